This design comes from an exercise in tuning for small area on the open sky130 flow, not from production work.
The RTL was checked by simulation tests, not by an equivalence proof against the original design.
Runs are listed by start time; runs that overlapped did not see each other's results, and the first one shown may already differ from the original design.
Not every run is shown, and edits may drop behaviour that the tests do not exercise.
No driver is modelled on the clock port, so clocking that relies on it looks cheaper here than on a real chip.
Power figures rest on the tool's default switching activity, not on a simulated workload.

File: design/flow/config.mk
export PLATFORM = sky130hd
export DESIGN_NAME = para_ram_banked
export DESIGN_NICKNAME = para_ram_banked
export VERILOG_FILES = /design/flow/design.v
export SDC_FILE = /design/flow/constraint.sdc
export NUM_CORES = 4
export LEC_CHECK = 0
export CAP_MARGIN = 20
export CORE_MARGIN = 2
export CORE_UTILIZATION = 40
export SLEW_MARGIN = 20
File: design/flow/constraint.sdc
create_clock -name core_clock -period 6.0 [get_ports {clk}]
set_input_delay 1.2000 -clock core_clock [delete_from_list [all_inputs] [get_ports {clk}]]
set_output_delay 1.2000 -clock core_clock [all_outputs]
set_load 0.01 [all_outputs]
File: design/flow/run.sh
#!/bin/bash
# synth_recipe.tcl (not shown) runs the flow's synth.tcl, then flattens the netlist and writes it again
# the make line also repeats each setting of config.mk as NAME=value (left out here)
make -C /OpenROAD-flow-scripts/flow DESIGN_CONFIG=/design/flow/config.mk WORK_HOME=/design/flow/orfs CLKGATE_MAP_FILE= SYNTH_SCRIPT=/design/flow/synth_recipe.tcl finish
File: design/flow/design.v
module para_ram_banked #(
   parameter int ADDR_WIDTH = 6,
   parameter int DATA_WIDTH = 24,
   parameter int NUM_PORTS  = 2,
   parameter int BANK_BITS  = 2
) (
   input  logic                            clk,
   input  logic                            rst_n,
   input  logic [NUM_PORTS-1:0]            req,
   input  logic [NUM_PORTS-1:0]            we,
   input  logic [NUM_PORTS*ADDR_WIDTH-1:0] addr,
   input  logic [NUM_PORTS*DATA_WIDTH-1:0] wdata,
   input  logic [NUM_PORTS*(DATA_WIDTH/8)-1:0] wmask,
   output logic [NUM_PORTS-1:0]            gnt,
   output logic [NUM_PORTS-1:0]            rvalid,
   output logic [NUM_PORTS*DATA_WIDTH-1:0] rdata,
   output logic                            init_busy
);
   localparam int NB    = 1 << BANK_BITS;
   localparam int RB    = ADDR_WIDTH - BANK_BITS;
   localparam int ROWS  = 1 << RB;
   localparam int LANES = DATA_WIDTH / 8;
   localparam int PW    = NUM_PORTS > 1 ? $clog2(NUM_PORTS) : 1;
   localparam logic INIT = 1'b0;
   localparam logic RUN  = 1'b1;
   logic                            state_q, state_d;
   logic [RB-1:0]                   cnt_q, cnt_d;
   logic [PW-1:0]                   ptr_q [NB];
   logic [PW-1:0]                   win_p [NB];
   logic [NB-1:0]                   win_v;
   logic [BANK_BITS-1:0]            bk [NUM_PORTS];
   logic [RB-1:0]                   rw [NUM_PORTS];
   logic [DATA_WIDTH-1:0]           mem_q [NB*ROWS];
   logic [NUM_PORTS-1:0]            rvalid_q;
   logic [NUM_PORTS*DATA_WIDTH-1:0] rdata_q;
   logic                            run;
   assign run       = state_q == RUN && rst_n;
   assign rvalid    = rvalid_q;
   assign rdata     = rdata_q;
   assign init_busy = state_q == INIT || !rst_n;
   always_comb begin
      state_d = state_q;
      cnt_d   = cnt_q;
      if (state_q == INIT) begin
         cnt_d   = cnt_q + 1'b1;
         state_d = cnt_q == RB'(ROWS - 1) ? RUN : INIT;
      end
   end
   always_comb begin
      win_v = '0;
      gnt   = '0;
      for (int p = 0; p < NUM_PORTS; p++) begin
         bk[p] = addr[p*ADDR_WIDTH +: BANK_BITS];
         rw[p] = addr[p*ADDR_WIDTH+BANK_BITS +: RB];
      end
      for (int b = 0; b < NB; b++) begin
         win_p[b] = '0;
         for (int p = 0; p < NUM_PORTS; p++)
            if (!win_v[b] && req[p] && bk[p] == BANK_BITS'(b) && PW'(p) >= ptr_q[b]) begin
               win_v[b] = 1'b1;
               win_p[b] = PW'(p);
            end
         for (int p = 0; p < NUM_PORTS; p++)
            if (!win_v[b] && req[p] && bk[p] == BANK_BITS'(b) && PW'(p) < ptr_q[b]) begin
               win_v[b] = 1'b1;
               win_p[b] = PW'(p);
            end
      end
      for (int p = 0; p < NUM_PORTS; p++)
         gnt[p] = run && win_v[bk[p]] && win_p[bk[p]] == PW'(p);
   end
   always_ff @(posedge clk) begin
      if (!rst_n) begin
         state_q  <= INIT;
         cnt_q    <= '0;
         rvalid_q <= '0;
         rdata_q  <= '0;
         for (int b = 0; b < NB; b++)
            ptr_q[b] <= '0;
      end else begin
         state_q <= state_d;
         cnt_q   <= cnt_d;
         for (int p = 0; p < NUM_PORTS; p++) begin
            rvalid_q[p] <= gnt[p] && !we[p];
            if (gnt[p] && !we[p])
               rdata_q[p*DATA_WIDTH +: DATA_WIDTH] <= mem_q[{bk[p], rw[p]}];
         end
         for (int b = 0; b < NB; b++)
            if (run && win_v[b])
               ptr_q[b] <= win_p[b] == PW'(NUM_PORTS - 1) ? '0 : win_p[b] + 1'b1;
      end
   end
   always_ff @(posedge clk) begin
      if (state_q == INIT) begin
         for (int b = 0; b < NB; b++)
            mem_q[{BANK_BITS'(b), cnt_q}] <= '0;
      end else begin
         for (int p = 0; p < NUM_PORTS; p++)
            for (int l = 0; l < LANES; l++)
               if (gnt[p] && we[p] && wmask[p*LANES+l])
                  mem_q[{bk[p], rw[p]}][8*l +: 8] <= wdata[p*DATA_WIDTH+8*l +: 8];
      end
   end
endmodule
==> qor.log, run 1 <==
INFO  cts            cts_tree=built
INFO  synth          post_synth_xor_area_fraction=0.0182%
INFO  timing         finClkSkew=0.0418ns
INFO  worst_setup_path critical_path_buf_inv_count=3
INFO  global_routing grt_pass1_vias=78502
INFO  power_and_ir_drop power_per_cell_area=232nW/um2
INFO  synth          ys_top_cells_by_area=edfxtp_1 24%, dfxtp_1 17%, mux4_2 16%
INFO  die            die_height=494um
INFO  die            placeableCoreArea=238000um2
INFO  synth          synth.ff_latch_count=1595
INFO  worst_setup_path path_class=in2out
INFO  worst_setup_path crit_chain=clkdlybuf4s50_1 > nand2_2 > nor3_1 > o31a_2 > nor2_2 > buf_4 > clkdlybuf4s50_1
INFO  worst_setup_path timing.critical_path.mode_cell=clkdlybuf4s50_1
INFO  timing         final.min_clock_period=5.26ns
INFO  global_routing global_route.usage.total=36.3%
INFO  cts            ctsLongestPathBuffers=3
INFO  cts            cts_hold_buffers=0
INFO  worst_setup_path required=4.80ns
INFO  global_routing grt_max_degree=98
INFO  worst_setup_path cp_slowest_cell=clkdlybuf4s50_1
INFO  synth          synth.lib_cells_used.distinct=82
INFO  worst_hold_path hold_path.startpoint=mem_q[41][22]
INFO  cts            post-cts-setup-buffer-count=0
INFO  cts            tritoncts_buffer_count=177
INFO  routing        routedWlPerCell=41.1um
INFO  synth          summed_instance_area_of_the_synthesized_netlist=96100um2
INFO  synth          post_synthesis_cells=7895
INFO  run            maxCapViolCount=0
INFO  die            die_w=494um
INFO  placed_design  portBuffers=124
INFO  global_routing grt_first_pass_wirelength=633000um
INFO  worst_hold_path whs_path_depth=2
INFO  die            num_rows=179
INFO  layout         layout_commonest_cell=mux2i_1
INFO  cts            cts-htree-levels=4
INFO  global_routing globalRoute.totalOverflow=0
INFO  placed_design  dpl_worst_slack=0.410ns
INFO  placed_design  dpl_cell_area=102000um2
INFO  synth          yosys-mux-area-fraction=32.4%
INFO  placed_design  finalWeightedCongestion=1.06
INFO  layout         layout_area_overhead=12.6%
INFO  timing         worst-slew-pin-transition=1.28ns
INFO  synth          synth.top_cell.area_share=24.0%
INFO  timing         setup_viol_count_final=0
INFO  worst_setup_path timing.reg2reg.worst_path_depth=6
INFO  cts            cts_sinks=1595
INFO  synth          synth_adder_area_share=0.0391%
INFO  routing        drtAntennaViolNets=0
INFO  power_and_ir_drop vdd_drop_max=325uV
INFO  layout         most-common-layout-cells=1500 x mux2i_1, 826 x dfxtp_1, 768 x edfxtp_1
INFO  power_and_ir_drop static-leakage-power=36.0nW
INFO  timing         grt_setup_unrepaired=no
INFO  timing         max_freq=190MHz
INFO  cts            clock_latency=0.91ns
INFO  synth          syn-mean-instance-area=12.2um2
INFO  global_routing grt_antenna_before_repair=27
INFO  routing        drt-vias-per-instance=7.49
INFO  worst_setup_path timing.critical_path.fanout_max=17
INFO  synth          synthSimpleGateAreaFrac=7.34%
INFO  layout         final_layout_size_suffix_gt1_share=23.1%
INFO  synth          synthesized_area_fraction_occupied_by_ao_oa_aoi_and_oai_cells=15.1%
INFO  routing        drt_pre_antenna_iters=9
INFO  routing        count_of_unresolved_drc_violations_after_routing=0
INFO  timing         setup_slack=0.737ns
INFO  layout         num-nets-final=7838
INFO  cts            cts.repair.resized=0
INFO  synth          synth_ff_type=dfxtp_1
INFO  synth          synth_comb_area_leader=multiplexers
INFO  worst_setup_path crit-reg2reg-capture=mem_q[29][11]
INFO  timing         layout_worst_path_cycle_share=87.7%
INFO  synth          async_flop_share=0%
INFO  worst_setup_path cp.arrival=4.06ns
INFO  placed_design  dpl.hpwl=312000um
INFO  timing         number_of_pins_exceeding_their_max_slew_limit_in_the_final_report=0
INFO  worst_setup_path worst_setup_path_end_kind=output port
INFO  synth          count_of_yosys_warnings_during_synthesis=5
INFO  timing         hold-worst-slack=0.516ns
INFO  worst_setup_path critical_path.startpoint_type=input pin
INFO  timing         final-hold-violation-count=0
INFO  die            ioPinCount=125
INFO  cts            cts.root.buffer_cell=clkbuf_16
INFO  die            initial_core_util=40.3%
INFO  timing         timing.setup.tns=0ns
INFO  worst_setup_path path_delay_family=buffers and inverters
INFO  worst_setup_path worst-r2r-setup-slack=1.80ns
INFO  synth          post-synth-top-area-cell=edfxtp_1
INFO  synth          synth_sequential_area_ratio=41.2%
INFO  worst_hold_path min_path_type=reg2reg
INFO  outcome        status=timing/DRC/antenna clean
INFO  synth          postSynthNetCount=7970
INFO  routing        route.final.wire_length=457000um
INFO  layout         design_area=108000um2
INFO  synth          post_synth_edffs=768
INFO  worst_setup_path r2r-start=state_q
INFO  routing        first_iter_violations=14353
INFO  die            dieArea=244000um2
INFO  timing         worst_slew_margin_rel=14.3%
INFO  worst_setup_path worst_path_largest_cell_delay=0.88ns
INFO  routing        routed-via-count=83135
INFO  worst_hold_path hold_end=mem_q[41][22]
INFO  cts            clk_pin_slew_worst_paths=0.06ns
==> registers in the layout, indices dropped and copies added, names as in the netlist <==
signal	flops
state_q	1
rdata_q	48
mem_q	1536
ptr_q	4
cnt_q	4
rvalid_q	2
==> worst max path at each step <==
stage | start | endpoint | slack, ns | cells past startpoint
detailed placement | addr[1] | mem_q[17][5] | 0.41 | 9
floorplan | addr[7] | mem_q[22][0] | 1.89 | 10
global route | addr[1] | gnt[0] | 0.64 | 7
CTS | addr[1] | gnt[0] | 0.82 | 7
global placement | addr[1] | mem_q[29][6] | 0.39 | 9
finish | addr[1] | gnt[0] | 0.74 | 7
==> kinds of logic after synthesis <==
family	Yosys count
AO/OA/AOI/OAI	1845
buffers and inverters	938
multiplexers	2241
XOR/XNOR	2
AND/OR/NAND/NOR	1271
flip-flops	1595
adder cells (fa/ha/maj)	3
==> cell type report <==
class	instances	area (um2)
Antenna cell	21	52.6
Clock buffer	244	4990
Clock inverter	84	858
Fill cell	21634	130000
Inverter	8	35.0
Multi-Input combinational cell	5362	53400
Sequential cell	1595	39600
Tap cell	3167	3960
Timing Repair Buffer	619	5270
==> synthesized netlist by cell type, types with 52 or more instances <==
| cell type | count |
|---|---|
| a21oi_1 | 56 |
| o22ai_1 | 58 |
| nor4_1 | 57 |
| nor4_4 | 52 |
| mux4_2 | 689 |
| buf_2 | 139 |
| nor2_1 | 139 |
| nand4_1 | 105 |
| mux2i_1 | 1504 |
| clkbuf_1 | 653 |
| a221oi_1 | 665 |
| a22oi_1 | 296 |
| dfxtp_1 | 827 |
| o21ai_0 | 226 |
| nand2_1 | 481 |
| edfxtp_1 | 768 |
| a211oi_1 | 154 |
| nor3_1 | 194 |
| buf_1 | 124 |
==> metrics by stage <==
stage	std cells	total power, mW	util (%)
final	11100	25.1	45.4
after global routing	11090	25.5	45.4
after CTS	11075	24.9	45.3
after detailed placement	10747	13.9	42.9
after global placement	10745	13.9	42.8
after floorplan	7895	12.9	-
==> worst register-to-register path, stage by stage (launching register included) <==
cell and delay (ns):
dfxtp_2 0.73, and2_1 0.39, o311ai_4 0.16, buf_4 0.22, nor3_1 0.67, nand2_1 0.69, o21bai_1 0.96
==> routing by layer <==
metal	routed length [um]	track usage (%)	part of all wire (%)	up-vias
met3	65500	12.8	14	1589
met1	163000	46.3	36	42070
met5	204	0.235	0.045	-
met4	38200	24.7	8.4	20
li1	-	-	-	32202
met2	190000	51.5	42	7254
==> report_power, final <==
part           total, mW  internal (mW)  switching, mW  leakage (nW)
registers           11.5           11.5         0.0873          13.8
logic               2.24          0.704           1.54          19.3
clock network       11.3           6.28           5.04          2.88
total               25.1           18.4           6.66          36.0
==> run 2, diff against run 1 <==
==> design/flow/design.v (replaced) <==
module prb_ao22 (input logic a, b, c, d, output logic y);
   assign y = (a & b) | (c & d);
endmodule
module prb_aoi222 (input logic a, b, c, d, e, f, output logic y);
   assign y = ~((a & b) | (c & d) | (e & f));
endmodule
module prb_nand2 (input logic a, b, output logic y);
   assign y = ~(a & b);
endmodule
module prb_nand3 (input logic a, b, c, output logic y);
   assign y = ~(a & b & c);
endmodule
module prb_or2 (input logic a, b, output logic y);
   assign y = a | b;
endmodule
module prb_inv (input logic a, output logic y);
   assign y = ~a;
endmodule
module prb_rowsel (
   input  logic [15:0] sel,
   input  logic [15:0] d,
   output logic        q
);
   logic [5:0] g;
   logic [1:0] h;
   for (genvar k = 0; k < 5; k++) begin : g_grp
      prb_aoi222 u (.a(sel[3*k]), .b(d[3*k]), .c(sel[3*k+1]), .d(d[3*k+1]),
                    .e(sel[3*k+2]), .f(d[3*k+2]), .y(g[k]));
   end
   prb_nand2 u_last (.a(sel[15]), .b(d[15]), .y(g[5]));
   prb_nand3 u_h0 (.a(g[0]), .b(g[1]), .c(g[2]), .y(h[0]));
   prb_nand3 u_h1 (.a(g[3]), .b(g[4]), .c(g[5]), .y(h[1]));
   prb_or2   u_o  (.a(h[0]), .b(h[1]), .y(q));
endmodule
module prb_portsel (
   input  logic [3:0] sel,
   input  logic [3:0] d,
   input  logic       hold,
   input  logic       q,
   output logic       y
);
   logic n0, n1, n2;
   prb_aoi222 u0 (.a(sel[0]), .b(d[0]), .c(sel[1]), .d(d[1]), .e(sel[2]), .f(d[2]), .y(n0));
   prb_nand2  u1 (.a(sel[3]), .b(d[3]), .y(n1));
   prb_nand2  u2 (.a(hold), .b(q), .y(n2));
   prb_nand3  u3 (.a(n0), .b(n1), .c(n2), .y(y));
endmodule
module para_ram_banked #(
   parameter int ADDR_WIDTH = 6,
   parameter int DATA_WIDTH = 24,
   parameter int NUM_PORTS  = 2,
   parameter int BANK_BITS  = 2
) (
   input  logic                            clk,
   input  logic                            rst_n,
   input  logic [NUM_PORTS-1:0]            req,
   input  logic [NUM_PORTS-1:0]            we,
   input  logic [NUM_PORTS*ADDR_WIDTH-1:0] addr,
   input  logic [NUM_PORTS*DATA_WIDTH-1:0] wdata,
   input  logic [NUM_PORTS*(DATA_WIDTH/8)-1:0] wmask,
   output logic [NUM_PORTS-1:0]            gnt,
   output logic [NUM_PORTS-1:0]            rvalid,
   output logic [NUM_PORTS*DATA_WIDTH-1:0] rdata,
   output logic                            init_busy
);
   localparam int NB    = 4;
   localparam int ROWS  = 16;
   localparam int LANES = 3;
   localparam int DW    = 24;
   logic            state_q;    
   logic [3:0]      cnt_q;
   logic [NB-1:0]   ptr_q;
   logic [1:0]      rvalid_q;
   logic [2*DW-1:0] rdata_q;
   logic [NB*ROWS*DW-1:0] mem_q;
   logic            run, clr;
   logic [1:0]      bk0, bk1;
   logic [3:0]      rw0, rw1, wrow0;
   logic            conflict;
   logic            g0, g1, rd0, rd1;
   assign bk0 = addr[1:0];
   assign rw0 = addr[5:2];
   assign bk1 = addr[7:6];
   assign rw1 = addr[11:8];
   assign clr       = ~state_q;
   assign run       = state_q & rst_n;
   assign init_busy = ~run;
   assign rvalid    = rvalid_q;
   assign rdata     = rdata_q;
   assign conflict = req[0] & req[1] & (bk0 == bk1);
   assign g0  = run & req[0] & ~(conflict & ptr_q[bk0]);
   assign g1  = run & req[1] & ~(conflict & ~ptr_q[bk1]);
   assign gnt = {g1, g0};
   assign rd0 = g0 & ~we[0];
   assign rd1 = g1 & ~we[1];
   assign wrow0 = clr ? cnt_q : rw0;
   logic [ROWS-1:0] d0, d1;
   always_comb
      for (int r = 0; r < ROWS; r++) begin
         d0[r] = wrow0 == 4'(r);
         d1[r] = rw1 == 4'(r);
      end
   logic [NB-1:0]    o0, o1, w0, w1;
   logic [LANES-1:0] wl0 [NB], wl1 [NB];
   always_comb
      for (int b = 0; b < NB; b++) begin
         o0[b] = g0 & (bk0 == 2'(b));
         o1[b] = g1 & (bk1 == 2'(b));
         w0[b] = o0[b] & we[0];
         w1[b] = o1[b] & we[1];
         for (int l = 0; l < LANES; l++) begin
            wl0[b][l] = clr | (w0[b] & wmask[l]);
            wl1[b][l] = w1[b] & wmask[LANES+l];
         end
      end
   logic [DW-1:0]   bank_wd [NB];
   logic [DW-1:0]   bank_rd [NB];
   logic [NB*ROWS*DW-1:0] mem_d;
   for (genvar b = 0; b < NB; b++) begin : g_bank
      logic [ROWS-1:0] rsel;
      for (genvar i = 0; i < DW; i++) begin : g_wd
         prb_ao22 u_wd (.a(w0[b]), .b(wdata[i]), .c(w1[b]), .d(wdata[DW+i]), .y(bank_wd[b][i]));
      end
      for (genvar r = 0; r < ROWS; r++) begin : g_row
         prb_ao22 u_rs (.a(o0[b]), .b(d0[r]), .c(o1[b]), .d(d1[r]), .y(rsel[r]));
         for (genvar l = 0; l < LANES; l++) begin : g_lane
            logic en_n, en;
            prb_ao22 u_en (.a(wl0[b][l]), .b(d0[r]), .c(wl1[b][l]), .d(d1[r]), .y(en));
            prb_inv  u_ei (.a(en), .y(en_n));
            for (genvar k = 0; k < 8; k++) begin : g_bit
               prb_ao22 u_m (.a(en), .b(bank_wd[b][8*l+k]), .c(en_n), .d(mem_q[(b*ROWS+r)*DW+8*l+k]),
                             .y(mem_d[(b*ROWS+r)*DW+8*l+k]));
            end
         end
      end
      for (genvar i = 0; i < DW; i++) begin : g_rd
         logic [ROWS-1:0] col;
         for (genvar r = 0; r < ROWS; r++) begin : g_col
            assign col[r] = mem_q[(b*ROWS+r)*DW+i];
         end
         prb_rowsel u_rd (.sel(rsel), .d(col), .q(bank_rd[b][i]));
      end
   end
   logic [NB-1:0]   ps0, ps1;
   logic            h0, h1;
   logic [2*DW-1:0] rdata_d;
   always_comb
      for (int b = 0; b < NB; b++) begin
         ps0[b] = rd0 & (bk0 == 2'(b));
         ps1[b] = rd1 & (bk1 == 2'(b));
      end
   assign h0 = rst_n & ~rd0;
   assign h1 = rst_n & ~rd1;
   for (genvar i = 0; i < DW; i++) begin : g_port
      prb_portsel u_p0 (.sel(ps0), .d({bank_rd[3][i], bank_rd[2][i], bank_rd[1][i], bank_rd[0][i]}),
                        .hold(h0), .q(rdata_q[i]), .y(rdata_d[i]));
      prb_portsel u_p1 (.sel(ps1), .d({bank_rd[3][i], bank_rd[2][i], bank_rd[1][i], bank_rd[0][i]}),
                        .hold(h1), .q(rdata_q[DW+i]), .y(rdata_d[DW+i]));
   end
   always_ff @(posedge clk) begin
      rdata_q  <= rdata_d;
      rvalid_q <= {rd1, rd0};
      if (!rst_n) begin
         state_q <= 1'b0;
         cnt_q   <= '0;
         ptr_q   <= '0;
      end else begin
         if (clr) begin
            cnt_q <= cnt_q + 1'b1;
            if (cnt_q == 4'd15) state_q <= 1'b1;
         end
         for (int b = 0; b < NB; b++) begin
            if (o0[b]) ptr_q[b] <= 1'b1;
            if (o1[b]) ptr_q[b] <= 1'b0;
         end
      end
   end
   always_ff @(posedge clk)
      mem_q <= mem_d;
endmodule
--- a/design/flow/config.mk
+++ b/design/flow/config.mk
@@ -8,4 +8,5 @@
 export CAP_MARGIN = 20
 export CORE_MARGIN = 2
-export CORE_UTILIZATION = 40
+export CORE_UTILIZATION = 65
 export SLEW_MARGIN = 20
+export SYNTH_HIERARCHICAL = 1
==> run 2 against run 1 <==
  * Still clean
  * Worst setup slack worse by 0.020 ns
  * Via count down 35%
  * Cell count down 40%
  * Critical path depth up 6
  * Die area down 62%
  * Register-to-register slack worse by 0.75 ns
  * Clock skew down 0.014 ns
  * Non-clock buffer count down 306
  * Largest power group unchanged
  * Highest routed layer unchanged
==> qor.log, run 2 <==
INFO  global_routing grt_antenna_before_repair=7
INFO  synth          syn-mean-instance-area=11.9um2
INFO  routing        drtAntennaViolNets=0
INFO  synth          yosys.cell_count.top_type=a22o_1
INFO  power_and_ir_drop vdd_drop_max=313uV
INFO  layout         fill_cell_count=5915
INFO  cts            cts_sinks=1595
INFO  synth          post-synth-top-area-cell=dfxtp_1
INFO  routing        first_iter_violations=11298
INFO  layout         layout_area_overhead=16.6%
INFO  layout         num-nets-final=5441
INFO  cts            clock_latency=0.79ns
INFO  synth          post_synth_edffs=0
INFO  cts            tritoncts_buffer_count=154
INFO  placed_design  portBuffers=124
INFO  layout         largest_reg_flops=1536
INFO  cts            post-cts-setup-buffer-count=0
INFO  die            placeableCoreArea=88600um2
INFO  routing        top_layer=met5
INFO  run            maxCapViolCount=0
INFO  timing         finClkSkew=0.0278ns
INFO  layout         final_layout_size_suffix_gt1_share=9.58%
INFO  worst_setup_path timing.critical_path.fanout_max=17
INFO  global_routing grt_max_degree=25
INFO  timing         final-hold-violation-count=0
INFO  timing         timing.setup.tns=0ns
INFO  layout         layout_commonest_cell=a22o_1
INFO  global_routing grt_first_pass_wirelength=331000um
INFO  worst_setup_path worst-r2r-setup-slack=1.05ns
INFO  worst_setup_path timing.reg2reg.worst_path_depth=11
INFO  die            num_rows=109
INFO  worst_setup_path path_class=in2reg
INFO  outcome        status=timing/DRC/antenna clean
INFO  power_and_ir_drop combinationalPowerShare=2.9%
INFO  routing        drt_pre_antenna_iters=15
INFO  layout         utilization=76.6%
INFO  synth          synth.lib_cells_used.distinct=49
INFO  worst_setup_path crit-reg2reg-capture=rdata_q[36]
INFO  die            ioPinCount=125
INFO  die            initial_core_util=65.7%
INFO  power_and_ir_drop static-leakage-power=25.8nW
INFO  placed_design  finalWeightedCongestion=1.07
INFO  routing        routedWlPerCell=34.7um
INFO  synth          async_flop_share=0%
INFO  synth          summed_instance_area_of_the_synthesized_netlist=58300um2
INFO  timing         layout_worst_path_cycle_share=88.1%
INFO  synth          count_of_yosys_warnings_during_synthesis=13
INFO  timing         final.min_clock_period=5.28ns
INFO  power_and_ir_drop share_of_total_power_in_the_clock_network=47.5%
INFO  routing        met2_wirelength=91500um
INFO  power_and_ir_drop seqPwrFrac=49.6%
INFO  timing         worst_slew_margin_rel=18.1%
INFO  die            die_w=303um
INFO  cts            cts.repair.resized=0
INFO  power_and_ir_drop internal-power=16.7mW
INFO  synth          synth_common_cells=1888 x a22o_1, 1595 x dfxtp_1, 528 x a222oi_1, 241 x nand3_1, 204 x nand2_1
INFO  routing        drt-vias-per-instance=8.08
INFO  worst_setup_path critical_path.startpoint_type=input pin
INFO  die            dieArea=92100um2
INFO  layout         register_name_with_the_most_flops=mem_q
INFO  worst_hold_path hold_end=mem_q[884]
INFO  worst_hold_path min_path_type=reg2reg
INFO  synth          synth_sequential_area_ratio=54.8%
INFO  power_and_ir_drop power_per_cell_area=314nW/um2
INFO  timing         number_of_pins_exceeding_their_max_slew_limit_in_the_final_report=0
INFO  routing        route.final.wire_length=231000um
INFO  worst_setup_path r2r-start=state_q
INFO  routing        wl_met1=85700um
INFO  worst_setup_path required=6.71ns
INFO  power_and_ir_drop p_sw_share=21.9%
INFO  synth          synth.top_cell.area_share=54.8%
INFO  cts            cts.root.buffer_cell=clkbuf_16
INFO  global_routing grt_pass1_vias=49836
INFO  routing        routed-wl-met3=38100um
INFO  cts            clk_pin_slew_worst_paths=0.06ns
INFO  cts            ctsLongestPathBuffers=3
INFO  timing         grt_setup_unrepaired=no
INFO  worst_setup_path worst_setup_path_end_kind=flop
INFO  timing         max_freq=189MHz
INFO  die            die_height=303um
INFO  synth          postSynthNetCount=4987
INFO  synth          post_synthesis_cells=4914
INFO  routing        routed-via-count=53789
INFO  synth          ys_top_cells_by_area=dfxtp_1 55%, a22o_1 28%, a222oi_1 9.1%
INFO  timing         setup_viol_count_final=0
INFO  global_routing globalRoute.totalOverflow=0
INFO  worst_hold_path hold_path.startpoint=mem_q[884]
INFO  synth          synth.ff_latch_count=1595
INFO  routing        count_of_unresolved_drc_violations_after_routing=0
INFO  placed_design  dpl.hpwl=155000um
INFO  worst_hold_path whs_path_depth=1
INFO  layout         biggestRegsByFlops=mem_q (1536), rdata_q (48)
INFO  cts            cts-htree-levels=4
INFO  worst_setup_path cp.arrival=6.00ns
INFO  layout         most-common-layout-cells=1886 x a22o_1, 1595 x dfxtp_1, 528 x a222oi_1
INFO  cts            cts_tree=built
INFO  cts            cts_hold_buffers=0
INFO  timing         worst-slew-pin-transition=1.23ns
INFO  synth          synth_ff_type=dfxtp_1
INFO  global_routing global_route.usage.total=48.2%
INFO  power_and_ir_drop power.net_switching=4.69mW
-- run 2: layer usage --
metal / vias to the layer above / global-route usage, %
met2: 4649 / 65.3
met3: 942 / 19.8
li1: 21991 / -
met5: - / 0.725
met4: 16 / 27.8
met1: 26191 / 64.2
-- run 2: layout make-up --
type                            count  area (um2)  share of cell area (%)
Timing Repair Buffer              313        2680                    3.94
Clock buffer                      231        4650                    6.84
Inverter                          196         736                    1.08
Antenna cell                        5        12.5                  0.0184
Sequential cell                  1595       31900                    47.0
Clock inverter                     45         642                   0.945
Tap cell                         1165        1460                    2.15
Multi-Input combinational cell   3108       25800                    38.0
-- run 2: worst max-delay path by stage --
stage / startpoint / to / slack (ns) / cells after the start
2_1_floorplan: addr[0] / mem_q[0] / 1.72 / 6
3_3_place_gp: addr[1] / rdata_q[12] / 0.34 / 12
3_5_place_dp: addr[6] / rdata_q[17] / 0.31 / 11
4_1_cts: addr[6] / rdata_q[17] / 1.10 / 11
5_1_grt: addr[0] / rdata_q[12] / 0.70 / 13
6_report: addr[0] / rdata_q[36] / 0.72 / 13
-- run 2: logic make-up (layout without fill, tap and decap cells) --
group | count (synthesis) | count (layout) | synth area share, %
mux | 3 | 3 | 0.101
compound gates | 2445 | 2445 | 37.8
simple gates | 655 | 655 | 5.70
fa+ha+maj | 1 | 1 | 0.0215
xor+xnor | 4 | 4 | 0.125
flops | 1595 | 1595 | 54.8
buf+inv | 211 | 785 | 1.42
other cells | 0 | 5 | 0
-- run 2: power by group through the flow --
stage / clock network, mW / registers [mW] / logic (mW)
after CTS: 10.1 / 10.6 / 0.567
after global routing: 10.5 / 10.6 / 0.612
after floorplan: 0 / 10.8 / 0.246
after global placement: 0 / 10.8 / 0.556
after detailed placement: 0 / 10.8 / 0.562
final: 10.2 / 10.6 / 0.621
-- run 2: stage by stage --
| stage | setup WS (ns) | hold slack (ns) | total power [mW] | cells | cell area (um2) |
|---|---|---|---|---|---|
| 4_1_cts | 1.10 | 0.470 | 21.3 | 6652 | 67900 |
| 6_report | 0.717 | 0.469 | 21.4 | 6658 | 67900 |
| 3_3_place_gp | 0.343 | 0.450 | 11.4 | 6376 | 62600 |
| 2_1_floorplan | 1.72 | 0.438 | 11.1 | 4914 | 58300 |
| 5_1_grt | 0.703 | 0.478 | 21.7 | 6653 | 67900 |
| 3_5_place_dp | 0.315 | 0.451 | 11.4 | 6376 | 62600 |
-- run 2: worst max-delay path: stages --
cell and delay, ns:
clkdlybuf4s50_1 0.59, buf_4 0.19, and4_1 0.26, nand2_1 0.37
nor2_1 1.06, buf_4 0.29, a22o_1 0.73, buf_4 0.29
a222oi_1 0.11, nand3_1 0.14, or2_1 0.51, nand2_1 0.13
nand3_1 0.11
-- run 2: per-module statistics from Yosys (local to each module, per instance), a selection --
| module | flops+latches | area (um2) |
|---|---|---|
| para_ram_banked | 1595 | 33200 |
| prb_aoi222 | 0 | 10.0 |
| prb_ao22 | 0 | 8.76 |
| prb_or2 | 0 | 6.26 |
| prb_nand3 | 0 | 5.00 |
| prb_inv | 0 | 3.75 |
| prb_nand2 | 0 | 3.75 |
==> run 3, diff against run 2 <==
--- a/design/flow/config.mk
+++ b/design/flow/config.mk
@@ -8,5 +8,7 @@
 export CAP_MARGIN = 20
 export CORE_MARGIN = 2
-export CORE_UTILIZATION = 65
+export CORE_UTILIZATION = 60
+export CTS_CLUSTER_DIAMETER = 50
+export CTS_CLUSTER_SIZE = 25
 export SLEW_MARGIN = 20
 export SYNTH_HIERARCHICAL = 1
==> run 3 against run 2 <==
  * Still clean on timing, DRC and antenna
  * First-iteration DRC count shrank 13%
  * Sequential cell count stayed put
  * Combinational power is 4.8% lower
  * Area after synthesis did not move
  * Wire length shrank 0.87%
  * Clock skew hardly changed
  * Critical path depth down 7
  * Clock power decreased by 6%
  * Fmax increased by 3.3%
  * Critical path type is now in2out
  * Largest cell class unchanged
==> qor.log, run 3 <==
INFO  synth          count_of_yosys_warnings_during_synthesis=13
INFO  worst_setup_path timing.critical_path.fanout_max=6
INFO  timing         number_of_pins_exceeding_their_max_slew_limit_in_the_final_report=0
INFO  power_and_ir_drop power_per_cell_area=306nW/um2
INFO  die            placeableCoreArea=96400um2
INFO  layout         most-common-layout-cells=1888 x a22o_1, 1594 x dfxtp_1, 528 x a222oi_1
INFO  layout         largest_reg_flops=1536
INFO  synth          synth_ff_type=dfxtp_1
INFO  synth          synth_comb_area_leader=compound AO/OA/AOI/OAI gates
INFO  synth          synth_adder_area_share=0.0215%
INFO  global_routing grt_max_degree=38
INFO  worst_setup_path critical_path.startpoint_type=input pin
INFO  global_routing grt_util_met2=62.1%
INFO  global_routing grt.busiest_layer=met2
INFO  timing         layout_worst_path_cycle_share=85.2%
INFO  synth          synth.lib_cells_used.distinct=49
INFO  power_and_ir_drop seqPwrFrac=50.9%
INFO  die            die_height=316um
INFO  layout         final_layout_size_suffix_gt1_share=10.1%
INFO  layout         design_area=68000um2
INFO  worst_setup_path worst_path_largest_cell_delay=0.74ns
INFO  synth          post_synth_xor_area_fraction=0.125%
INFO  worst_setup_path worst_setup_path_end_kind=output port
INFO  worst_setup_path cp.arrival=3.91ns
INFO  timing         grt_setup_unrepaired=no
INFO  power_and_ir_drop combinationalPowerShare=2.8%
INFO  synth          synth_common_cells=1888 x a22o_1, 1595 x dfxtp_1, 528 x a222oi_1, 241 x nand3_1, 204 x nand2_1
INFO  routing        drtAntennaViolNets=0
INFO  run            maxCapViolCount=0
INFO  synth          ys_top_cells_by_area=dfxtp_1 55%, a22o_1 28%, a222oi_1 9.1%
INFO  synth          synthesized_area_fraction_occupied_by_ao_oa_aoi_and_oai_cells=37.8%
INFO  synth          post_synth_edffs=0
INFO  synth          synth_sequential_area_ratio=54.8%
INFO  timing         timing.setup.tns=0ns
INFO  power_and_ir_drop share_of_total_power_in_the_clock_network=46.3%
INFO  global_routing grt_first_pass_wirelength=329000um
INFO  power_and_ir_drop static-leakage-power=25.8nW
INFO  synth          synth.ff_latch_count=1595
INFO  synth          postSynthNetCount=4987
INFO  synth          yosys.cell_count.top_type=a22o_1
INFO  global_routing grt_antenna_before_repair=13
INFO  worst_setup_path cp_slowest_cell=clkdlybuf4s50_1
INFO  timing         final.min_clock_period=5.11ns
INFO  placed_design  portBuffers=124
INFO  timing         finClkSkew=0.0281ns
INFO  timing         final-hold-violation-count=0
INFO  layout         register_name_with_the_most_flops=mem_q
INFO  layout         layout_area_overhead=16.6%
INFO  power_and_ir_drop internal-power=15.9mW
INFO  cts            cts-htree-levels=4
INFO  synth          post_synthesis_cells=4914
INFO  routing        drt-vias-per-instance=7.78
INFO  global_routing grt_use_met1=59.2%
INFO  cts            clk_pin_slew_worst_paths=0.07ns
INFO  global_routing global_route.usage.total=44.2%
INFO  cts            cts_tree=built
INFO  power_and_ir_drop p_sw_share=23.5%
INFO  synth          synthSimpleGateAreaFrac=5.70%
INFO  placed_design  finalWeightedCongestion=1.05
INFO  die            ioPinCount=125
INFO  synth          syn-mean-instance-area=11.9um2
INFO  outcome        status=timing/DRC/antenna clean
INFO  timing         worst-slew-pin-transition=1.18ns
INFO  routing        route.final.wire_length=229000um
INFO  cts            cts_hold_buffers=0
INFO  synth          yosys-mux-area-fraction=0.101%
INFO  global_routing grt_use_met3=16.7%
INFO  timing         max_freq=196MHz
INFO  worst_setup_path timing.critical_path.mode_cell=clkdlybuf4s50_1
INFO  routing        drt_pre_antenna_iters=12
INFO  die            die_w=316um
INFO  cts            cts_sinks=1595
INFO  synth          synth.top_cell.area_share=54.8%
INFO  die            dieArea=99600um2
INFO  power_and_ir_drop power.net_switching=4.89mW
INFO  worst_hold_path min_path_type=reg2reg
INFO  placed_design  dpl_cell_area=63000um2
INFO  global_routing globalRoute.totalOverflow=0
INFO  cts            cts.repair.resized=0
INFO  routing        count_of_unresolved_drc_violations_after_routing=0
INFO  synth          async_flop_share=0%
INFO  worst_setup_path crit_chain=clkdlybuf4s50_1 > buf_4 > mux4_2 > nor4b_2 > nor2_1 > clkdlybuf4s50_1
INFO  cts            post-cts-setup-buffer-count=0
INFO  synth          summed_instance_area_of_the_synthesized_netlist=58300um2
INFO  layout         biggestRegsByFlops=mem_q (1536), rdata_q (48)
INFO  placed_design  dpl.hpwl=159000um
INFO  die            initial_core_util=60.4%
INFO  cts            cts.root.buffer_cell=clkbuf_16
INFO  cts            tritoncts_buffer_count=136
INFO  routing        first_iter_violations=9850
INFO  timing         setup_viol_count_final=0
INFO  global_routing grt_pass1_vias=48620
INFO  worst_setup_path path_class=in2out
INFO  worst_setup_path required=4.80ns
INFO  cts            clock_latency=0.78ns
INFO  cts            ctsLongestPathBuffers=3
INFO  layout         num-nets-final=5449
INFO  synth          post-synth-top-area-cell=dfxtp_1
INFO  routing        routed-via-count=52719
INFO  timing         worst_slew_margin_rel=21.0%
INFO  routing        routedWlPerCell=33.8um
INFO  die            num_rows=114
INFO  layout         layout_commonest_cell=a22o_1
INFO  power_and_ir_drop vdd_drop_max=293uV
-- run 3: power groups by stage --
stage               logic [mW]  registers, mW  clock network [mW]
finish                   0.591           10.6                9.62
global route             0.593           10.6                10.0
CTS                      0.549           10.6                9.64
detailed placement       0.545           10.8                   0
global placement         0.542           10.8                   0
floorplan                0.246           10.8                   0
-- run 3: kinds of logic after synthesis --
logic type | after synthesis
XOR/XNOR | 4
buffers and inverters | 211
AO/OA/AOI/OAI | 2445
multiplexers | 3
AND/OR/NAND/NOR | 655
adder cells (fa/ha/maj) | 1
flip-flops | 1595
-- run 3: path summary, 6_finish.rpt --
kind,startpoint,slack [ns],depth (start not counted),to
worst max-delay path,addr[0],0.89,6,gnt[0]
worst min-delay path,mem_q[1471],0.47,1,mem_q[1471]
worst max register to register,state_q,1.39,10,rdata_q[44]
worst min register to register,mem_q[1471],0.47,1,mem_q[1471]
-- run 3: layout make-up --
class,instances,area (um2)
antenna,9,22.5
clock buffer,163,3780
clock inverter,91,1120
fill,7057,28500
inverter,196,736
multi-input combinational,3108,25800
sequential,1595,31900
tap,1276,1600
timing repair buffer,339,2940
-- run 3: layer usage --
metal | up-vias | wire, um
li1 | 22039 | -
met1 | 25629 | 87400
met2 | 4335 | 94000
met3 | 706 | 35100
met4 | 10 | 12500
met5 | - | 76
-- run 3: worst max-delay path: cells and delay by family --
kind	cells	cell delay, ns
simple gates	2	0.60
buf+inv	3	1.61
mux	1	0.49
-- run 3: per-module statistics from Yosys (local to each module, per instance), excerpt --
module,flip-flops and latches,times used
prb_inv,0,192
prb_nand3,0,240
prb_aoi222,0,528
prb_nand2,0,192
prb_or2,0,96
para_ram_banked,1595,1
prb_ao22,0,1888
-- run 3: through the flow --
step / cells / power [mW] / hold slack, ns / utilization [%] / setup slack (ns)
2_1_floorplan: 4914 / 11.1 / 0.438 / - / 1.72
3_3_place_gp: 6513 / 11.4 / 0.450 / 65.4 / 0.372
3_5_place_dp: 6514 / 11.4 / 0.451 / 65.4 / 0.473
4_1_cts: 6768 / 20.8 / 0.473 / 70.5 / 0.963
5_1_grt: 6768 / 21.2 / 0.479 / 70.5 / 0.862
6_report: 6777 / 20.8 / 0.472 / 70.5 / 0.885
==> run 4, diff against run 3 <==
==> design/flow/flow/run.sh (new file) <==
#!/bin/bash
# The standard layout (standard.sh), with two changes:
#  - ports are buffered with the smallest buffer (buf_1) instead of the default choice;
#  - clock tree synthesis inserts no dummy loads.
# The make output goes to flow.log; each ORFS step keeps its own log under orfs/logs/.
set -euo pipefail
export BUFFER_PORTS_ARGS="-buffer_cell sky130_fd_sc_hd__buf_1"
export CTS_ARGS="-sink_clustering_enable -repair_clock_nets -sink_clustering_size 25 -sink_clustering_max_diameter 50 -dont_use_dummy_load"
bash standard.sh > flow.log 2>&1
==> design/flow/standard.sh (new file) <==
#!/bin/bash
# synth_recipe.tcl (not shown) runs the flow's synth.tcl, then flattens the netlist and writes it again
# the make line also repeats each setting of config.mk as NAME=value (left out here)
make -C /OpenROAD-flow-scripts/flow DESIGN_CONFIG=/design/flow/config.mk WORK_HOME=/design/flow/orfs CLKGATE_MAP_FILE= SYNTH_SCRIPT=/design/flow/synth_recipe.tcl "${@:-finish}"
removed: design/flow/run.sh
==> run 4 against run 3 <==
  * Sequential cell count unchanged
  * Via count decreased by 1.6%
  * Cell count decreased by 2.2%
  * Clock skew increased by 0.033 ns
  * Highest routed layer unchanged
  * Clock-buffer cell count decreased by 21
  * Global-route usage decreased by 1.0 points
  * Sequential share of layout area increased by 1.8 points
  * Area after synthesis unchanged
  * Critical endpoint is now rdata_q[4]
  * First-iteration DRC count increased by 4.6%
  * Worst setup slack improved by 0.13 ns
  * Clock power decreased by 18%
  * Hold slack got worse by 0.0026 ns
==> qor.log, run 4 <==
INFO  outcome        status=timing/DRC/antenna clean
INFO  cts            tritoncts_buffer_count=142
INFO  placed_design  dpl_cell_area=61900um2
INFO  timing         final.min_clock_period=4.98ns
INFO  synth          async_flop_share=0%
INFO  cts            ctsLongestPathBuffers=3
INFO  routing        drt-vias-per-instance=7.83
INFO  timing         finClkSkew=0.0612ns
INFO  synth          post-synth-top-area-cell=dfxtp_1
INFO  cts            cts.repair.resized=0
INFO  routing        count_of_unresolved_drc_violations_after_routing=0
INFO  synth          count_of_yosys_warnings_during_synthesis=13
INFO  synth          postSynthNetCount=4987
INFO  die            placeableCoreArea=96400um2
INFO  worst_setup_path timing.critical_path.fanout_max=24
INFO  timing         setup_slack=1.02ns
INFO  global_routing grt_antenna_before_repair=8
INFO  layout         layout_area_overhead=12.4%
INFO  cts            cts.root.buffer_cell=clkbuf_16
INFO  layout         biggestRegsByFlops=mem_q (1536), rdata_q (48)
INFO  power_and_ir_drop combinationalPowerShare=3.0%
INFO  layout         final_layout_size_suffix_gt1_share=7.85%
INFO  routing        routedWlPerCell=33.7um
INFO  placed_design  dpl_worst_slack=0.560ns
INFO  timing         grt_setup_unrepaired=no
INFO  timing         setup_viol_count_final=0
INFO  timing         max_freq=201MHz
INFO  worst_hold_path whs_path_depth=1
INFO  worst_setup_path cp_slowest_cell=a222oi_1
INFO  power_and_ir_drop share_of_total_power_in_the_clock_network=41.3%
INFO  placed_design  portBuffers=124
INFO  routing        route.final.wire_length=223000um
INFO  layout         design_area=65500um2
INFO  worst_setup_path worst_setup_path_end_kind=flop
INFO  synth          synth.top_cell.area_share=54.8%
INFO  worst_setup_path worst_path_largest_cell_delay=0.65ns
INFO  worst_setup_path timing.reg2reg.worst_path_depth=11
INFO  power_and_ir_drop power_per_cell_area=290nW/um2
INFO  synth          yosys.cell_count.top_type=a22o_1
INFO  timing         final-hold-violation-count=0
INFO  synth          synth.lib_cells_used.distinct=49
INFO  worst_setup_path path_delay_family=compound AO/OA/AOI/OAI gates
INFO  die            num_rows=114
INFO  die            dieArea=99600um2
INFO  timing         number_of_pins_exceeding_their_max_slew_limit_in_the_final_report=0
INFO  power_and_ir_drop static-leakage-power=24.6nW
INFO  routing        drtAntennaViolNets=0
INFO  global_routing global_route.usage.total=43.2%
INFO  synth          syn-mean-instance-area=11.9um2
INFO  synth          summed_instance_area_of_the_synthesized_netlist=58300um2
INFO  worst_setup_path path_class=in2reg
INFO  synth          synth_sequential_area_ratio=54.8%
INFO  worst_setup_path required=6.58ns
INFO  synth          yosys-mux-area-fraction=0.101%
INFO  global_routing grt_pass1_vias=48372
INFO  cts            cts-htree-levels=4
INFO  synth          synth_ff_type=dfxtp_1
INFO  cts            cts_hold_buffers=0
INFO  synth          post_synth_edffs=0
INFO  worst_setup_path crit_chain=buf_1 > xor2_4 > nor4b_4 > nor2_1 > buf_4 > a22o_1 > a222oi_1 > nand3_1 > or2_1 > a222oi_1 > nand3_1
INFO  layout         largest_reg_flops=1536
INFO  worst_setup_path critical_path_depth=11
INFO  global_routing grt_max_degree=25
INFO  synth          synth_comb_area_leader=compound AO/OA/AOI/OAI gates
INFO  cts            clk_pin_slew_worst_paths=0.05ns
INFO  layout         layout_commonest_cell=a22o_1
INFO  timing         worst-slew-pin-transition=1.21ns
INFO  placed_design  dpl.hpwl=155000um
INFO  run            maxCapViolCount=0
INFO  power_and_ir_drop power.net_switching=4.19mW
INFO  synth          ys_top_cells_by_area=dfxtp_1 55%, a22o_1 28%, a222oi_1 9.1%
INFO  die            initial_core_util=60.4%
INFO  synth          post_synthesis_cells=4914
INFO  timing         timing.setup.tns=0ns
INFO  routing        drt_pre_antenna_iters=11
INFO  synth          synth_common_cells=1888 x a22o_1, 1595 x dfxtp_1, 528 x a222oi_1, 241 x nand3_1, 204 x nand2_1
INFO  cts            cts_tree=built
INFO  cts            clock_latency=0.76ns
INFO  power_and_ir_drop internal-power=14.8mW
INFO  synth          synthesized_area_fraction_occupied_by_ao_oa_aoi_and_oai_cells=37.8%
INFO  power_and_ir_drop seqPwrFrac=55.7%
INFO  die            ioPinCount=125
INFO  placed_design  finalWeightedCongestion=1.03
INFO  global_routing globalRoute.totalOverflow=0
INFO  worst_setup_path critical_path_buf_inv_count=2
INFO  layout         most-common-layout-cells=1884 x a22o_1, 1595 x dfxtp_1, 528 x a222oi_1
INFO  routing        routed-via-count=51878
INFO  power_and_ir_drop p_sw_share=22.0%
INFO  timing         layout_worst_path_cycle_share=83.1%
INFO  global_routing grt_first_pass_wirelength=323000um
INFO  synth          post_synth_xor_area_fraction=0.125%
INFO  timing         hold-worst-slack=0.469ns
INFO  power_and_ir_drop vdd_drop_max=242uV
INFO  worst_setup_path cp.arrival=5.57ns
INFO  die            die_w=316um
INFO  worst_setup_path critical_path.startpoint_type=input pin
INFO  synth          synth_adder_area_share=0.0215%
INFO  cts            post-cts-setup-buffer-count=0
INFO  cts            cts_sinks=1595
INFO  timing         worst_slew_margin_rel=19.5%
INFO  layout         num-nets-final=5423
INFO  synth          synthSimpleGateAreaFrac=5.70%
INFO  synth          synth.ff_latch_count=1595
INFO  worst_hold_path min_path_type=reg2reg
INFO  routing        first_iter_violations=10306
INFO  layout         register_name_with_the_most_flops=mem_q
INFO  die            die_height=316um
## run 4: cell families after synthesis
kind of cell    Yosys count
flops                  1595
mux                       3
xor+xnor                  4
buf+inv                 211
simple gates            655
compound gates         2445
fa+ha+maj                 1
## run 4: through the flow
| stage | util, % | cells | power (mW) |
|---|---|---|---|
| 2_1_floorplan | - | 4914 | 11.1 |
| 3_3_place_gp | 64.2 | 6481 | 11.4 |
| 3_5_place_dp | 64.2 | 6481 | 11.4 |
| 4_1_cts | 67.9 | 6623 | 19.0 |
| 5_1_grt | 67.9 | 6625 | 19.4 |
| 6_report | 67.9 | 6628 | 19.0 |
## run 4: worst register-to-register path, delay by kind of cell (launching register included)
family / cells / cell delay [ns]
simple gates: 6 / 2.10
compound gates: 3 / 1.33
flops: 1 / 0.81
buf+inv: 2 / 0.63
## run 4: worst paths after layout
| path | startpoint | endpoint | slack (ns) |
|---|---|---|---|
| min | mem_q[1079] | mem_q[1079] | 0.47 |
| max | addr[1] | rdata_q[4] | 1.02 |
| max reg2reg | state_q | rdata_q[6] | 1.05 |
| min reg2reg | mem_q[1079] | mem_q[1079] | 0.47 |
## run 4: cell type report
cell class                 count  area [um2]
antenna                        4        10.0
clock buffer                 142        3550
fill                        7421       30900
inverter                     196         736
multi-input combinational   3108       25800
sequential                  1595       31900
tap                         1276        1600
timing repair buffer         307        1840
## run 4: power groups by stage
| stage | Clock (mW) | Sequential [mW] | Combinational (mW) |
|---|---|---|---|
| 3_5_place_dp | 0 | 10.8 | 0.527 |
| 2_1_floorplan | 0 | 10.8 | 0.246 |
| 6_report | 7.85 | 10.6 | 0.578 |
| 3_3_place_gp | 0 | 10.8 | 0.526 |
| 5_1_grt | 8.26 | 10.6 | 0.576 |
| 4_1_cts | 7.87 | 10.6 | 0.530 |
## run 4: layer usage
layer / global-route usage [%] / routed length, um
met2: 59.6 / 89600
met5: 0 / 124
met3: 16.0 / 33900
met1: 59.3 / 87700
met4: 20.7 / 11800
## run 4: per-module statistics from Yosys (local to each module, per instance), excerpt
module / cell area, um2 / times used / cells / flip-flops and latches
prb_or2: 6.26 / 96 / 1 / 0
prb_aoi222: 10.0 / 528 / 1 / 0
prb_nand2: 3.75 / 192 / 1 / 0
prb_nand3: 5.00 / 240 / 1 / 0
prb_ao22: 8.76 / 1888 / 1 / 0
prb_inv: 3.75 / 192 / 1 / 0
para_ram_banked: 33200 / 1 / 1778 / 1595
==> run 5, diff against run 4 <==
--- a/design/flow/design.v
+++ b/design/flow/design.v
@@ -102,15 +102,13 @@
       end
    logic [NB-1:0]    o0, o1, w0, w1;
-   logic [LANES-1:0] wl0 [NB], wl1 [NB];
+   logic [LANES-1:0] wl [NB];
    always_comb
       for (int b = 0; b < NB; b++) begin
-         o0[b] = g0 & (bk0 == 2'(b));
+         o0[b] = clr | (g0 & (bk0 == 2'(b)));
          o1[b] = g1 & (bk1 == 2'(b));
-         w0[b] = o0[b] & we[0];
+         w0[b] = g0 & (bk0 == 2'(b)) & we[0];
          w1[b] = o1[b] & we[1];
-         for (int l = 0; l < LANES; l++) begin
-            wl0[b][l] = clr | (w0[b] & wmask[l]);
-            wl1[b][l] = w1[b] & wmask[LANES+l];
-         end
+         for (int l = 0; l < LANES; l++)
+            wl[b][l] = clr | (w0[b] & wmask[l]) | (w1[b] & wmask[LANES+l]);
       end
    logic [DW-1:0]   bank_wd [NB];
@@ -126,6 +124,6 @@
          for (genvar l = 0; l < LANES; l++) begin : g_lane
             logic en_n, en;
-            prb_ao22 u_en (.a(wl0[b][l]), .b(d0[r]), .c(wl1[b][l]), .d(d1[r]), .y(en));
-            prb_inv  u_ei (.a(en), .y(en_n));
+            prb_nand2 u_en (.a(rsel[r]), .b(wl[b][l]), .y(en_n));
+            prb_inv   u_ei (.a(en_n), .y(en));
             for (genvar k = 0; k < 8; k++) begin : g_bit
                prb_ao22 u_m (.a(en), .b(bank_wd[b][8*l+k]), .c(en_n), .d(mem_q[(b*ROWS+r)*DW+8*l+k]),
@@ -171,5 +169,5 @@
          end
          for (int b = 0; b < NB; b++) begin
-            if (o0[b]) ptr_q[b] <= 1'b1;
+            if (g0 && bk0 == 2'(b)) ptr_q[b] <= 1'b1;
             if (o1[b]) ptr_q[b] <= 1'b0;
          end
==> design/flow/flow/run.sh (replaced) <==
#!/bin/bash
# The standard layout (standard.sh), with two changes:
#  - ports are buffered with the smallest buffer (buf_1) instead of the default choice;
#  - clock tree synthesis uses larger sink clusters and inserts no dummy loads.
# The make output goes to flow.log; each ORFS step keeps its own log under orfs/logs/.
set -euo pipefail
export BUFFER_PORTS_ARGS="-buffer_cell sky130_fd_sc_hd__buf_1"
export CTS_ARGS="-sink_clustering_enable -repair_clock_nets -sink_clustering_size 22 -sink_clustering_max_diameter 70 -dont_use_dummy_load"
bash standard.sh > flow.log 2>&1
--- a/design/flow/config.mk
+++ b/design/flow/config.mk
@@ -6,9 +6,7 @@
 export NUM_CORES = 4
 export LEC_CHECK = 0
-export CAP_MARGIN = 20
+export CAP_MARGIN = 10
 export CORE_MARGIN = 2
 export CORE_UTILIZATION = 60
-export CTS_CLUSTER_DIAMETER = 50
-export CTS_CLUSTER_SIZE = 25
-export SLEW_MARGIN = 20
+export SLEW_MARGIN = 10
 export SYNTH_HIERARCHICAL = 1
==> run 5 against run 4 <==
  * Sequential share of layout area increased by 2.6 points
  * Utilization is 2.2 points lower
  * Cell count shrank 1.9%
  * Still clean
  * Global-route usage shrank 2.6 points
  * Wire length down 6.5%
  * Fmax increased by 3.0%
  * Critical path type unchanged
  * Sequential power barely moved
==> qor.log, run 5 <==
INFO  cts            cts_tree=built
INFO  global_routing grt_antenna_before_repair=25
INFO  routing        first_iter_violations=8944
INFO  cts            ctsLongestPathBuffers=3
INFO  global_routing grt_use_met1=56.8%
INFO  routing        route.final.wire_length=209000um
INFO  layout         utilization=65.7%
INFO  worst_setup_path path_class=in2reg
INFO  routing        drt_pre_antenna_iters=12
INFO  power_and_ir_drop power_per_cell_area=275nW/um2
INFO  worst_setup_path cp.arrival=5.38ns
INFO  synth          async_flop_share=0%
INFO  timing         max_freq=207MHz
INFO  global_routing grt_util_met2=55.6%
INFO  cts            cts.repair.resized=0
INFO  worst_setup_path timing.critical_path.fanout_max=19
INFO  die            dieArea=97700um2
INFO  routing        routedWlPerCell=32.1um
INFO  layout         area.sequential=31900um2
INFO  placed_design  dpl.hpwl=139000um
INFO  synth          synth_sequential_area_ratio=55.9%
INFO  synth          synth.lib_cells_used.distinct=42
INFO  cts            cts-htree-levels=3
INFO  cts            cts.root.buffer_cell=clkbuf_16
INFO  die            initial_core_util=60.3%
INFO  routing        drtAntennaViolNets=0
INFO  power_and_ir_drop vdd_drop_max=237uV
INFO  synth          postSynthNetCount=4998
INFO  global_routing global_route.usage.total=40.6%
INFO  layout         layout_commonest_cell=a22o_1
INFO  timing         grt_setup_unrepaired=no
INFO  cts            cts_sinks=1595
INFO  cts            clk_pin_slew_worst_paths=0.08ns
INFO  layout         final_layout_size_suffix_gt1_share=4.07%
INFO  global_routing grt_first_pass_wirelength=302000um
INFO  layout         num-nets-final=5303
INFO  synth          yosys-mux-area-fraction=0.0963%
INFO  placed_design  portBuffers=124
INFO  cts            post-cts-setup-buffer-count=0
INFO  timing         final-hold-violation-count=0
INFO  layout         layout_area_overhead=8.86%
INFO  placed_design  finalWeightedCongestion=1.11
INFO  synth          synthesized_area_fraction_occupied_by_ao_oa_aoi_and_oai_cells=35.7%
INFO  routing        drt-vias-per-instance=7.57
INFO  worst_setup_path required=6.54ns
INFO  synth          synth_adder_area_share=0.0219%
INFO  die            ioPinCount=125
INFO  timing         layout_worst_path_cycle_share=80.7%
INFO  global_routing grt_use_met3=15.0%
INFO  synth          post_synth_edffs=0
INFO  synth          synthSimpleGateAreaFrac=6.74%
INFO  die            num_rows=113
INFO  power_and_ir_drop static-leakage-power=24.9nW
INFO  timing         timing.setup.tns=0ns
INFO  worst_hold_path whs_path_depth=1
INFO  run            maxCapViolCount=0
INFO  synth          synth_ff_type=dfxtp_1
INFO  timing         final.min_clock_period=4.84ns
INFO  global_routing grt_max_degree=39
INFO  worst_setup_path critical_path.startpoint_type=input pin
INFO  die            placeableCoreArea=94700um2
INFO  timing         finClkSkew=0.0680ns
INFO  layout         biggestRegsByFlops=mem_q (1536), rdata_q (48)
INFO  cts            clock_latency=0.70ns
INFO  layout         most-common-layout-cells=1696 x a22o_1, 1595 x dfxtp_1, 528 x a222oi_1
INFO  die            die_height=313um
INFO  synth          synth.ff_latch_count=1595
INFO  synth          ys_top_cells_by_area=dfxtp_1 56%, a22o_1 26%, a222oi_1 9.2%
INFO  worst_setup_path timing.reg2reg.worst_path_depth=10
INFO  synth          yosys.cell_count.top_type=a22o_1
INFO  synth          count_of_yosys_warnings_during_synthesis=11
INFO  synth          synth_comb_area_leader=compound AO/OA/AOI/OAI gates
INFO  layout         multiInputGateArea=24400um2
INFO  synth          summed_instance_area_of_the_synthesized_netlist=57200um2
INFO  worst_hold_path min_path_type=reg2reg
INFO  synth          synth_common_cells=1696 x a22o_1, 1595 x dfxtp_1, 528 x a222oi_1, 394 x nand2_1, 255 x nand3_1
INFO  timing         worst_slew_margin_rel=13.5%
INFO  timing         hold-worst-slack=0.472ns
INFO  cts            tritoncts_buffer_count=86
INFO  global_routing grt.busiest_layer=met1
INFO  synth          syn-mean-instance-area=11.6um2
INFO  layout         fill_cell_count=7441
INFO  timing         number_of_pins_exceeding_their_max_slew_limit_in_the_final_report=0
INFO  worst_setup_path worst_setup_path_end_kind=flop
INFO  routing        count_of_unresolved_drc_violations_after_routing=0
INFO  timing         setup_viol_count_final=0
INFO  layout         largest_reg_flops=1536
INFO  synth          synth.top_cell.area_share=55.9%
INFO  layout         register_name_with_the_most_flops=mem_q
INFO  outcome        status=timing/DRC/antenna clean
INFO  synth          post-synth-top-area-cell=dfxtp_1
INFO  timing         worst-slew-pin-transition=1.29ns
INFO  synth          post_synthesis_cells=4925
INFO  global_routing grt_pass1_vias=44669
INFO  synth          post_synth_xor_area_fraction=0.0919%
INFO  die            die_w=313um
INFO  power_and_ir_drop totalPowerFinal=17.1mW
INFO  cts            cts_hold_buffers=0
INFO  routing        routed-via-count=49240
INFO  global_routing globalRoute.totalOverflow=0
run 5: logic make-up after synthesis:
kind of cell             count (synthesis)
flip-flops                            1595
multiplexers                             3
adder cells (fa/ha/maj)                  1
AND/OR/NAND/NOR                        844
AO/OA/AOI/OAI                         2257
buffers and inverters                  219
XOR/XNOR                                 6
run 5: layer usage:
layer | wire, um | up-vias
met4 | 10300 | 20
met1 | 83800 | 24159
li1 | - | 21215
met2 | 84600 | 3305
met5 | 283 | -
met3 | 29800 | 541
run 5: path summary, 6_finish.rpt:
| kind | from | endpoint | slack [ns] |
|---|---|---|---|
| max | addr[7] | rdata_q[35] | 1.16 |
| min | mem_q[427] | mem_q[427] | 0.47 |
| max reg2reg | ptr_q[0] | rdata_q[35] | 1.56 |
| min reg2reg | mem_q[427] | mem_q[427] | 0.47 |
run 5: final cells by class:
type | instances | area share, %
Antenna cell | 12 | 0.0483
Timing Repair Buffer | 236 | 2.18
Multi-Input combinational cell | 3111 | 39.2
Inverter | 200 | 1.21
Tap cell | 1265 | 2.54
Sequential cell | 1595 | 51.3
Clock buffer | 86 | 3.46
run 5: stage by stage:
stage                     area, um2  worst slack (ns)  cells
after floorplan               57200              1.39   4925
after global placement        60000             0.706   6407
after detailed placement      60000             0.729   6407
after CTS                     62200              1.42   6493
after global routing          62200              1.05   6499
final                         62200              1.16   6505
run 5: report_power, final:
group	internal, mW	leakage (nW)	switching [mW]
sequential	10.6	12.8	0.00509
combinational	0.0730	11.0	0.544
clock	2.56	1.06	3.37
total	13.2	24.9	3.92
run 5: per-module statistics from Yosys, one instance, submodules excluded, excerpt:
module | cells | copies in the design
para_ram_banked | 1789 | 1
prb_nand3 | 1 | 240
prb_aoi222 | 1 | 528
prb_or2 | 1 | 96
prb_inv | 1 | 192
prb_ao22 | 1 | 1696
prb_nand2 | 1 | 384
run 5: critical path: stages:
cell	delay, ns
buf_1	0.35
buf_4	0.24
xnor2_1	0.15
a41o_1	0.52
o21ai_1	0.51
a22o_1	0.72
buf_4	0.34
a222oi_1	0.35
nand3_1	0.10
or2_1	0.39
a222oi_1	0.36
nand3_1	0.12
==> run 6, diff against run 5 <==
==> design/flow/flow/run.sh (replaced) <==
#!/bin/bash
# The standard layout (standard.sh), with two changes:
#  - ports are buffered with the smallest buffer (buf_1) instead of the default choice;
#  - clock tree synthesis uses clkbuf_8 buffers and inserts no dummy loads.
# The make output goes to flow.log; each ORFS step keeps its own log under orfs/logs/.
set -euo pipefail
export BUFFER_PORTS_ARGS="-buffer_cell sky130_fd_sc_hd__buf_1"
export CTS_ARGS="-sink_clustering_enable -repair_clock_nets -buf_list sky130_fd_sc_hd__clkbuf_8 -sink_clustering_size 14 -sink_clustering_max_diameter 60 -dont_use_dummy_load"
bash standard.sh > flow.log 2>&1
==> run 6 against run 5 <==
  * Clock-buffer cell count rose by 52
  * Die area unchanged
  * First-iteration DRC count down 2.1%
  * Register-to-register slack hardly changed
  * Sequential power about the same
  * Power shrank 2.9%
  * Synthesized cell count unchanged
  * Sequential share of layout area is 0.20 points higher
  * Area after synthesis did not move
  * Critical path depth down 1
  * Via count grew 0.85%
  * Fmax up 2.9%
  * Largest power group unchanged
==> qor.log, run 6 <==
INFO  global_routing grt_first_pass_wirelength=303000um
INFO  power_and_ir_drop vdd_drop_max=221uV
INFO  synth          post_synth_edffs=0
INFO  synth          synth_ff_type=dfxtp_1
INFO  layout         num-nets-final=5355
INFO  timing         finClkSkew=0.0638ns
INFO  worst_setup_path cp.arrival=5.47ns
INFO  routing        drt_pre_antenna_iters=12
INFO  cts            cts.root.buffer_cell=clkbuf_8
INFO  routing        drt-vias-per-instance=7.57
INFO  synth          synth_sequential_area_ratio=55.9%
INFO  cts            clock_latency=0.87ns
INFO  timing         max_freq=213MHz
INFO  synth          post_synthesis_cells=4925
INFO  cts            cts_sinks=1595
INFO  worst_setup_path crit_path_end=rdata_q[35]
INFO  placed_design  dpl.hpwl=139000um
INFO  worst_setup_path timing.reg2reg.worst_path_depth=10
INFO  timing         grt_setup_unrepaired=no
INFO  synth          synth.lib_cells_used.distinct=42
INFO  synth          synth.top_cell.area_share=55.9%
INFO  synth          count_of_yosys_warnings_during_synthesis=11
INFO  timing         timing.setup.tns=0ns
INFO  die            die_w=313um
INFO  power_and_ir_drop static-leakage-power=24.8nW
INFO  worst_hold_path min_path_type=reg2reg
INFO  layout         largest_reg_flops=1536
INFO  worst_setup_path worst_setup_path_end_kind=flop
INFO  worst_setup_path r2r-start=ptr_q[0]
INFO  global_routing global_route.usage.total=40.9%
INFO  die            initial_core_util=60.3%
INFO  layout         most-common-layout-cells=1696 x a22o_1, 1595 x dfxtp_1, 528 x a222oi_1
INFO  run            maxCapViolCount=0
INFO  routing        route.final.wire_length=210000um
INFO  cts            clk_pin_slew_worst_paths=0.06ns
INFO  synth          synth_common_cells=1696 x a22o_1, 1595 x dfxtp_1, 528 x a222oi_1, 394 x nand2_1, 255 x nand3_1
INFO  layout         layout_commonest_cell=a22o_1
INFO  worst_setup_path required=6.76ns
INFO  timing         number_of_pins_exceeding_their_max_slew_limit_in_the_final_report=0
INFO  power_and_ir_drop totalPowerFinal=16.6mW
INFO  worst_setup_path path_class=in2reg
INFO  global_routing grt_pass1_vias=45151
INFO  die            die_height=313um
INFO  worst_setup_path timing.critical_path.fanout_max=19
INFO  cts            ctsLongestPathBuffers=3
INFO  die            ioPinCount=125
INFO  global_routing grt_max_degree=39
INFO  layout         register_name_with_the_most_flops=mem_q
INFO  cts            tritoncts_buffer_count=138
INFO  power_and_ir_drop power_per_cell_area=268nW/um2
INFO  worst_setup_path crit-reg2reg-capture=rdata_q[35]
INFO  synth          syn-mean-instance-area=11.6um2
INFO  placed_design  finalWeightedCongestion=1.11
INFO  die            num_rows=113
INFO  placed_design  dpl_worst_slack=0.729ns
INFO  global_routing grt_antenna_before_repair=26
INFO  layout         biggestRegsByFlops=mem_q (1536), rdata_q (48)
INFO  synth          synth.ff_latch_count=1595
INFO  die            placeableCoreArea=94700um2
INFO  worst_setup_path critical_path.startpoint_type=input pin
INFO  routing        routed-via-count=49658
INFO  placed_design  portBuffers=124
INFO  synth          summed_instance_area_of_the_synthesized_netlist=57200um2
INFO  outcome        status=timing/DRC/antenna clean
INFO  die            dieArea=97700um2
INFO  worst_setup_path timing.critical_path.from=addr[0]
INFO  timing         worst-slew-pin-transition=1.22ns
INFO  worst_hold_path whs_path_depth=1
INFO  worst_setup_path worst-r2r-setup-slack=1.55ns
INFO  cts            cts_tree=built
INFO  layout         final_layout_size_suffix_gt1_share=5.02%
INFO  routing        routedWlPerCell=32.0um
INFO  timing         worst_slew_margin_rel=18.4%
INFO  routing        count_of_unresolved_drc_violations_after_routing=0
INFO  timing         final-hold-violation-count=0
INFO  synth          ys_top_cells_by_area=dfxtp_1 56%, a22o_1 26%, a222oi_1 9.2%
INFO  cts            cts-htree-levels=4
INFO  routing        first_iter_violations=8752
INFO  synth          post-synth-top-area-cell=dfxtp_1
INFO  synth          yosys.cell_count.top_type=a22o_1
INFO  synth          async_flop_share=0%
INFO  global_routing globalRoute.totalOverflow=0
INFO  cts            cts_hold_buffers=0
INFO  layout         layout_area_overhead=8.43%
INFO  synth          postSynthNetCount=4998
INFO  timing         layout_worst_path_cycle_share=78.4%
INFO  cts            cts.repair.resized=0
INFO  timing         final.min_clock_period=4.71ns
INFO  timing         setup_slack=1.29ns
INFO  routing        drtAntennaViolNets=0
INFO  cts            post-cts-setup-buffer-count=0
INFO  timing         setup_viol_count_final=0
==> run 6: cell counts after synthesis <==
Identical to the previous run, type by type.
==> run 6: final cells by class <==
class	count	area [um2]
sequential	1595	31900
multi-input combinational	3111	24400
tap	1265	1580
clock buffer	138	1900
antenna	16	40.0
inverter	200	751
fill	7477	32800
timing repair buffer	236	1360
==> run 6: worst max-delay path: stages <==
cell and delay [ns]:
buf_1 0.18, mux4_2 0.56, a41o_1 0.44, o21ai_1 0.98, a22o_1 0.95, buf_4 0.31
a222oi_1 0.12, nand3_1 0.10, or2_1 0.33, a222oi_1 0.16, nand3_1 0.12
==> run 6: per-module statistics from Yosys, one instance, submodules excluded, a selection <==
module	area [um2]	cells inside	copies in the design	flops+latches
prb_nand2	3.75	1	384	0
prb_inv	3.75	1	192	0
prb_nand3	5.00	1	240	0
prb_or2	6.26	1	96	0
para_ram_banked	33100	1789	1	1595
prb_ao22	8.76	1	1696	0
prb_aoi222	10.0	1	528	0
==> run 6: power by group <==
group | switching [mW] | internal (mW) | leakage (nW)
registers | 0.00521 | 10.6 | 12.8
logic | 0.546 | 0.0730 | 11.0
clock network | 3.38 | 2.06 | 0.992
==> run 6: logic make-up (layout without fill, tap and decap cells) <==
group | Yosys count | in the layout | synth area share (%)
compound gates | 2257 | 2257 | 35.7
flops | 1595 | 1595 | 55.9
simple gates | 844 | 844 | 6.74
buf+inv | 219 | 574 | 1.49
xor+xnor | 6 | 6 | 0.0919
mux | 3 | 3 | 0.0963
fa+ha+maj | 1 | 1 | 0.0219
other cells | 0 | 16 | 0
==> run 6: layer usage <==
layer | track usage, % | up-vias | part of all wire, %
li1 | - | 21312 | -
met1 | 56.9 | 24230 | 40
met2 | 55.5 | 3518 | 40
met3 | 15.4 | 580 | 15
met4 | 19.6 | 18 | 5.0
met5 | 0 | - | 0.054
==> run 6: how the worst min path moves through the flow <==
stage                     start           to
floorplan              mem_q[0]     mem_q[0]
global placement     mem_q[309]   mem_q[309]
detailed placement  mem_q[1384]  mem_q[1384]
CTS                  mem_q[434]   mem_q[434]
global route         mem_q[409]   mem_q[409]
finish               mem_q[409]   mem_q[409]
==> run 6: stage by stage <==
| step | utilization [%] | instance area [um2] | hold slack, ns | cells |
|---|---|---|---|---|
| 5_1_grt | 65.4 | 62000 | 0.484 | 6553 |
| 2_1_floorplan | - | 57200 | 0.438 | 4925 |
| 4_1_cts | 65.4 | 61900 | 0.471 | 6545 |
| 3_3_place_gp | 63.4 | 60000 | 0.450 | 6407 |
| 6_report | 65.4 | 62000 | 0.473 | 6561 |
| 3_5_place_dp | 63.4 | 60000 | 0.451 | 6407 |
==> run 7, diff against run 6 <==
==> design/flow/flow/run.sh (replaced) <==
#!/bin/bash
# The standard layout (standard.sh), with these changes:
#  - ports are buffered with the smallest buffer (buf_1) instead of the default choice;
#  - clock tree synthesis uses clkbuf_8 buffers and inserts no dummy loads;
#  - the repair steps insert only small buffers (flow/small_bufs.tcl).
# The make output goes to flow.log; each ORFS step keeps its own log under orfs/logs/.
set -euo pipefail
export BUFFER_PORTS_ARGS="-buffer_cell sky130_fd_sc_hd__buf_1"
export CTS_ARGS="-sink_clustering_enable -repair_clock_nets -buf_list sky130_fd_sc_hd__clkbuf_8 -sink_clustering_size 16 -sink_clustering_max_diameter 60 -dont_use_dummy_load"
hook=$PWD/flow/small_bufs.tcl
export PRE_FLOORPLAN_TCL=$hook PRE_GLOBAL_PLACE_TCL=$hook PRE_RESIZE_TCL=$hook PRE_CTS_TCL=$hook
export PRE_GLOBAL_ROUTE_TCL=$hook PRE_REPAIR_TIMING_POST_PLACE_TCL=$hook PRE_DETAIL_ROUTE_TCL=$hook
bash standard.sh > flow.log 2>&1
==> design/flow/flow/small_bufs.tcl (new file) <==
# Repair (slew, capacitance, timing) buffers: only the small buffers buf_1 and buf_2.
set_dont_use [get_lib_cells {sky130_fd_sc_hd__buf_4 sky130_fd_sc_hd__buf_6 sky130_fd_sc_hd__buf_8 sky130_fd_sc_hd__buf_12 sky130_fd_sc_hd__buf_16 sky130_fd_sc_hd__bufbuf_8 sky130_fd_sc_hd__bufbuf_16}]
==> run 7 against run 6 <==
  * Utilization down 0.46 points
  * Register-to-register slack worse by 0.30 ns
  * Fmax down 3.5%
  * First-iteration DRC count up 10%
  * Wire length up 0.61%
  * Area after synthesis unchanged
  * Via count about the same
  * Combinational power down 4.5%
  * Non-clock buffer count up 58
  * Worst setup slack worse by 0.17 ns
  * Clock power down 7.2%
  * Synthesized cell count unchanged
  * Critical endpoint is now rdata_q[1]
  * Highest routed layer unchanged
==> qor.log, run 7 <==
INFO  worst_setup_path timing.critical_path.fanout_max=19
INFO  layout         largest_reg_flops=1536
INFO  routing        routed-wl-met3=29100um
INFO  worst_hold_path whs_path_depth=1
INFO  outcome        status=timing/DRC/antenna clean
INFO  cts            cts_sinks=1595
INFO  placed_design  finalWeightedCongestion=1.07
INFO  timing         number_of_pins_exceeding_their_max_slew_limit_in_the_final_report=0
INFO  layout         most-common-layout-cells=1695 x a22o_1, 1595 x dfxtp_1, 528 x a222oi_1
INFO  cts            clock_latency=0.84ns
INFO  synth          post-synth-top-area-cell=dfxtp_1
INFO  worst_setup_path worst-r2r-setup-slack=1.25ns
INFO  timing         final-hold-violation-count=0
INFO  routing        route.final.wire_length=211000um
INFO  die            die_height=313um
INFO  layout         final_layout_size_suffix_gt1_share=4.14%
INFO  die            die_w=313um
INFO  routing        drtAntennaViolNets=0
INFO  routing        routed-via-count=49702
INFO  timing         worst_slew_margin_rel=7.44%
INFO  worst_setup_path crit-reg2reg-capture=rdata_q[4]
INFO  cts            clk_pin_slew_worst_paths=0.07ns
INFO  worst_setup_path critical_path.startpoint_type=input pin
INFO  global_routing grt_max_degree=28
INFO  power_and_ir_drop power_per_cell_area=264nW/um2
INFO  worst_setup_path cp_slowest_cell=a22o_1
INFO  worst_setup_path worst_path_largest_cell_delay=0.70ns
INFO  routing        drt-vias-per-instance=7.54
INFO  synth          synth_common_cells=1696 x a22o_1, 1595 x dfxtp_1, 528 x a222oi_1, 394 x nand2_1, 255 x nand3_1
INFO  synth          synth_sequential_area_ratio=55.9%
INFO  timing         finClkSkew=0.0551ns
INFO  routing        drt_pre_antenna_iters=10
INFO  global_routing globalRoute.totalOverflow=0
INFO  die            initial_core_util=60.3%
INFO  synth          synth.top_cell.area_share=55.9%
INFO  worst_setup_path crit_chain=buf_1 > mux4_2 > o41ai_4 > nor3_1 > buf_1 > a22o_1 > buf_2 > a222oi_1 > nand3_1 > or2_1 > a222oi_1 > nand3_1
INFO  placed_design  dpl.hpwl=147000um
INFO  worst_setup_path required=6.67ns
INFO  synth          post_synthesis_cells=4925
INFO  routing        count_of_unresolved_drc_violations_after_routing=0
INFO  synth          yosys.cell_count.top_type=a22o_1
INFO  routing        met2_wirelength=85200um
INFO  cts            cts_tree=built
INFO  die            num_rows=113
INFO  synth          synth_ff_type=dfxtp_1
INFO  die            ioPinCount=125
INFO  synth          post_synth_edffs=0
INFO  worst_setup_path worst_setup_path_end_kind=flop
INFO  routing        top_layer=met5
INFO  synth          ys_top_cells_by_area=dfxtp_1 56%, a22o_1 26%, a222oi_1 9.2%
INFO  worst_setup_path critical_path_buf_inv_count=3
INFO  layout         layout_area_overhead=7.67%
INFO  worst_setup_path path_delay_family=compound AO/OA/AOI/OAI gates
INFO  timing         worst-slew-pin-transition=1.39ns
INFO  worst_setup_path timing.reg2reg.worst_path_depth=11
INFO  die            placeableCoreArea=94700um2
INFO  worst_setup_path r2r-start=state_q
INFO  timing         setup_viol_count_final=0
INFO  synth          async_flop_share=0%
INFO  cts            cts_hold_buffers=0
INFO  synth          count_of_yosys_warnings_during_synthesis=11
INFO  layout         register_name_with_the_most_flops=mem_q
INFO  timing         grt_setup_unrepaired=no
INFO  timing         layout_worst_path_cycle_share=81.2%
INFO  timing         max_freq=205MHz
INFO  cts            cts.repair.resized=0
INFO  die            dieArea=97700um2
INFO  worst_setup_path cp.arrival=5.54ns
INFO  layout         layout_commonest_cell=a22o_1
INFO  routing        wl_met1=84400um
INFO  worst_hold_path min_path_type=reg2reg
INFO  cts            tritoncts_buffer_count=118
INFO  layout         num-nets-final=5393
INFO  worst_hold_path hold_path.startpoint=mem_q[97]
INFO  cts            post-cts-setup-buffer-count=0
INFO  global_routing grt_antenna_before_repair=15
INFO  worst_hold_path hold_end=mem_q[97]
INFO  power_and_ir_drop static-leakage-power=24.6nW
INFO  routing        first_iter_violations=9666
INFO  placed_design  portBuffers=124
INFO  global_routing grt_pass1_vias=45074
INFO  synth          syn-mean-instance-area=11.6um2
INFO  global_routing grt_first_pass_wirelength=303000um
INFO  global_routing global_route.usage.total=41.0%
INFO  synth          synth.ff_latch_count=1595
INFO  run            maxCapViolCount=0
INFO  power_and_ir_drop totalPowerFinal=16.2mW
INFO  timing         final.min_clock_period=4.87ns
INFO  synth          summed_instance_area_of_the_synthesized_netlist=57200um2
INFO  layout         biggestRegsByFlops=mem_q (1536), rdata_q (48)
INFO  timing         timing.setup.tns=0ns
INFO  synth          postSynthNetCount=4998
INFO  worst_setup_path path_class=in2reg
INFO  power_and_ir_drop vdd_drop_max=241uV
INFO  routing        routedWlPerCell=32.0um
INFO  synth          synth.lib_cells_used.distinct=42
[run 7: changes by cell type in the layout (fill, tap and decap cells not counted), moves of 4 or more]
cell,before,now
buf_2,0,85
buf_12,4,0
buf_4,108,0
buf_1,124,209
diode_2,16,10
clkbuf_8,138,118
[run 7: power breakdown]
| group | internal [mW] | leakage [nW] | switching (mW) |
|---|---|---|---|
| registers | 10.6 | 12.8 | 0.00531 |
| clock network | 1.75 | 0.848 | 3.29 |
| logic | 0.0637 | 10.9 | 0.527 |
[run 7: kinds of logic after synthesis]
logic type / Yosys count / synth area share, %
AOI/OAI and AO/OA: 2257 / 35.7
DFF: 1595 / 55.9
and+or+nand+nor: 844 / 6.74
buffers and inverters: 219 / 1.49
xor gates and xnor gates: 6 / 0.0919
muxes: 3 / 0.0963
adders and majority gates: 1 / 0.0219
[run 7: layer usage]
| layer | track usage [%] | vias to the layer above |
|---|---|---|
| li1 | - | 21407 |
| met2 | 56.6 | 3382 |
| met3 | 15.3 | 584 |
| met4 | 19.8 | 18 |
| met1 | 56.1 | 24311 |
| met5 | 3.09 | - |
[run 7: worst max path at each step]
stage / slack, ns / cells after the start / to / start
global placement: 0.50 / 12 / rdata_q[25] / addr[6]
finish: 1.13 / 12 / rdata_q[1] / addr[6]
CTS: 1.31 / 12 / rdata_q[33] / addr[6]
global route: 1.09 / 12 / rdata_q[25] / addr[6]
detailed placement: 0.46 / 12 / rdata_q[33] / addr[6]
floorplan: 1.39 / 9 / mem_q[100] / addr[0]
[run 7: final cells by class]
| type | count | area, um2 |
|---|---|---|
| antenna | 10 | 25.0 |
| fill | 7590 | 33200 |
| sequential | 1595 | 31900 |
| inverter | 200 | 751 |
| multi-input combinational | 3111 | 24400 |
| clock buffer | 118 | 1620 |
| tap | 1265 | 1580 |
| timing repair buffer | 294 | 1210 |
[run 7: metrics by stage]
stage	util [%]	instances	setup WS (ns)	hold WS (ns)	instance area, um2
2_1_floorplan	-	4925	1.39	0.438	57200
5_1_grt	64.9	6585	1.09	0.488	61500
4_1_cts	64.9	6582	1.31	0.471	61500
3_3_place_gp	63.2	6463	0.498	0.450	59900
3_5_place_dp	63.2	6464	0.463	0.451	59900
6_report	65.0	6593	1.13	0.475	61500
[run 7: Yosys stat by module (local to each module, per instance), excerpt]
module,cell area (um2),times used,flip-flops and latches
prb_nand2,3.75,384,0
prb_inv,3.75,192,0
prb_or2,6.26,96,0
prb_nand3,5.00,240,0
prb_aoi222,10.0,528,0
para_ram_banked,33100,1,1595
prb_ao22,8.76,1696,0
==> run 8, diff against run 7 <==
--- a/design/flow/config.mk
+++ b/design/flow/config.mk
@@ -8,5 +8,6 @@
 export CAP_MARGIN = 10
 export CORE_MARGIN = 2
-export CORE_UTILIZATION = 60
+export CORE_UTILIZATION = 70
+export PLACE_DENSITY = 0.78
 export SLEW_MARGIN = 10
 export SYNTH_HIERARCHICAL = 1
==> run 8 against run 7 <==
  * Via count grew 0.83%
  * Largest power group unchanged
  * Cell count decreased by 3.5%
  * Critical path depth fell by 2
  * Fmax shrank 0.99%
  * Utilization up 11 points
  * Combinational power fell by 7.8%
  * Clock skew barely moved
  * Wire length shrank 7.7%
  * Register-to-register slack got worse by 0.16 ns
  * First-iteration DRC count is 11% higher
==> qor.log, run 8 <==
INFO  outcome        status=timing/DRC/antenna clean
INFO  cts            tritoncts_buffer_count=114
INFO  cts            cts_sinks=1595
INFO  routing        first_iter_violations=10686
INFO  cts            clk_pin_slew_worst_paths=0.10ns
INFO  synth          synth_ff_type=dfxtp_1
INFO  synth          synth_adder_area_share=0.0219%
INFO  worst_setup_path worst-r2r-setup-slack=1.09ns
INFO  synth          synth_sequential_area_ratio=55.9%
INFO  global_routing grt_first_pass_wirelength=286000um
INFO  die            die_height=290um
INFO  synth          synth.ff_latch_count=1595
INFO  placed_design  portBuffers=124
INFO  layout         final_layout_size_suffix_gt1_share=3.74%
INFO  die            num_rows=104
INFO  synth          yosys-mux-area-fraction=0.0963%
INFO  power_and_ir_drop vdd_drop_max=303uV
INFO  routing        drt-vias-per-instance=7.87
INFO  cts            cts.repair.resized=0
INFO  placed_design  dp_cells=6246
INFO  cts            post-cts-setup-buffer-count=0
INFO  worst_hold_path min_path_type=reg2reg
INFO  worst_setup_path path_class=in2reg
INFO  die            ioPinCount=125
INFO  routing        count_of_unresolved_drc_violations_after_routing=0
INFO  worst_setup_path required=6.66ns
INFO  worst_setup_path critical_path.startpoint_type=input pin
INFO  synth          synth_comb_area_leader=compound AO/OA/AOI/OAI gates
INFO  timing         timing.setup.tns=0ns
INFO  power_and_ir_drop power_per_cell_area=262nW/um2
INFO  routing        drt_pre_antenna_iters=13
INFO  worst_setup_path timing.critical_path.fanout_max=27
INFO  synth          synth.top_cell.area_share=55.9%
INFO  worst_setup_path cp.arrival=5.59ns
INFO  die            initial_core_util=70.8%
INFO  layout         biggestRegsByFlops=mem_q (1536), rdata_q (48)
INFO  timing         final.min_clock_period=4.92ns
INFO  routing        routed-via-count=50116
INFO  layout         utilization=75.8%
INFO  layout         layout_area_overhead=6.98%
INFO  global_routing globalRoute.totalOverflow=0
INFO  layout         fill_cell_count=5548
INFO  timing         setup_viol_count_final=0
INFO  placed_design  dpl.hpwl=136000um
INFO  timing         grt_setup_unrepaired=no
INFO  synth          synth.lib_cells_used.distinct=42
INFO  worst_setup_path worst_path_largest_cell_delay=0.68ns
INFO  synth          post_synth_edffs=0
INFO  synth          postSynthNetCount=4998
INFO  synth          synthesized_area_fraction_occupied_by_ao_oa_aoi_and_oai_cells=35.7%
INFO  layout         layout_commonest_cell=a22o_1
INFO  timing         worst-slew-pin-transition=1.30ns
INFO  worst_setup_path crit_chain=buf_1 > mux4_2 > o41ai_4 > nor3_2 > a22o_1 > a222oi_1 > nand3_1 > or2_1 > a222oi_1 > nand3_1
INFO  layout         most-common-layout-cells=1696 x a22o_1, 1595 x dfxtp_1, 528 x a222oi_1
INFO  synth          post-synth-top-area-cell=dfxtp_1
INFO  die            die_w=290um
INFO  global_routing grt_pass1_vias=45972
INFO  synth          syn-mean-instance-area=11.6um2
INFO  synth          async_flop_share=0%
INFO  timing         max_freq=203MHz
INFO  global_routing grt_antenna_before_repair=9
INFO  global_routing grt_max_degree=28
INFO  die            dieArea=84000um2
INFO  synth          post_synth_xor_area_fraction=0.0919%
INFO  synth          summed_instance_area_of_the_synthesized_netlist=57200um2
INFO  placed_design  dpl_cell_area=59600um2
INFO  power_and_ir_drop static-leakage-power=24.5nW
INFO  timing         hold-worst-slack=0.475ns
INFO  routing        drtAntennaViolNets=0
INFO  run            maxCapViolCount=0
INFO  worst_setup_path worst_setup_path_end_kind=flop
INFO  die            placeableCoreArea=80700um2
INFO  routing        route.final.wire_length=195000um
INFO  layout         fin_cells=6365
INFO  timing         worst_slew_margin_rel=13.2%
INFO  layout         design_area=61100um2
INFO  cts            clock_latency=0.80ns
INFO  layout         largest_reg_flops=1536
INFO  routing        routedWlPerCell=30.6um
INFO  timing         number_of_pins_exceeding_their_max_slew_limit_in_the_final_report=0
INFO  synth          post_synthesis_cells=4925
INFO  placed_design  finalWeightedCongestion=1.15
INFO  cts            cts_tree=built
INFO  timing         finClkSkew=0.0552ns
INFO  timing         layout_worst_path_cycle_share=82.1%
INFO  cts            cts_hold_buffers=0
INFO  layout         register_name_with_the_most_flops=mem_q
INFO  timing         final-hold-violation-count=0
INFO  synth          ys_top_cells_by_area=dfxtp_1 56%, a22o_1 26%, a222oi_1 9.2%
INFO  synth          synth_common_cells=1696 x a22o_1, 1595 x dfxtp_1, 528 x a222oi_1, 394 x nand2_1, 255 x nand3_1
INFO  worst_setup_path cp_slowest_cell=a22o_1
INFO  global_routing global_route.usage.total=44.4%
INFO  layout         num-nets-final=5376
INFO  synth          count_of_yosys_warnings_during_synthesis=11
INFO  synth          synthSimpleGateAreaFrac=6.74%
INFO  synth          yosys.cell_count.top_type=a22o_1
run 8: changes by cell type in the layout (fill, tap and decap cells not counted), sizes merged:
cell,previous run,this run
clkbuf,118,114
buf,294,281
diode,10,4
run 8: layer usage:
metal / routed length [um] / track usage [%]
met5: 148 / 0.795
met4: 10800 / 21.0
met3: 28300 / 14.2
met2: 81100 / 65.0
met1: 74400 / 59.7
run 8: where the power goes:
part	switching, mW	total (mW)	leakage (nW)	internal, mW
logic	0.486	0.545	10.8	0.0594
registers	0.00508	10.6	12.8	10.6
clock network	3.22	4.92	0.820	1.69
run 8: metrics by stage:
step / setup WS, ns / total power [mW]
floorplan: 1.39 / 11.1
global placement: 0.624 / 11.3
detailed placement: 0.590 / 11.3
CTS: 1.41 / 16.0
global route: 1.03 / 16.4
finish: 1.08 / 16.0
run 8: cell type report:
class / instances / area, um2 / share of cell area, %
flip-flops and latches: 1595 / 31900 / 52.2
clock buffers: 114 / 1570 / 2.57
well taps: 1060 / 1330 / 2.17
diodes: 4 / 10.0 / 0.0164
inverters: 200 / 751 / 1.23
multi-input cells: 3111 / 24400 / 39.9
repair buffers: 281 / 1130 / 1.86
run 8: worst paths after layout:
| check | cells after the start | endpoint | from |
|---|---|---|---|
| worst max-delay path | 10 | rdata_q[39] | addr[7] |
| worst min-delay path | 1 | mem_q[261] | mem_q[261] |
| worst max register to register | 9 | rdata_q[14] | state_q |
| worst min register to register | 1 | mem_q[261] | mem_q[261] |
run 8: modules after synthesis (local to each module, per instance), excerpt:
module / copies in the design / flip-flops and latches / cell area (um2)
prb_inv: 192 / 0 / 3.75
prb_nand2: 384 / 0 / 3.75
prb_nand3: 240 / 0 / 5.00
para_ram_banked: 1 / 1595 / 33100
prb_or2: 96 / 0 / 6.26
prb_ao22: 1696 / 0 / 8.76
prb_aoi222: 528 / 0 / 10.0
run 8: critical path: cells and delay by family:
family	cells	cell delay [ns]
mux	1	0.44
compound gates	4	2.24
simple gates	4	1.16
buf+inv	1	0.50
run 8: cells by family after synthesis:
family / after synthesis
AOI/OAI and AO/OA: 2257
xor gates and xnor gates: 6
adders and majority gates: 1
buffers and inverters: 219
DFF: 1595
muxes: 3
and+or+nand+nor: 844
==> run 9, diff against run 8 <==
--- a/design/flow/config.mk
+++ b/design/flow/config.mk
@@ -9,4 +9,5 @@
 export CORE_MARGIN = 2
 export CORE_UTILIZATION = 70
+export GPL_TIMING_DRIVEN = 0
 export PLACE_DENSITY = 0.78
 export SLEW_MARGIN = 10
==> run 9 against run 8 <==
  * Still clean on timing, DRC and antenna
  * Hold slack lost 0.0027 ns
  * Fmax fell by 2.8%
  * Final area decreased by 0.55%
  * Via count decreased by 1.1%
  * Die area unchanged
  * Non-clock buffer count is 103 lower
  * Sequential power about the same
  * Area after synthesis unchanged
  * Clock skew rose by 0.031 ns
  * Largest power group unchanged
  * Highest routed layer unchanged
==> qor.log, run 9 <==
INFO  timing         setup_viol_count_final=0
INFO  worst_setup_path cp_slowest_cell=a22o_1
INFO  worst_setup_path worst-r2r-setup-slack=1.21ns
INFO  worst_setup_path critical_path.startpoint_type=input pin
INFO  timing         hold-worst-slack=0.472ns
INFO  synth          syn-mean-instance-area=11.6um2
INFO  timing         number_of_pins_exceeding_their_max_slew_limit_in_the_final_report=0
INFO  placed_design  portBuffers=121
INFO  power_and_ir_drop vdd_drop_max=253uV
INFO  synth          synth.ff_latch_count=1595
INFO  worst_setup_path timing.reg2reg.worst_path_depth=11
INFO  cts            cts_hold_buffers=0
INFO  power_and_ir_drop static-leakage-power=24.2nW
INFO  global_routing grt_max_degree=28
INFO  routing        routedWlPerCell=30.7um
INFO  synth          synth_ff_type=dfxtp_1
INFO  synth          post_synth_edffs=0
INFO  run            maxCapViolCount=0
INFO  worst_setup_path path_delay_family=compound AO/OA/AOI/OAI gates
INFO  worst_setup_path r2r-start=state_q
INFO  cts            post-cts-setup-buffer-count=0
INFO  worst_setup_path crit_path_end=rdata_q[31]
INFO  routing        routed-wl-met3=28400um
INFO  synth          postSynthNetCount=4998
INFO  die            placeableCoreArea=80700um2
INFO  cts            clk_pin_slew_worst_paths=0.10ns
INFO  layout         layout_area_overhead=6.39%
INFO  layout         register_name_with_the_most_flops=mem_q
INFO  timing         setup_slack=0.936ns
INFO  layout         largest_reg_flops=1536
INFO  global_routing grt_antenna_before_repair=14
INFO  worst_setup_path required=6.65ns
INFO  routing        wl_met1=73500um
INFO  outcome        status=timing/DRC/antenna clean
INFO  routing        count_of_unresolved_drc_violations_after_routing=0
INFO  routing        top_layer=met5
INFO  layout         num-nets-final=5273
INFO  worst_setup_path timing.critical_path.fanout_max=27
INFO  die            die_height=290um
INFO  synth          synth.top_cell.area_share=55.9%
INFO  synth          synth_common_cells=1696 x a22o_1, 1595 x dfxtp_1, 528 x a222oi_1, 394 x nand2_1, 255 x nand3_1
INFO  timing         worst-slew-pin-transition=1.39ns
INFO  timing         final.min_clock_period=5.06ns
INFO  worst_setup_path crit-reg2reg-capture=rdata_q[47]
INFO  timing         layout_worst_path_cycle_share=84.4%
INFO  layout         multiInputGateArea=24500um2
INFO  timing         finClkSkew=0.0858ns
INFO  global_routing global_route.usage.total=43.4%
INFO  layout         layout_commonest_cell=a22o_1
INFO  placed_design  dp_cells=6143
INFO  placed_design  finalWeightedCongestion=1.05
INFO  timing         worst_slew_margin_rel=7.45%
INFO  worst_setup_path critical_path_buf_inv_count=1
INFO  synth          yosys.cell_count.top_type=a22o_1
INFO  synth          synth_sequential_area_ratio=55.9%
INFO  layout         fin_cells=6267
INFO  cts            tritoncts_buffer_count=114
INFO  global_routing globalRoute.totalOverflow=0
INFO  layout         utilization=75.4%
INFO  cts            cts_tree=built
INFO  routing        routed-via-count=49570
INFO  worst_setup_path worst_path_largest_cell_delay=0.76ns
INFO  worst_setup_path path_class=in2reg
INFO  synth          synth.lib_cells_used.distinct=42
INFO  layout         final_layout_size_suffix_gt1_share=3.92%
INFO  synth          post_synthesis_cells=4925
INFO  layout         biggestRegsByFlops=mem_q (1536), rdata_q (48)
INFO  worst_setup_path critical_path_depth=10
INFO  worst_setup_path timing.critical_path.from=addr[6]
INFO  timing         final-hold-violation-count=0
INFO  worst_setup_path cp.arrival=5.72ns
INFO  die            dieArea=84000um2
INFO  routing        first_iter_violations=8883
INFO  cts            clock_latency=0.79ns
INFO  global_routing grt_pass1_vias=44995
INFO  worst_setup_path worst_setup_path_end_kind=flop
INFO  synth          count_of_yosys_warnings_during_synthesis=11
INFO  synth          post-synth-top-area-cell=dfxtp_1
INFO  cts            cts.repair.resized=0
INFO  routing        drt_pre_antenna_iters=13
INFO  die            num_rows=104
INFO  routing        drt-vias-per-instance=7.91
INFO  worst_setup_path crit_chain=buf_1 > mux4_2 > o41ai_4 > nor2_1 > a22o_1 > a222oi_1 > nand3_1 > or2_1 > a222oi_1 > nand3_1
INFO  power_and_ir_drop power_per_cell_area=264nW/um2
INFO  die            ioPinCount=125
INFO  timing         max_freq=197MHz
INFO  layout         most-common-layout-cells=1673 x a22o_1, 1595 x dfxtp_1, 528 x a222oi_1
INFO  layout         fill_cell_count=5637
INFO  timing         grt_setup_unrepaired=no
INFO  placed_design  dpl_worst_slack=0.313ns
INFO  worst_hold_path min_path_type=reg2reg
INFO  global_routing grt_first_pass_wirelength=279000um
INFO  placed_design  dpl.hpwl=127000um
INFO  synth          summed_instance_area_of_the_synthesized_netlist=57200um2
INFO  die            die_w=290um
INFO  cts            cts_sinks=1595
INFO  layout         area.sequential=31900um2
INFO  synth          ys_top_cells_by_area=dfxtp_1 56%, a22o_1 26%, a222oi_1 9.2%
INFO  routing        drtAntennaViolNets=0
INFO  routing        route.final.wire_length=193000um
INFO  routing        met2_wirelength=80400um
INFO  die            initial_core_util=70.8%
INFO  synth          async_flop_share=0%
==> run 9: kinds of logic after synthesis <==
kind of cell | synth area share (%)
AOI/OAI and AO/OA | 35.7
buffers and inverters | 1.49
muxes | 0.0963
adders and majority gates | 0.0219
xor gates and xnor gates | 0.0919
DFF | 55.9
and+or+nand+nor | 6.74
==> run 9: how the worst min path moves through the flow <==
stage | from | to | slack [ns] | depth (start not counted)
6_report | mem_q[16] | mem_q[16] | 0.47 | 1
2_1_floorplan | mem_q[0] | mem_q[0] | 0.44 | 1
3_5_place_dp | mem_q[462] | mem_q[462] | 0.45 | 1
4_1_cts | mem_q[786] | mem_q[786] | 0.47 | 1
3_3_place_gp | mem_q[1308] | mem_q[1308] | 0.45 | 1
5_1_grt | mem_q[321] | mem_q[321] | 0.49 | 1
==> run 9: through the flow <==
stage | power (mW) | TNS, ns | instance area, um2
floorplan | 11.1 | 0 | 57200
global placement | 11.3 | -17.37 | 58900
detailed placement | 11.4 | 0 | 59200
CTS | 16.0 | 0 | 60800
global route | 16.4 | 0 | 60800
finish | 16.1 | 0 | 60800
==> run 9: Yosys stat by module (local to each module, per instance), a selection <==
module | flip-flops and latches | cells | cell area [um2] | copies in the design
prb_aoi222 | 0 | 1 | 10.0 | 528
prb_ao22 | 0 | 1 | 8.76 | 1696
prb_or2 | 0 | 1 | 6.26 | 96
prb_inv | 0 | 1 | 3.75 | 192
prb_nand2 | 0 | 1 | 3.75 | 384
para_ram_banked | 1595 | 1789 | 33100 | 1
prb_nand3 | 0 | 1 | 5.00 | 240
==> run 9: layout make-up <==
cell class              count  area share (%)
flip-flops and latches   1595            52.5
multi-input cells        3111            40.2
repair buffers            159            1.06
inverters                 200            1.23
plain buffers              19           0.165
diodes                      9          0.0370
clock buffers             114            2.58
well taps                1060            2.18
==> run 9: power breakdown <==
part | internal [mW] | switching (mW) | total, mW | leakage, nW
clock network | 1.69 | 3.23 | 4.93 | 0.820
registers | 10.6 | 0.00437 | 10.6 | 12.8
logic | 0.0526 | 0.515 | 0.568 | 10.6
==> run 9: per-layer routing <==
layer | GRT usage [%] | vias to the layer above
met5 | 0 | -
met4 | 20.1 | 14
met3 | 14.1 | 618
met2 | 62.2 | 3815
met1 | 59.6 | 24011
li1 | - | 21112
==> run 10, diff against run 9 <==
--- a/design/flow/flow/run.sh
+++ b/design/flow/flow/run.sh
@@ -7,5 +7,5 @@
 set -euo pipefail
 export BUFFER_PORTS_ARGS="-buffer_cell sky130_fd_sc_hd__buf_1"
-export CTS_ARGS="-sink_clustering_enable -repair_clock_nets -buf_list sky130_fd_sc_hd__clkbuf_8 -sink_clustering_size 16 -sink_clustering_max_diameter 60 -dont_use_dummy_load"
+export CTS_ARGS="-sink_clustering_enable -repair_clock_nets -buf_list sky130_fd_sc_hd__clkbuf_8 -sink_clustering_size 18 -sink_clustering_max_diameter 60 -dont_use_dummy_load"
 hook=$PWD/flow/small_bufs.tcl
 export PRE_FLOORPLAN_TCL=$hook PRE_GLOBAL_PLACE_TCL=$hook PRE_RESIZE_TCL=$hook PRE_CTS_TCL=$hook
==> run 10 against run 9 <==
  * Critical path depth unchanged
  * Power down 0.90%
  * Combinational power hardly changed
  * Largest power group unchanged
  * Highest routed layer unchanged
==> qor.log, run 10 <==
INFO  outcome        status=timing/DRC/antenna clean
INFO  synth          post-synth-top-area-cell=dfxtp_1
INFO  synth          async_flop_share=0%
INFO  layout         layout_commonest_cell=a22o_1
INFO  worst_setup_path path_class=in2reg
INFO  routing        first_iter_violations=8975
INFO  placed_design  finalWeightedCongestion=1.05
INFO  routing        drt_pre_antenna_iters=13
INFO  layout         design_area=60700um2
INFO  die            ioPinCount=125
INFO  global_routing grt_use_met1=59.8%
INFO  layout         fill_cell_count=5650
INFO  routing        count_of_unresolved_drc_violations_after_routing=0
INFO  synth          synth.ff_latch_count=1595
INFO  placed_design  dpl.hpwl=127000um
INFO  timing         setup_viol_count_final=0
INFO  global_routing grt_max_degree=28
INFO  timing         number_of_pins_exceeding_their_max_slew_limit_in_the_final_report=0
INFO  layout         biggestRegsByFlops=mem_q (1536), rdata_q (48)
INFO  global_routing grt_use_met3=13.7%
INFO  synth          postSynthNetCount=4998
INFO  cts            clk_pin_slew_worst_paths=0.12ns
INFO  power_and_ir_drop power_per_cell_area=262nW/um2
INFO  worst_setup_path cp_slowest_cell=a22o_1
INFO  worst_setup_path crit_chain=buf_1 > mux4_2 > o41ai_4 > nor2_1 > a22o_1 > a222oi_1 > nand3_1 > or2_1 > a222oi_1 > nand3_1
INFO  synth          ys_top_cells_by_area=dfxtp_1 56%, a22o_1 26%, a222oi_1 9.2%
INFO  synth          syn-mean-instance-area=11.6um2
INFO  global_routing grt_antenna_before_repair=17
INFO  worst_setup_path cp.arrival=5.76ns
INFO  die            num_rows=104
INFO  routing        routed-via-count=49504
INFO  layout         largest_reg_flops=1536
INFO  global_routing grt_first_pass_wirelength=279000um
INFO  cts            cts_hold_buffers=0
INFO  cts            cts_sinks=1595
INFO  timing         finClkSkew=0.0763ns
INFO  synth          synth_sequential_area_ratio=55.9%
INFO  synth          synth.top_cell.area_share=55.9%
INFO  placed_design  portBuffers=121
INFO  layout         final_layout_size_suffix_gt1_share=3.78%
INFO  worst_setup_path path_delay_family=compound AO/OA/AOI/OAI gates
INFO  worst_setup_path critical_path_buf_inv_count=1
INFO  global_routing grt.busiest_layer=met2
INFO  synth          post_synth_edffs=0
INFO  global_routing globalRoute.totalOverflow=0
INFO  die            die_height=290um
INFO  die            placeableCoreArea=80700um2
INFO  global_routing grt_util_met2=62.3%
INFO  worst_setup_path worst_setup_path_end_kind=flop
INFO  worst_setup_path critical_path.startpoint_type=input pin
INFO  timing         worst_slew_margin_rel=5.93%
INFO  timing         final.min_clock_period=5.08ns
INFO  run            maxCapViolCount=0
INFO  timing         timing.setup.tns=0ns
INFO  layout         most-common-layout-cells=1675 x a22o_1, 1595 x dfxtp_1, 528 x a222oi_1
INFO  worst_setup_path critical_path_depth=10
INFO  layout         num-nets-final=5267
INFO  worst_setup_path required=6.68ns
INFO  worst_setup_path timing.reg2reg.worst_path_depth=11
INFO  synth          yosys.cell_count.top_type=a22o_1
INFO  routing        routedWlPerCell=30.8um
INFO  routing        drtAntennaViolNets=0
INFO  timing         hold-worst-slack=0.474ns
INFO  cts            post-cts-setup-buffer-count=0
INFO  worst_setup_path timing.critical_path.fanout_max=27
INFO  synth          synth.lib_cells_used.distinct=42
INFO  layout         utilization=75.3%
INFO  cts            cts.repair.resized=0
INFO  power_and_ir_drop vdd_drop_max=264uV
INFO  synth          post_synthesis_cells=4925
INFO  layout         multiInputGateArea=24500um2
INFO  worst_setup_path worst_path_largest_cell_delay=0.74ns
INFO  routing        drt-vias-per-instance=7.90
INFO  synth          synth_ff_type=dfxtp_1
INFO  timing         final-hold-violation-count=0
INFO  timing         layout_worst_path_cycle_share=84.7%
INFO  die            initial_core_util=70.8%
INFO  synth          count_of_yosys_warnings_during_synthesis=11
INFO  power_and_ir_drop static-leakage-power=24.2nW
INFO  layout         layout_area_overhead=6.26%
INFO  cts            cts_tree=built
INFO  timing         grt_setup_unrepaired=no
INFO  worst_hold_path whs_path_depth=1
INFO  worst_hold_path min_path_type=reg2reg
INFO  timing         worst-slew-pin-transition=1.41ns
INFO  cts            tritoncts_buffer_count=105
INFO  synth          summed_instance_area_of_the_synthesized_netlist=57200um2
INFO  global_routing grt_pass1_vias=44877
INFO  timing         max_freq=197MHz
INFO  synth          synth_common_cells=1696 x a22o_1, 1595 x dfxtp_1, 528 x a222oi_1, 394 x nand2_1, 255 x nand3_1
INFO  die            dieArea=84000um2
INFO  routing        route.final.wire_length=193000um
INFO  die            die_w=290um
INFO  layout         area.sequential=31900um2
INFO  cts            clock_latency=0.81ns
INFO  global_routing global_route.usage.total=43.5%
INFO  placed_design  dpl_cell_area=59200um2
INFO  layout         register_name_with_the_most_flops=mem_q
run 10: path summary, 6_finish.rpt:
check	slack [ns]	end	start
max	0.92	rdata_q[3]	addr[6]
min	0.47	mem_q[481]	mem_q[481]
max reg2reg	1.26	rdata_q[31]	state_q
min reg2reg	0.47	mem_q[481]	mem_q[481]
run 10: final cells by class:
class                      instances  area share, %
sequential                      1595           52.6
tap                             1060           2.18
buffer                            19          0.165
clock buffer                     105           2.38
inverter                         200           1.24
multi-input combinational       3111           40.3
antenna                           14         0.0577
timing repair buffer             162           1.13
run 10: where the power goes:
group          switching [mW]  internal [mW]  total, mW
clock                    3.21           1.57       4.78
combinational           0.516         0.0527      0.569
sequential            0.00433           10.6       10.6
total                    3.73           12.2       15.9
run 10: layer usage:
| metal | share of wire, % | wire, um |
|---|---|---|
| met3 | 15 | 29200 |
| met1 | 38 | 73000 |
| met4 | 5.3 | 10300 |
| met2 | 42 | 80400 |
| met5 | 0.077 | 149 |
run 10: kinds of logic after synthesis:
family	synth area share [%]
AO/OA/AOI/OAI	35.7
flip-flops	55.9
AND/OR/NAND/NOR	6.74
buffers and inverters	1.49
XOR/XNOR	0.0919
multiplexers	0.0963
adder cells (fa/ha/maj)	0.0219
run 10: metrics by stage:
step	setup slack, ns	power [mW]	instances
floorplan	1.39	11.1	4925
global route	0.901	16.3	6260
finish	0.921	15.9	6266
CTS	1.15	15.9	6248
global placement	-0.339	11.3	6106
detailed placement	0.313	11.4	6143
run 10: Yosys stat by module (local to each module, per instance), excerpt:
module / area (um2) / flip-flops and latches / cells
para_ram_banked: 33100 / 1595 / 1789
prb_aoi222: 10.0 / 0 / 1
prb_ao22: 8.76 / 0 / 1
prb_or2: 6.26 / 0 / 1
prb_nand3: 5.00 / 0 / 1
prb_inv: 3.75 / 0 / 1
prb_nand2: 3.75 / 0 / 1
==> run 11, diff against run 10 <==
--- a/design/flow/flow/run.sh
+++ b/design/flow/flow/run.sh
@@ -7,5 +7,5 @@
 set -euo pipefail
 export BUFFER_PORTS_ARGS="-buffer_cell sky130_fd_sc_hd__buf_1"
-export CTS_ARGS="-sink_clustering_enable -repair_clock_nets -buf_list sky130_fd_sc_hd__clkbuf_8 -sink_clustering_size 18 -sink_clustering_max_diameter 60 -dont_use_dummy_load"
+export CTS_ARGS="-sink_clustering_enable -repair_clock_nets -buf_list sky130_fd_sc_hd__clkbuf_8 -sink_clustering_size 16 -sink_clustering_max_diameter 60 -dont_use_dummy_load"
 hook=$PWD/flow/small_bufs.tcl
 export PRE_FLOORPLAN_TCL=$hook PRE_GLOBAL_PLACE_TCL=$hook PRE_RESIZE_TCL=$hook PRE_CTS_TCL=$hook
--- a/design/flow/config.mk
+++ b/design/flow/config.mk
@@ -8,7 +8,7 @@
 export CAP_MARGIN = 10
 export CORE_MARGIN = 2
-export CORE_UTILIZATION = 70
+export CORE_UTILIZATION = 78
 export GPL_TIMING_DRIVEN = 0
-export PLACE_DENSITY = 0.78
+export PLACE_DENSITY = 0.86
 export SLEW_MARGIN = 10
 export SYNTH_HIERARCHICAL = 1
==> run 11 against run 10 <==
  * Largest cell class unchanged
  * Combinational power about the same
  * Critical endpoint is now rdata_q[43]
  * Via count increased by 0.93%
  * Die area decreased by 10%
  * Register-to-register slack got worse by 0.20 ns
  * Utilization increased by 8.1 points
  * Global-route usage increased by 4.4 points
  * Sequential share of layout area increased by 0.078 points
  * Non-clock buffer count decreased by 6
==> qor.log, run 11 <==
INFO  cts            post-cts-setup-buffer-count=0
INFO  timing         setup_slack=0.762ns
INFO  die            num_rows=99
INFO  cts            tritoncts_buffer_count=112
INFO  layout         most-common-layout-cells=1688 x a22o_1, 1595 x dfxtp_1, 528 x a222oi_1
INFO  layout         fin_cells=6163
INFO  synth          synth.lib_cells_used.distinct=42
INFO  layout         register_name_with_the_most_flops=mem_q
INFO  synth          count_of_yosys_warnings_during_synthesis=11
INFO  worst_setup_path worst_setup_path_end_kind=flop
INFO  timing         max_freq=191MHz
INFO  layout         layout_commonest_cell=a22o_1
INFO  timing         number_of_pins_exceeding_their_max_slew_limit_in_the_final_report=0
INFO  die            dieArea=75500um2
INFO  routing        count_of_unresolved_drc_violations_after_routing=0
INFO  global_routing global_route.usage.total=47.8%
INFO  die            initial_core_util=78.6%
INFO  timing         final.min_clock_period=5.24ns
INFO  synth          synth_ff_type=dfxtp_1
INFO  timing         finClkSkew=0.109ns
INFO  synth          synthesized_area_fraction_occupied_by_ao_oa_aoi_and_oai_cells=35.7%
INFO  power_and_ir_drop vdd_drop_max=319uV
INFO  timing         hold-worst-slack=0.474ns
INFO  synth          post_synthesis_cells=4925
INFO  power_and_ir_drop power_per_cell_area=264nW/um2
INFO  synth          post-synth-top-area-cell=dfxtp_1
INFO  synth          summed_instance_area_of_the_synthesized_netlist=57200um2
INFO  worst_setup_path path_class=in2reg
INFO  global_routing globalRoute.totalOverflow=0
INFO  routing        drt-vias-per-instance=8.11
INFO  global_routing grt_first_pass_wirelength=279000um
INFO  outcome        status=timing/DRC/antenna clean
INFO  synth          synth.ff_latch_count=1595
INFO  synth          postSynthNetCount=4998
INFO  worst_setup_path timing.critical_path.fanout_max=27
INFO  layout         layout_area_overhead=6.10%
INFO  worst_hold_path min_path_type=reg2reg
INFO  synth          syn-mean-instance-area=11.6um2
INFO  synth          synth_sequential_area_ratio=55.9%
INFO  cts            cts.repair.resized=0
INFO  placed_design  finalWeightedCongestion=1.04
INFO  power_and_ir_drop totalPowerFinal=16.0mW
INFO  global_routing grt_antenna_before_repair=21
INFO  cts            cts_hold_buffers=0
INFO  cts            clk_pin_slew_worst_paths=0.10ns
INFO  die            die_w=275um
INFO  synth          synthSimpleGateAreaFrac=6.74%
INFO  placed_design  dpl.hpwl=127000um
INFO  cts            cts_sinks=1595
INFO  layout         fill_cell_count=4204
INFO  routing        routed-via-count=49964
INFO  routing        drt_pre_antenna_iters=11
INFO  routing        route.final.wire_length=189000um
INFO  worst_setup_path cp.arrival=5.89ns
INFO  synth          synth.top_cell.area_share=55.9%
INFO  layout         final_layout_size_suffix_gt1_share=3.52%
INFO  layout         biggestRegsByFlops=mem_q (1536), rdata_q (48)
INFO  worst_setup_path critical_path.startpoint_type=input pin
INFO  synth          synth_comb_area_leader=compound AO/OA/AOI/OAI gates
INFO  synth          synth_common_cells=1696 x a22o_1, 1595 x dfxtp_1, 528 x a222oi_1, 394 x nand2_1, 255 x nand3_1
INFO  synth          synth_adder_area_share=0.0219%
INFO  placed_design  dpl_worst_slack=0.211ns
INFO  synth          yosys-mux-area-fraction=0.0963%
INFO  timing         worst-slew-pin-transition=1.43ns
INFO  synth          yosys.cell_count.top_type=a22o_1
INFO  cts            clock_latency=0.81ns
INFO  timing         grt_setup_unrepaired=no
INFO  routing        first_iter_violations=9686
INFO  power_and_ir_drop static-leakage-power=24.2nW
INFO  synth          async_flop_share=0%
INFO  placed_design  portBuffers=121
INFO  die            ioPinCount=125
INFO  layout         num-nets-final=5268
INFO  global_routing grt_max_degree=28
INFO  layout         utilization=83.4%
INFO  timing         setup_viol_count_final=0
INFO  synth          post_synth_xor_area_fraction=0.0919%
INFO  die            placeableCoreArea=72700um2
INFO  cts            cts_tree=built
INFO  routing        routedWlPerCell=30.7um
INFO  placed_design  dp_cells=6036
INFO  die            die_height=275um
INFO  layout         largest_reg_flops=1536
INFO  timing         layout_worst_path_cycle_share=87.3%
INFO  routing        drtAntennaViolNets=0
INFO  synth          post_synth_edffs=0
INFO  timing         final-hold-violation-count=0
INFO  global_routing grt_pass1_vias=46144
INFO  run            maxCapViolCount=0
INFO  timing         worst_slew_margin_rel=4.81%
INFO  worst_setup_path required=6.65ns
INFO  synth          ys_top_cells_by_area=dfxtp_1 56%, a22o_1 26%, a222oi_1 9.2%
run 11: cell types whose count changed in the layout (fill, tap and decap cells not counted), sizes merged:
cell / change
clkbuf: +7
buf: -6
diode: -3
run 11: routing by layer:
layer / track usage [%] / part of all wire (%) / wire length (um)
met5: 1.57 / 0.16 / 308
met4: 29.8 / 7.1 / 13400
met3: 18.2 / 15 / 29000
met2: 68.2 / 42 / 78900
met1: 61.1 / 36 / 67800
run 11: area by class of cell:
type,instances,area [um2],share of cell area [%]
Antenna cell,11,27.5,0.0454
Sequential cell,1595,31900,52.7
Tap cell,959,1200,1.98
Clock buffer,112,1540,2.54
Buffer,19,100,0.165
Inverter,200,751,1.24
Multi-Input combinational cell,3111,24400,40.3
Timing Repair Buffer,156,656,1.08
run 11: metrics by stage:
stage,area [um2],setup TNS (ns)
2_1_floorplan,57200,0
3_3_place_gp,58800,-1.64
3_5_place_dp,59000,0
4_1_cts,60600,0
5_1_grt,60600,0
6_report,60600,0
run 11: Yosys stat by module, one instance, submodules excluded, a selection:
module / copies in the design / flip-flops and latches / area, um2 / cells
prb_nand2: 384 / 0 / 3.75 / 1
prb_or2: 96 / 0 / 6.26 / 1
para_ram_banked: 1 / 1595 / 33100 / 1789
prb_ao22: 1696 / 0 / 8.76 / 1
prb_aoi222: 528 / 0 / 10.0 / 1
prb_inv: 192 / 0 / 3.75 / 1
prb_nand3: 240 / 0 / 5.00 / 1
run 11: where the power goes:
part	internal [mW]	total [mW]	switching, mW	leakage, nW
sequential	10.6	10.6	0.00458	12.8
combinational	0.0518	0.567	0.515	10.5
clock	1.67	4.86	3.20	0.805
total	12.3	16.0	3.72	24.2
run 11: path summary, 6_finish.rpt:
check / from / endpoint / slack, ns / cells past startpoint
max reg2reg: state_q / rdata_q[10] / 1.06 / 11
min reg2reg: mem_q[214] / mem_q[214] / 0.47 / 1
min: mem_q[214] / mem_q[214] / 0.47 / 1
max: addr[6] / rdata_q[43] / 0.76 / 10
run 11: cell families (layout without fill, tap and decap cells):
kind of cell,Yosys count,after routing
xor gates and xnor gates,6,6
buffers and inverters,219,487
other,0,11
AOI/OAI and AO/OA,2257,2257
adders and majority gates,1,1
and+or+nand+nor,844,844
DFF,1595,1595
muxes,3,3
run 11: worst max-delay path, stage by stage:
cell,delay [ns]
buf_1,0.27
mux4_2,0.60
o41ai_4,0.53
nor2_1,0.42
a22o_1,0.73
a222oi_1,0.64
nand3_1,0.31
or2_1,0.48
a222oi_1,0.52
nand3_1,0.16

==> re-timing with driven ports <==
No port has a modelled driver above. Below, the same layouts with a new extraction and two added sets of constraints.
Step 1 assumes that a clkbuf_16 drives the clock port and a buf_2 every other input.
Step 2 adds t to the input delays and takes it off the output delays; t is the mean of the earliest and latest rising clock arrival at the registers after step 1. Input paths then give back, and output paths get back, about the clock's delay inside the block.
a / b / c = ideal / step 1 / step 2; a / b = the first two.
run	t, ns	setup WS [ns]	worst slew at a driven data input, ns	cell pins on the clock port's net
run 1	0.991	0.737 / 0.623 / 0.133	0.22	1
run 2	0.857	0.717 / 0.740 / -0.118	0.06	1
run 3	0.841	0.885 / 0.864 / 0.173	0.21	1
run 4	0.803	1.015 / 1.054 / 0.259	0.14	1
run 5	0.744	1.159 / 1.101 / 0.357	0.23	1
run 6	0.909	1.294 / 1.258 / 0.349	0.24	1
run 7	0.889	1.125 / 1.129 / 0.241	0.18	1
run 8	0.840	1.077 / 1.085 / 0.259	0.18	1
run 9	0.824	0.936 / 0.934 / 0.110	0.20	1
run 10	0.838	0.921 / 0.918 / 0.080	0.18	1
run 11	0.832	0.762 / 0.766 / -0.066	0.15	1
Met with ideal ports but missed after step 2: setup timing in run 2 and run 11. The setup slack of run 6, which loses most, moves by -0.036 ns with the drivers and by -0.945 ns with both steps.
